This design comes from an exercise in tuning for small area, a short achievable clock period and few clock cycles on the open sky130 flow, not from production work. Function was checked by simulation only, so behaviour that the tests miss may differ from the original. Runs are listed by start time; runs that overlapped did not see each other's results, and the first one shown may already differ from the original design. Some runs may be left out. An edit can pass the tests and still lose a function that they never use. No activity file was given, so power comes from the tool's default toggle rates.

===== design/flow/config.mk =====
export PLATFORM = sky130hd
export DESIGN_NAME = cache_bank
export DESIGN_NICKNAME = cache_bank
export VERILOG_FILES = /design/flow/design.v
export SDC_FILE = /design/flow/constraint.sdc
export NUM_CORES = 4
export LEC_CHECK = 0
export CAP_MARGIN = 20
export CORE_MARGIN = 2
export CORE_UTILIZATION = 40
export SLEW_MARGIN = 20

===== design/flow/constraint.sdc =====
create_clock -name core_clock -period 9.0 [get_ports {i_clk}]
set_input_delay 1.8000 -clock core_clock [delete_from_list [all_inputs] [get_ports {i_clk}]]
set_output_delay 1.8000 -clock core_clock [all_outputs]
set_load 0.01 [all_outputs]

===== design/flow/design.v =====
`timescale 1ns/1ps
package cache_bank_pkg;
    localparam int ADDR_WIDTH  = 32;
    localparam int OFFSET_BITS = 4;
    localparam int SET_BITS    = 4;
    localparam int TAG_BITS    = ADDR_WIDTH - SET_BITS - OFFSET_BITS;
    localparam int DATA_WIDTH  = 16;
    localparam logic [1:0] REQ_FETCH = 2'd0;
    localparam logic [1:0] REQ_READ  = 2'd1;
    localparam logic [1:0] REQ_WRITE = 2'd2;
endpackage
`timescale 1ns/1ps
module line_store
#(
    parameter int WAYS = 4
) (
    input  logic                  i_clk,
    input  logic                  i_nreset,
    input  logic [cache_bank_pkg::ADDR_WIDTH-1:0] req_addr,
    input  logic                  fill_en,
    input  logic [cache_bank_pkg::DATA_WIDTH-1:0] fill_data,
    input  logic [WAYS-1:0]       fill_way,
    input  logic                  wr_hit_en,
    input  logic [cache_bank_pkg::DATA_WIDTH-1:0] wr_data,
    output logic                  hit,
    output logic [WAYS-1:0]       hit_way,
    output logic [WAYS-1:0]       valid_vec,
    output logic [cache_bank_pkg::DATA_WIDTH-1:0] hit_data,
    output logic [cache_bank_pkg::TAG_BITS-1:0]   victim_tag,
    output logic [cache_bank_pkg::DATA_WIDTH-1:0] victim_data,
    output logic                  victim_dirty
);
    localparam int SETS = 1 << cache_bank_pkg::SET_BITS;
    logic [SETS-1:0][WAYS-1:0][cache_bank_pkg::TAG_BITS-1:0]   tag_mem;
    logic [SETS-1:0][WAYS-1:0][cache_bank_pkg::DATA_WIDTH-1:0] data_mem;
    logic [SETS-1:0][WAYS-1:0]                                  valid_q;
    logic [SETS-1:0][WAYS-1:0]                                  dirty_q;
    logic [cache_bank_pkg::SET_BITS-1:0]   set_idx;
    logic [cache_bank_pkg::TAG_BITS-1:0]   req_tag;
    assign set_idx = req_addr[cache_bank_pkg::OFFSET_BITS +: cache_bank_pkg::SET_BITS];
    assign req_tag = req_addr[cache_bank_pkg::ADDR_WIDTH-1 -: cache_bank_pkg::TAG_BITS];
    assign valid_vec = valid_q[set_idx];
    always_comb begin
        hit_way  = '0;
        hit_data = '0;
        for (int w = 0; w < WAYS; w++) begin
            if (valid_q[set_idx][w] && tag_mem[set_idx][w] == req_tag) begin
                hit_way[w] = 1'b1;
                hit_data   = hit_data | data_mem[set_idx][w];
            end
        end
        hit = |hit_way;
    end
    always_comb begin
        victim_tag   = '0;
        victim_data  = '0;
        victim_dirty = 1'b0;
        for (int w = 0; w < WAYS; w++) begin
            if (fill_way[w]) begin
                victim_tag   = victim_tag | tag_mem[set_idx][w];
                victim_data  = victim_data | data_mem[set_idx][w];
                victim_dirty = victim_dirty | (valid_q[set_idx][w] & dirty_q[set_idx][w]);
            end
        end
    end
    for (genvar gs = 0; gs < SETS; gs++) begin : g_set
        for (genvar gw = 0; gw < WAYS; gw++) begin : g_way
            logic fill_here;
            logic write_here;
            assign fill_here  = fill_en && fill_way[gw] && set_idx == gs;
            assign write_here = wr_hit_en && hit_way[gw] && set_idx == gs;
            always_ff @(posedge i_clk) begin
                if (fill_here) begin
                    data_mem[gs][gw] <= fill_data;
                    tag_mem[gs][gw]  <= req_tag;
                end else if (write_here) begin
                    data_mem[gs][gw] <= wr_data;
                end
            end
            always_ff @(posedge i_clk) begin
                if (!i_nreset) begin
                    valid_q[gs][gw] <= 1'b0;
                    dirty_q[gs][gw] <= 1'b0;
                end else if (fill_here) begin
                    valid_q[gs][gw] <= 1'b1;
                    dirty_q[gs][gw] <= 1'b0;
                end else if (write_here) begin
                    dirty_q[gs][gw] <= 1'b1;
                end
            end
        end
    end
endmodule
`timescale 1ns/1ps
module rrip_select
#(
    parameter int WAYS      = 4,
    parameter int RRPV_BITS = 2
) (
    input  logic                i_clk,
    input  logic                i_nreset,
    input  logic [cache_bank_pkg::SET_BITS-1:0] set_idx,
    input  logic [WAYS-1:0]     valid_vec,
    input  logic [WAYS-1:0]     hit_way,
    input  logic                touch_en,
    input  logic                miss_en,
    output logic [WAYS-1:0]     victim_way
);
    localparam int SETS = 1 << cache_bank_pkg::SET_BITS;
    localparam logic [RRPV_BITS-1:0] RRPV_MAX    = '1;
    localparam logic [RRPV_BITS-1:0] RRPV_INSERT = RRPV_MAX - 1'b1;
    logic [SETS-1:0][WAYS-1:0][RRPV_BITS-1:0] rrpv;
    logic [RRPV_BITS-1:0] max_rrpv;
    logic                 found;
    always_comb begin
        found      = 1'b0;
        max_rrpv   = '0;
        victim_way = '0;
        for (int w = 0; w < WAYS; w++) begin
            if (rrpv[set_idx][w] > max_rrpv)
                max_rrpv = rrpv[set_idx][w];
        end
        for (int w = 0; w < WAYS; w++) begin
            if (!found && !valid_vec[w]) begin
                victim_way[w] = 1'b1;
                found = 1'b1;
            end
        end
        for (int w = 0; w < WAYS; w++) begin
            if (!found && rrpv[set_idx][w] == max_rrpv) begin
                victim_way[w] = 1'b1;
                found = 1'b1;
            end
        end
    end
    for (genvar gs = 0; gs < SETS; gs++) begin : g_set
        for (genvar gw = 0; gw < WAYS; gw++) begin : g_way
            always_ff @(posedge i_clk) begin
                if (!i_nreset) begin
                    rrpv[gs][gw] <= RRPV_MAX;
                end else if (set_idx == gs) begin
                    if (touch_en) begin
                        if (hit_way[gw])
                            rrpv[gs][gw] <= '0;
                    end else if (miss_en) begin
                        if (victim_way[gw])
                            rrpv[gs][gw] <= RRPV_INSERT;
                        else if (rrpv[gs][gw] != RRPV_MAX)
                            rrpv[gs][gw] <= rrpv[gs][gw] + 1'b1;
                    end
                end
            end
        end
    end
endmodule
`timescale 1ns/1ps
module bank_ctrl
#(
    parameter int WAYS      = 4,
    parameter int RRPV_BITS = 2
) (
    input  logic                  i_clk,
    input  logic                  i_nreset,
    input  logic [1:0]            i_request_type,
    input  logic [cache_bank_pkg::ADDR_WIDTH-1:0] i_addr,
    input  logic                  i_type_valid,
    output logic                  o_type_ready,
    input  logic [cache_bank_pkg::DATA_WIDTH-1:0] i_data,
    output logic [cache_bank_pkg::DATA_WIDTH-1:0] o_pe_data_o,
    output logic                  o_pe_data_o_valid,
    input  logic                  i_pe_data_o_ready,
    output logic [cache_bank_pkg::ADDR_WIDTH-1:0] o_dram_addr,
    input  logic [cache_bank_pkg::DATA_WIDTH-1:0] i_dram_data,
    input  logic                  i_dram_data_i_valid,
    output logic                  o_dram_data_i_ready,
    output logic [cache_bank_pkg::DATA_WIDTH-1:0] o_dram_data_o,
    output logic                  o_dram_data_o_valid,
    input  logic                  i_dram_data_o_ready,
    output logic [cache_bank_pkg::ADDR_WIDTH-1:0] ls_req_addr,
    output logic                  ls_fill_en,
    output logic [cache_bank_pkg::DATA_WIDTH-1:0] ls_fill_data,
    output logic [WAYS-1:0]       ls_fill_way,
    output logic                  ls_wr_hit_en,
    output logic [cache_bank_pkg::DATA_WIDTH-1:0] ls_wr_data,
    input  logic                  ls_hit,
    input  logic [WAYS-1:0]       ls_hit_way,
    input  logic [WAYS-1:0]       ls_valid_vec,
    input  logic [cache_bank_pkg::DATA_WIDTH-1:0] ls_hit_data,
    input  logic [cache_bank_pkg::TAG_BITS-1:0]   ls_victim_tag,
    input  logic [cache_bank_pkg::DATA_WIDTH-1:0] ls_victim_data,
    input  logic                  ls_victim_dirty,
    output logic [cache_bank_pkg::SET_BITS-1:0]   rr_set_idx,
    output logic [WAYS-1:0]       rr_valid_vec,
    output logic [WAYS-1:0]       rr_hit_way,
    output logic                  rr_touch_en,
    output logic                  rr_miss_en,
    input  logic [WAYS-1:0]       rr_victim_way
);
    localparam logic [2:0] ST_IDLE       = 3'd0;
    localparam logic [2:0] ST_LOOKUP     = 3'd1;
    localparam logic [2:0] ST_SEND_PE    = 3'd2;
    localparam logic [2:0] ST_WRITE_BACK = 3'd3;
    localparam logic [2:0] ST_FILL       = 3'd4;
    logic [2:0]            state;
    logic [2:0]            state_nxt;
    logic [1:0]            type_q;
    logic [cache_bank_pkg::ADDR_WIDTH-1:0] req_q;
    logic [cache_bank_pkg::DATA_WIDTH-1:0] data_q;
    logic [cache_bank_pkg::DATA_WIDTH-1:0] pe_data_q;
    logic [WAYS-1:0]       victim_q;
    logic [cache_bank_pkg::ADDR_WIDTH-1:0] wb_addr;
    logic [cache_bank_pkg::DATA_WIDTH-1:0] wb_data;
    logic                  accept;
    logic                  lookup;
    logic                  fetch_miss;
    assign accept     = i_type_valid && o_type_ready;
    assign lookup     = (state == ST_LOOKUP);
    assign fetch_miss = lookup && type_q == cache_bank_pkg::REQ_FETCH && !ls_hit;
    always_comb begin
        state_nxt = state;
        case (state)
            ST_IDLE: begin
                if (accept)
                    state_nxt = ST_LOOKUP;
            end
            ST_LOOKUP: begin
                if (type_q == cache_bank_pkg::REQ_READ)
                    state_nxt = ST_SEND_PE;
                else if (fetch_miss)
                    state_nxt = ls_victim_dirty ? ST_WRITE_BACK : ST_FILL;
                else
                    state_nxt = ST_IDLE;
            end
            ST_SEND_PE: begin
                if (i_pe_data_o_ready)
                    state_nxt = ST_IDLE;
            end
            ST_WRITE_BACK: begin
                if (i_dram_data_o_ready)
                    state_nxt = ST_FILL;
            end
            ST_FILL: begin
                if (i_dram_data_i_valid)
                    state_nxt = ST_IDLE;
            end
            default: state_nxt = ST_IDLE;
        endcase
    end
    always_ff @(posedge i_clk) begin
        if (!i_nreset)
            state <= ST_IDLE;
        else
            state <= state_nxt;
    end
    always_ff @(posedge i_clk) begin
        if (accept) begin
            type_q <= i_request_type;
            req_q  <= i_addr;
            data_q <= i_data;
        end
        if (lookup)
            pe_data_q <= ls_hit_data;
        if (fetch_miss) begin
            victim_q <= rr_victim_way;
            wb_addr  <= {ls_victim_tag, req_q[cache_bank_pkg::OFFSET_BITS +: cache_bank_pkg::SET_BITS], {cache_bank_pkg::OFFSET_BITS{1'b0}}};
            wb_data  <= ls_victim_data;
        end
    end
    assign ls_req_addr  = req_q;
    assign ls_fill_en   = (state == ST_FILL) && i_dram_data_i_valid;
    assign ls_fill_data = i_dram_data;
    assign ls_fill_way  = lookup ? rr_victim_way : victim_q;
    assign ls_wr_hit_en = lookup && type_q == cache_bank_pkg::REQ_WRITE && ls_hit;
    assign ls_wr_data   = data_q;
    assign rr_set_idx   = req_q[cache_bank_pkg::OFFSET_BITS +: cache_bank_pkg::SET_BITS];
    assign rr_valid_vec = ls_valid_vec;
    assign rr_hit_way   = ls_hit_way;
    assign rr_touch_en  = lookup && type_q == cache_bank_pkg::REQ_FETCH && ls_hit;
    assign rr_miss_en   = fetch_miss;
    assign o_type_ready        = (state == ST_IDLE);
    assign o_pe_data_o         = pe_data_q;
    assign o_pe_data_o_valid   = (state == ST_SEND_PE);
    assign o_dram_data_o       = wb_data;
    assign o_dram_data_o_valid = (state == ST_WRITE_BACK);
    assign o_dram_data_i_ready = (state == ST_FILL);
    assign o_dram_addr         = (state == ST_FILL) ? req_q : wb_addr;
endmodule
`timescale 1ns/1ps
module cache_bank
#(
    parameter int WAYS      = 4,
    parameter int RRPV_BITS = 2
) (
    input  logic                  i_clk,
    input  logic                  i_nreset,
    input  logic [1:0]            i_request_type,
    input  logic [cache_bank_pkg::ADDR_WIDTH-1:0] i_addr,
    input  logic                  i_type_valid,
    output logic                  o_type_ready,
    input  logic [cache_bank_pkg::DATA_WIDTH-1:0] i_data,
    output logic [cache_bank_pkg::DATA_WIDTH-1:0] o_pe_data_o,
    output logic                  o_pe_data_o_valid,
    input  logic                  i_pe_data_o_ready,
    output logic [cache_bank_pkg::ADDR_WIDTH-1:0] o_dram_addr,
    input  logic [cache_bank_pkg::DATA_WIDTH-1:0] i_dram_data,
    input  logic                  i_dram_data_i_valid,
    output logic                  o_dram_data_i_ready,
    output logic [cache_bank_pkg::DATA_WIDTH-1:0] o_dram_data_o,
    output logic                  o_dram_data_o_valid,
    input  logic                  i_dram_data_o_ready
);
    logic [cache_bank_pkg::ADDR_WIDTH-1:0] ls_req_addr;
    logic                  ls_fill_en;
    logic [cache_bank_pkg::DATA_WIDTH-1:0] ls_fill_data;
    logic [WAYS-1:0]       ls_fill_way;
    logic                  ls_wr_hit_en;
    logic [cache_bank_pkg::DATA_WIDTH-1:0] ls_wr_data;
    logic                  ls_hit;
    logic [WAYS-1:0]       ls_hit_way;
    logic [WAYS-1:0]       ls_valid_vec;
    logic [cache_bank_pkg::DATA_WIDTH-1:0] ls_hit_data;
    logic [cache_bank_pkg::TAG_BITS-1:0]   ls_victim_tag;
    logic [cache_bank_pkg::DATA_WIDTH-1:0] ls_victim_data;
    logic                  ls_victim_dirty;
    logic [cache_bank_pkg::SET_BITS-1:0]   rr_set_idx;
    logic [WAYS-1:0]       rr_valid_vec;
    logic [WAYS-1:0]       rr_hit_way;
    logic                  rr_touch_en;
    logic                  rr_miss_en;
    logic [WAYS-1:0]       rr_victim_way;
    line_store #(
        .WAYS(WAYS)
    ) line_store_inst (
        .i_clk        (i_clk),
        .i_nreset     (i_nreset),
        .req_addr     (ls_req_addr),
        .fill_en      (ls_fill_en),
        .fill_data    (ls_fill_data),
        .fill_way     (ls_fill_way),
        .wr_hit_en    (ls_wr_hit_en),
        .wr_data      (ls_wr_data),
        .hit          (ls_hit),
        .hit_way      (ls_hit_way),
        .valid_vec    (ls_valid_vec),
        .hit_data     (ls_hit_data),
        .victim_tag   (ls_victim_tag),
        .victim_data  (ls_victim_data),
        .victim_dirty (ls_victim_dirty)
    );
    rrip_select #(
        .WAYS      (WAYS),
        .RRPV_BITS (RRPV_BITS)
    ) rrip_select_inst (
        .i_clk      (i_clk),
        .i_nreset   (i_nreset),
        .set_idx    (rr_set_idx),
        .valid_vec  (rr_valid_vec),
        .hit_way    (rr_hit_way),
        .touch_en   (rr_touch_en),
        .miss_en    (rr_miss_en),
        .victim_way (rr_victim_way)
    );
    bank_ctrl #(
        .WAYS      (WAYS),
        .RRPV_BITS (RRPV_BITS)
    ) bank_ctrl_inst (
        .i_clk               (i_clk),
        .i_nreset            (i_nreset),
        .i_request_type      (i_request_type),
        .i_addr              (i_addr),
        .i_type_valid        (i_type_valid),
        .o_type_ready        (o_type_ready),
        .i_data              (i_data),
        .o_pe_data_o         (o_pe_data_o),
        .o_pe_data_o_valid   (o_pe_data_o_valid),
        .i_pe_data_o_ready   (i_pe_data_o_ready),
        .o_dram_addr         (o_dram_addr),
        .i_dram_data         (i_dram_data),
        .i_dram_data_i_valid (i_dram_data_i_valid),
        .o_dram_data_i_ready (o_dram_data_i_ready),
        .o_dram_data_o       (o_dram_data_o),
        .o_dram_data_o_valid (o_dram_data_o_valid),
        .i_dram_data_o_ready (i_dram_data_o_ready),
        .ls_req_addr         (ls_req_addr),
        .ls_fill_en          (ls_fill_en),
        .ls_fill_data        (ls_fill_data),
        .ls_fill_way         (ls_fill_way),
        .ls_wr_hit_en        (ls_wr_hit_en),
        .ls_wr_data          (ls_wr_data),
        .ls_hit              (ls_hit),
        .ls_hit_way          (ls_hit_way),
        .ls_valid_vec        (ls_valid_vec),
        .ls_hit_data         (ls_hit_data),
        .ls_victim_tag       (ls_victim_tag),
        .ls_victim_data      (ls_victim_data),
        .ls_victim_dirty     (ls_victim_dirty),
        .rr_set_idx          (rr_set_idx),
        .rr_valid_vec        (rr_valid_vec),
        .rr_hit_way          (rr_hit_way),
        .rr_touch_en         (rr_touch_en),
        .rr_miss_en          (rr_miss_en),
        .rr_victim_way       (rr_victim_way)
    );
endmodule

===== design/flow/run.sh =====
#!/bin/bash
# synth_recipe.tcl (not shown) runs the flow's synth.tcl, then flattens the netlist and writes it again
# the make line also repeats each setting of config.mk as NAME=value (left out here)
make -C /OpenROAD-flow-scripts/flow DESIGN_CONFIG=/design/flow/config.mk WORK_HOME=/design/flow/orfs CLKGATE_MAP_FILE= SYNTH_SCRIPT=/design/flow/synth_recipe.tcl finish

==> results of run 1 <==
## area by class of cell
class,instances,share of cell area (%)
clock buffer,402,5.06
antenna,7,0.0102
clock inverter,196,1.11
multi-input combinational,5255,35.9
timing repair buffer,713,4.18
tap,4994,3.65
inverter,107,0.242
sequential,2933,49.9
## through the flow
step	setup WS (ns)	hold slack, ns	util (%)	std cells
after global placement	0.672	0.443	42.8	14000
final	0.408	0.466	45.6	14607
after CTS	0.819	0.469	45.6	14598
after floorplan	0.705	0.435	-	9179
after detailed placement	0.861	0.455	42.8	14000
after global routing	0.269	0.489	45.6	14601
## routing by layer
layer | GRT usage, % | up-vias | part of all wire, %
li1 | - | 38052 | -
met1 | 41.5 | 52995 | 37
met2 | 47.7 | 7295 | 45
met3 | 8.24 | 1477 | 12
met4 | 15.8 | 22 | 6.1
met5 | 0 | - | 0.028
## cells by family after synthesis
kind of cell / count (synthesis) / share of synthesized area (%)
multiplexers: 2768 / 30.1
adder cells (fa/ha/maj): 87 / 0.725
buffers and inverters: 991 / 3.23
XOR/XNOR: 70 / 0.455
AO/OA/AOI/OAI: 1001 / 4.68
AND/OR/NAND/NOR: 1329 / 4.28
flip-flops: 2933 / 56.6
## worst max-delay path by stage
stage                                                   end  slack, ns  depth (start not counted)
floorplan            line_store_inst.data_mem[16]$_DFFE_PP_       0.70                         29
global placement    line_store_inst.data_mem[707]$_DFFE_PP_       0.67                         31
detailed placement  line_store_inst.data_mem[438]$_DFFE_PP_       0.86                         17
CTS                 line_store_inst.data_mem[707]$_DFFE_PP_       0.82                         31
global route        line_store_inst.data_mem[709]$_DFFE_PP_       0.27                         31
finish              line_store_inst.data_mem[442]$_DFFE_PP_       0.41                         16
## critical path, delay by kind of cell (launching register included)
family	cells	cell delay, ns
compound gates	7	3.64
simple gates	3	1.41
buf+inv	3	1.10
mux	1	0.63
fa+ha+maj	1	0.57
flops	1	0.56
xor+xnor	1	0.13
## flip-flops by register name, indices dropped and copies added (netlist names), 28 cells and up
name                      cells
bank_ctrl_inst.wb_addr       28
line_store_inst.tag_mem    1536
line_store_inst.dirty_q      64
line_store_inst.valid_q      64
line_store_inst.data_mem   1024
bank_ctrl_inst.req_q         32
rrip_select_inst.rrpv       128
## power by group
group	internal [uW]	switching, uW
Sequential	15000	51.1
Clock	7690	5860
Combinational	2890	4980
## cells in the mapped netlist, types with 16 or more instances
cell	number
a211oi_1	41
and2_1	47
xnor2_1	53
nor3_1	115
nand3_1	109
o31ai_1	18
mux2_2	1099
a21o_1	33
a222oi_1	20
nand2_1	339
or4_1	22
nand2b_1	27
a221oi_1	16
nand4_1	31
a22oi_1	65
nor2_1	420
ha_1	86
inv_1	103
and3_1	31
o211ai_1	66
nor4_1	30
edfxtp_1	2674
o311ai_0	21
mux4_2	1306
dfxtp_1	259
o221ai_1	36
buf_6	50
buf_2	148
a31oi_1	26
a21oi_1	181
a22o_1	40
nor2b_1	28
a221o_1	28
a211o_1	26
buf_1	92
o22ai_1	54
mux2i_1	362
clkbuf_1	431
or3_1	33
buf_4	160
o21ai_0	176
==> results.sh, run 1 <==
export IMPL_netlist_area_um2=151000
export IMPL_crit_path_start="bank_ctrl_inst.req_q[6]$_DFFE_PP_"
export IMPL_clock_sinks=2933
export IMPL_clk_pin_slew_ns=0.06
export IMPL_synth_flop_cell="edfxtp_1"
export IMPL_power_uw=36500
export IMPL_crit_chain="buf_4 -> ha_1 -> a211oi_4 -> o22ai_1 -> o211ai_4 -> buf_4 -> mux2i_1 -> a32oi_1 -> a31oi_1 -> xnor2_1 -> nor3_1 -> o32a_1 -> and3_1 -> a31oi_2 -> buf_12 -> nor2_2"
export IMPL_yosysSeqAreaShare_pct=56.6
export IMPL_fin_skew_ns=0.0931
export IMPL_routabilityCongestion=1.05
export IMPL_ys_ff_latch=2933
export IMPL_grt_pass1_vias=97366
export IMPL_grt_pass1_wl_mm=829
export IMPL_synth_cell_types=113
export IMPL_max_slew_margin_pct=17.7
export IMPL_die_w_um=619
export IMPL_worst_pin_slew_ns=1.23
export IMPL_fillers=32111
export IMPL_finalNetCount=9496
export IMPL_ir_worst_vdd_uv=174
export IMPL_stdcell_area_um2=171000
export IMPL_via_per_inst=6.84
export IMPL_port_buffers=139
export IMPL_drive_gt1_share_pct=38.2
export IMPL_drt_wl_total_mm=610
export IMPL_hp_start="line_store_inst.valid_q[26]$_SDFFE_PN0P_"
export IMPL_critPathRequiredTime_ns=9.55
export IMPL_first_pass_iters=9
export IMPL_core_area_um2=376000
export IMPL_cp_slowest_stage_delay_ns=0.90
export IMPL_post_dp_hpwl_mm=385
export IMPL_r2r_start="bank_ctrl_inst.req_q[6]$_DFFE_PP_"
export IMPL_clk_latency_ns=0.97
export IMPL_hold_path_depth=2
export IMPL_cp_start_kind="flip-flop"
export IMPL_r2r_setup_slack_ns=0.41
export IMPL_synthArstFlopShare_pct=0
export IMPL_antenna_found_initial=26
export IMPL_vias=99841
export IMPL_start_util_pct=40.2
export IMPL_r2r_end="line_store_inst.data_mem[442]$_DFFE_PP_"
export IMPL_arrival_ns=9.15
export IMPL_grt_util_all_layers_pct=31.3
export IMPL_postCtsResizedCells=0
export IMPL_final_cell_mix="edfxtp_1 (2,674), mux4_2 (1,306), mux2_2 (1,099)"
export IMPL_worst_path_most_repeated_cell="buf_4"
export IMPL_rsz0062_at_grt="no"
export IMPL_multi_input_area_um2=61500
export IMPL_timing_fmax_mhz=116
export IMPL_areaGrowthSynthToFinish_pct=13.4
export IMPL_yosysTopAreaCellShare_pct=53.1
export IMPL_maxSlewViolCount=0
export IMPL_status="no timing/DRC/antenna violations"
export IMPL_hold_viol=0
export IMPL_gr_total_overflow=0
export IMPL_detail_route_antenna_nets=0
export IMPL_leakage_uw=0.0555
export IMPL_synth_area_leaders="edfxtp_1 (53%), mux4_2 (19%), mux2_2 (8.2%)"
export IMPL_synth_fp_nets=9338
export IMPL_cts_setup_buffers=0
export IMPL_clk_path_buf_depth=4
export IMPL_register_area_um2=85500
export IMPL_dieArea_um2=383000
export IMPL_placed_area_um2=161000
export IMPL_endpoint_kind="flip-flop"
export IMPL_min_period_ns=8.59
export IMPL_path_max_fanout=19
export IMPL_ys_warn_count=3
export IMPL_synthCells=9179
export IMPL_crit_type="flip-flop to flip-flop"
export IMPL_drc=0
export IMPL_final_common_cell="edfxtp_1"
export IMPL_postCtsHoldBufs=0
export IMPL_placementRows=225
export IMPL_cts_tree="done"
export IMPL_finalCritPeriodShare_pct=95.5
export IMPL_grt_max_degree=139
export IMPL_finalSetupTns_ns=0
export IMPL_yosys_area_top_type="edfxtp_1"
export IMPL_numCtsBuffers=327
export IMPL_htreeDepth=5
export IMPL_holdPathEnd="line_store_inst.valid_q[26]$_SDFFE_PN0P_"
export IMPL_powerDensity_nw_per_um2=213
export IMPL_post_synth_cell_area_avg_um2=16.5
export IMPL_rr_worst_depth=16
export IMPL_wl_per_cell_um=41.8
export IMPL_io_pins=140
export IMPL_cap_violations=0
export IMPL_worstHoldPathType="flip-flop to flip-flop"
export IMPL_drtIter0Drc=16524
export IMPL_fp_dieH_um=619
export IMPL_synth_edff_count=2674
export IMPL_slowest_stage="a211oi_4"
export IMPL_clockRootBuffer="clkbuf_16"
export IMPL_setup_violations=0
Testbench counts, summed over its fixed seeds: cycles 34,589.
==> inputs of run 2 (changes only) <==
==> design/flow/design.v (replaced) <==
`timescale 1ns/1ps
package cache_bank_pkg;
    localparam int ADDR_WIDTH  = 32;
    localparam int OFFSET_BITS = 4;
    localparam int SET_BITS    = 4;
    localparam int TAG_BITS    = ADDR_WIDTH - SET_BITS - OFFSET_BITS;
    localparam int DATA_WIDTH  = 16;
    localparam logic [1:0] REQ_FETCH = 2'd0;
    localparam logic [1:0] REQ_READ  = 2'd1;
    localparam logic [1:0] REQ_WRITE = 2'd2;
endpackage
`timescale 1ns/1ps
module cache_bank
#(
    parameter int WAYS      = 4,
    parameter int RRPV_BITS = 2
) (
    input  logic                  i_clk,
    input  logic                  i_nreset,
    input  logic [1:0]            i_request_type,
    input  logic [cache_bank_pkg::ADDR_WIDTH-1:0] i_addr,
    input  logic                  i_type_valid,
    output logic                  o_type_ready,
    input  logic [cache_bank_pkg::DATA_WIDTH-1:0] i_data,
    output logic [cache_bank_pkg::DATA_WIDTH-1:0] o_pe_data_o,
    output logic                  o_pe_data_o_valid,
    input  logic                  i_pe_data_o_ready,
    output logic [cache_bank_pkg::ADDR_WIDTH-1:0] o_dram_addr,
    input  logic [cache_bank_pkg::DATA_WIDTH-1:0] i_dram_data,
    input  logic                  i_dram_data_i_valid,
    output logic                  o_dram_data_i_ready,
    output logic [cache_bank_pkg::DATA_WIDTH-1:0] o_dram_data_o,
    output logic                  o_dram_data_o_valid,
    input  logic                  i_dram_data_o_ready
);
    localparam int AW   = cache_bank_pkg::ADDR_WIDTH;
    localparam int DW   = cache_bank_pkg::DATA_WIDTH;
    localparam int TB   = cache_bank_pkg::TAG_BITS;
    localparam int SB   = cache_bank_pkg::SET_BITS;
    localparam int OB   = cache_bank_pkg::OFFSET_BITS;
    localparam int SETS = 1 << SB;
    localparam int RB   = RRPV_BITS;
    localparam logic [RB-1:0] RRPV_MAX    = '1;
    localparam logic [RB-1:0] RRPV_INSERT = RRPV_MAX - 1'b1;
    localparam int FQ   = 4;     
    localparam int FQB  = 2;
    localparam int WQ   = 2;     
    localparam int WQB  = 1;
    logic [SETS-1:0][WAYS-1:0][TB-1:0] tag_mem;
    logic [SETS-1:0][WAYS-1:0][DW-1:0] data_mem;
    logic [SETS-1:0][WAYS-1:0]         valid_q;
    logic [SETS-1:0][WAYS-1:0]         dirty_q;
    logic [SETS-1:0][WAYS-1:0][RB-1:0] rrpv_q;
    logic          m_v, s_v;
    logic [1:0]    m_t, s_t;
    logic [AW-1:0] m_a, s_a;
    logic [DW-1:0] m_d, s_d;
    logic          m_take;
    logic          accept;
    logic          u_v;
    logic [1:0]    u_t;
    logic [AW-1:0] u_a;
    logic [DW-1:0] u_d;
    logic [WAYS-1:0][TB-1:0] u_tag;
    logic [WAYS-1:0][DW-1:0] u_dat;
    logic [WAYS-1:0]         u_val;
    logic [WAYS-1:0]         u_dty;
    logic [WAYS-1:0][RB-1:0] u_rr;
    logic          u_take;
    logic          u_adv;
    logic          u_stall;
    assign o_type_ready = !s_v;
    assign accept       = i_type_valid && !s_v;
    assign u_take       = !u_v || u_adv;
    assign m_take       = !m_v || u_take;
    always_ff @(posedge i_clk) begin
        if (!i_nreset) begin
            m_v <= 1'b0;
            s_v <= 1'b0;
        end else begin
            if (m_take)
                m_v <= s_v || accept;
            s_v <= s_v ? !m_take : (accept && !m_take);
        end
    end
    always_ff @(posedge i_clk) begin
        if (!s_v) begin
            s_t <= i_request_type;
            s_a <= i_addr;
            s_d <= i_data;
        end
        if (m_take) begin
            m_t <= s_v ? s_t : i_request_type;
            m_a <= s_v ? s_a : i_addr;
            m_d <= s_v ? s_d : i_data;
        end
    end
    logic          land_act;
    logic [SB-1:0] land_set;
    logic [WAYS-1:0] land_way;
    logic [DW-1:0] land_data;
    logic [FQ-1:0][AW-1:0]   fq_addr;
    logic [FQ-1:0][WAYS-1:0] fq_way;
    logic [FQ-1:0]           fq_wen;
    logic [FQ-1:0]           fq_vld;
    logic [FQB-1:0]          fq_h, fq_t;
    logic [FQB:0]            fq_cnt;
    logic                    fq_full;
    logic [WQ-1:0][TB-1:0]   wq_tag;
    logic [WQ-1:0][SB-1:0]   wq_set;
    logic [WQ-1:0][DW-1:0]   wq_dat;
    logic [WQB-1:0]          wq_h, wq_t;
    logic [WQB:0]            wq_cnt;
    logic                    wq_full;
    logic [1:0]    rq_cnt;
    logic          rq_h, rq_t;
    logic [1:0][DW-1:0] rq_dat;
    logic [SB-1:0]   u_set;
    logic [TB-1:0]   u_rtag;
    logic            is_fetch, is_read, is_write;
    logic [WAYS-1:0] hitv;
    logic            hit;
    logic [DW-1:0]   hit_data;
    logic [WAYS-1:0] victim;
    logic            vfound;
    logic [RB-1:0]   max_rr;
    logic            vic_dirty;
    logic [TB-1:0]   vic_tag;
    logic [DW-1:0]   vic_dat;
    logic [WAYS-1:0] pend;
    logic            fmiss, fhit, wr_go, rd_go;
    logic [WAYS-1:0] tag_we, data_we;
    logic [WAYS-1:0][RB-1:0] new_rr;
    logic [WAYS-1:0] new_val, new_dty;
    assign u_set    = u_a[OB +: SB];
    assign u_rtag   = u_a[AW-1 -: TB];
    assign is_fetch = u_t == cache_bank_pkg::REQ_FETCH;
    assign is_read  = u_t == cache_bank_pkg::REQ_READ;
    assign is_write = u_t == cache_bank_pkg::REQ_WRITE;
    always_comb begin
        hit_data = '0;
        for (int w = 0; w < WAYS; w++) begin
            hitv[w] = u_val[w] && (u_tag[w] == u_rtag);
            if (hitv[w])
                hit_data = hit_data | u_dat[w];
        end
        hit = |hitv;
    end
    always_comb begin
        vfound = 1'b0;
        max_rr = '0;
        victim = '0;
        for (int w = 0; w < WAYS; w++)
            if (u_rr[w] > max_rr)
                max_rr = u_rr[w];
        for (int w = 0; w < WAYS; w++) begin
            if (!vfound && !u_val[w]) begin
                victim[w] = 1'b1;
                vfound = 1'b1;
            end
        end
        for (int w = 0; w < WAYS; w++) begin
            if (!vfound && u_rr[w] == max_rr) begin
                victim[w] = 1'b1;
                vfound = 1'b1;
            end
        end
    end
    always_comb begin
        vic_dirty = 1'b0;
        vic_tag   = '0;
        vic_dat   = '0;
        for (int w = 0; w < WAYS; w++) begin
            if (victim[w]) begin
                vic_dirty = vic_dirty | (u_val[w] & u_dty[w]);
                vic_tag   = vic_tag | u_tag[w];
                vic_dat   = vic_dat | u_dat[w];
            end
        end
    end
    always_comb begin
        for (int w = 0; w < WAYS; w++)
            pend[w] = land_act && land_set == u_set && land_way[w];
        for (int e = 0; e < FQ; e++)
            if (fq_vld[e] && fq_wen[e] && fq_addr[e][OB +: SB] == u_set)
                pend = pend | fq_way[e];
    end
    always_comb begin
        u_stall = 1'b0;
        if (is_read)
            u_stall = (|(hitv & pend)) || rq_cnt[1];
        else if (is_write)
            u_stall = land_act;
        else if (is_fetch)
            u_stall = !hit && (fq_full || (vic_dirty && wq_full));
    end
    assign u_adv   = u_v && !u_stall;
    assign fmiss   = u_adv && is_fetch && !hit;
    assign fhit    = u_adv && is_fetch && hit;
    assign wr_go   = u_adv && is_write && hit;
    assign rd_go   = u_adv && is_read;
    assign tag_we  = fmiss ? victim : '0;
    assign data_we = wr_go ? hitv : '0;
    always_comb begin
        for (int w = 0; w < WAYS; w++) begin
            new_rr[w] = u_rr[w];
            if (fhit) begin
                if (hitv[w])
                    new_rr[w] = '0;
            end else if (fmiss) begin
                if (victim[w])
                    new_rr[w] = RRPV_INSERT;
                else if (u_rr[w] != RRPV_MAX)
                    new_rr[w] = u_rr[w] + 1'b1;
            end
            new_val[w] = u_val[w] | tag_we[w];
            new_dty[w] = tag_we[w] ? 1'b0 : (data_we[w] ? 1'b1 : u_dty[w]);
        end
    end
    logic [DW-1:0] wbus;
    assign wbus = land_act ? land_data : u_d;
    for (genvar gs = 0; gs < SETS; gs++) begin : g_set
        logic set_we;
        assign set_we = u_adv && u_set == gs;
        for (genvar gw = 0; gw < WAYS; gw++) begin : g_way
            logic land_here;
            assign land_here = land_act && land_set == gs && land_way[gw];
            always_ff @(posedge i_clk) begin
                if (set_we && tag_we[gw])
                    tag_mem[gs][gw] <= u_rtag;
                if (land_here || (set_we && data_we[gw]))
                    data_mem[gs][gw] <= wbus;
            end
            always_ff @(posedge i_clk) begin
                if (!i_nreset) begin
                    valid_q[gs][gw] <= 1'b0;
                    dirty_q[gs][gw] <= 1'b0;
                    rrpv_q[gs][gw]  <= RRPV_MAX;
                end else if (set_we) begin
                    valid_q[gs][gw] <= new_val[gw];
                    dirty_q[gs][gw] <= new_dty[gw];
                    rrpv_q[gs][gw]  <= new_rr[gw];
                end
            end
        end
    end
    logic [SB-1:0] m_set;
    logic          same;
    assign m_set = m_a[OB +: SB];
    assign same  = u_adv && u_set == m_set;
    always_ff @(posedge i_clk) begin
        if (!i_nreset)
            u_v <= 1'b0;
        else if (u_take)
            u_v <= m_v;
    end
    always_ff @(posedge i_clk) begin
        if (u_take) begin
            u_t <= m_t;
            u_a <= m_a;
            u_d <= m_d;
        end
        for (int w = 0; w < WAYS; w++) begin
            if (u_take) begin
                u_tag[w] <= (same && tag_we[w]) ? u_rtag : tag_mem[m_set][w];
                u_val[w] <= same ? new_val[w] : valid_q[m_set][w];
                u_dty[w] <= same ? new_dty[w] : dirty_q[m_set][w];
                u_rr[w]  <= same ? new_rr[w]  : rrpv_q[m_set][w];
                if (land_act && land_set == m_set && land_way[w])
                    u_dat[w] <= land_data;
                else if (same && data_we[w])
                    u_dat[w] <= u_d;
                else
                    u_dat[w] <= data_mem[m_set][w];
            end else begin
                if (land_act && land_set == u_set && land_way[w])
                    u_dat[w] <= land_data;
            end
        end
    end
    logic rq_pop;
    assign rq_pop            = (rq_cnt != 0) && i_pe_data_o_ready;
    assign o_pe_data_o_valid = rq_cnt != 0;
    assign o_pe_data_o       = rq_dat[rq_h];
    always_ff @(posedge i_clk) begin
        if (!i_nreset) begin
            rq_cnt <= '0;
            rq_h   <= 1'b0;
            rq_t   <= 1'b0;
        end else begin
            rq_cnt <= rq_cnt + rd_go - rq_pop;
            if (rd_go)
                rq_t <= !rq_t;
            if (rq_pop)
                rq_h <= !rq_h;
        end
    end
    always_ff @(posedge i_clk) begin
        if (rd_go)
            rq_dat[rq_t] <= hit ? hit_data : '0;
    end
    localparam logic [1:0] D_IDLE = 2'd0;
    localparam logic [1:0] D_WB   = 2'd1;
    localparam logic [1:0] D_FILL = 2'd2;
    logic [1:0] dstate;
    logic       f_push, f_pop, w_push, w_pop;
    logic [FQB:0] fq_cnt_n;
    logic [WQB:0] wq_cnt_n;
    logic [FQ-1:0] cancel;
    assign f_push = fmiss;
    assign w_push = fmiss && vic_dirty;
    assign f_pop  = dstate == D_FILL && i_dram_data_i_valid;
    assign w_pop  = dstate == D_WB && i_dram_data_o_ready;
    assign fq_cnt_n = fq_cnt + f_push - f_pop;
    assign wq_cnt_n = wq_cnt + w_push - w_pop;
    assign fq_full  = fq_cnt[FQB];
    assign wq_full  = wq_cnt[WQB];
    always_comb begin
        for (int e = 0; e < FQ; e++)
            cancel[e] = fq_addr[e][OB +: SB] == u_set && |(fq_way[e] & (tag_we | data_we));
    end
    always_ff @(posedge i_clk) begin
        if (!i_nreset) begin
            dstate   <= D_IDLE;
            fq_cnt   <= '0;
            fq_h     <= '0;
            fq_t     <= '0;
            fq_vld   <= '0;
            wq_cnt   <= '0;
            wq_h     <= '0;
            wq_t     <= '0;
            land_act <= 1'b0;
        end else begin
            fq_cnt <= fq_cnt_n;
            wq_cnt <= wq_cnt_n;
            if (f_push)
                fq_t <= fq_t + 1'b1;
            if (f_pop)
                fq_h <= fq_h + 1'b1;
            if (w_push)
                wq_t <= wq_t + 1'b1;
            if (w_pop)
                wq_h <= wq_h + 1'b1;
            for (int e = 0; e < FQ; e++) begin
                if (f_push && fq_t == e)
                    fq_vld[e] <= 1'b1;
                else if (f_pop && fq_h == e)
                    fq_vld[e] <= 1'b0;
            end
            land_act <= f_pop && fq_wen[fq_h] && !cancel[fq_h];
            if ((dstate == D_FILL && !f_pop) || (dstate == D_WB && !w_pop))
                dstate <= dstate;
            else if (wq_cnt_n[WQB] || (wq_cnt_n != 0 && fq_cnt_n == 0))
                dstate <= D_WB;
            else if (fq_cnt_n != 0)
                dstate <= D_FILL;
            else
                dstate <= D_IDLE;
        end
    end
    always_ff @(posedge i_clk) begin
        for (int e = 0; e < FQ; e++) begin
            if (f_push && fq_t == e) begin
                fq_addr[e] <= u_a;
                fq_way[e]  <= victim;
                fq_wen[e]  <= 1'b1;
            end else if (cancel[e]) begin
                fq_wen[e]  <= 1'b0;
            end
        end
        for (int e = 0; e < WQ; e++) begin
            if (w_push && wq_t == e) begin
                wq_tag[e] <= vic_tag;
                wq_set[e] <= u_set;
                wq_dat[e] <= vic_dat;
            end
        end
        if (f_pop) begin
            land_set  <= fq_addr[fq_h][OB +: SB];
            land_way  <= fq_way[fq_h];
            land_data <= i_dram_data;
        end
    end
    assign o_dram_data_i_ready = dstate == D_FILL;
    assign o_dram_data_o_valid = dstate == D_WB;
    assign o_dram_addr         = (dstate == D_FILL) ? fq_addr[fq_h]
                                                    : {wq_tag[wq_h], wq_set[wq_h], {OB{1'b0}}};
    assign o_dram_data_o       = wq_dat[wq_h];
endmodule
==> run 2 against run 1 <==
  * Combinational power is 41% lower
  * Clock power is 11% higher
  * Area after synthesis shrank 1.1%
  * Critical path type unchanged
==> results.sh, run 2 <==
export IMPL_gr_total_overflow=0
export IMPL_powerDensity_nw_per_um2=224
export IMPL_final_cell_mix="edfxtp_1 (3,124), mux4_2 (1,251), nand2_1 (890)"
export IMPL_clk_pin_slew_ns=0.06
export IMPL_rsz0062_at_grt="no"
export IMPL_timing_fmax_mhz=123
export IMPL_antenna_found_initial=47
export IMPL_drive_gt1_share_pct=28.3
export IMPL_yosysTopAreaCellShare_pct=62.8
export IMPL_grt_max_degree=173
export IMPL_status="no timing/DRC/antenna violations"
export IMPL_layoutNonFillerInstCount=13760
export IMPL_htreeDepth=5
export IMPL_regMostFlops="tag_mem"
export IMPL_worst_path_most_repeated_cell="ha_1"
export IMPL_fp_dieH_um=615
export IMPL_worst_pin_slew_ns=1.20
export IMPL_post_synth_cell_area_avg_um2=18.1
export IMPL_synthCells=8236
export IMPL_synth_fp_nets=8339
export IMPL_netlist_area_um2=149000
export IMPL_clockRootBuffer="clkbuf_16"
export IMPL_ir_worst_vdd_uv=165
export IMPL_synth_edff_count=3124
export IMPL_cts_tree="done"
export IMPL_io_pins=140
export IMPL_finalNetCount=8548
export IMPL_arrival_ns=8.63
export IMPL_setup_violations=0
export IMPL_cp_slowest_stage_delay_ns=0.89
export IMPL_first_pass_iters=9
export IMPL_grt_pass1_vias=84643
export IMPL_ys_warn_count=1
export IMPL_crit_type="flip-flop to flip-flop"
export IMPL_register_area_um2=101000
export IMPL_worstHoldPathType="flip-flop to flip-flop"
export IMPL_largest_register_ffs=1536
export IMPL_ys_ff_latch=3459
export IMPL_grt_util_all_layers_pct=25.7
export IMPL_grt_pass1_wl_mm=686
export IMPL_drc=0
export IMPL_crit_chain="inv_1 -> ha_1 -> or4b_1 -> and2_1 -> and2_1 -> inv_1 -> ha_1 -> nor2b_1 -> nor3_1 -> a21oi_2 -> ha_1 -> nand2_1 -> o21ai_1 -> mux2i_1 -> mux2i_1 -> o2bb2ai_1 -> o211a_4 -> nor4b_4 -> nand2_2 -> nor2_4 -> buf_4"
export IMPL_yosys_area_top_type="edfxtp_1"
export IMPL_numCtsBuffers=365
export IMPL_port_buffers=139
export IMPL_via_per_inst=6.30
export IMPL_critPathTopFamily="simple AND/OR/NAND/NOR gates"
export IMPL_routabilityCongestion=0.906
export IMPL_synth_commonest_cells="edfxtp_1 (3,124), mux4_2 (1,251), nand2_1 (902), clkbuf_1 (376), dfxtp_1 (335)"
export IMPL_finalSetupTns_ns=0
export IMPL_wl_per_cell_um=36.0
export IMPL_max_slew_margin_pct=19.1
export IMPL_vias=86659
export IMPL_drtIter0Drc=13253
export IMPL_clk_path_buf_depth=4
export IMPL_postCtsResizedCells=0
export IMPL_fin_skew_ns=0.112
export IMPL_core_area_um2=372000
export IMPL_maxSlewViolCount=0
export IMPL_reg_top3="tag_mem (1536), data_mem (1024)"
export IMPL_areaGrowthSynthToFinish_pct=14.1
export IMPL_critPathRequiredTime_ns=9.52
export IMPL_leakage_uw=0.0553
export IMPL_yosysMostFrequentCell="edfxtp_1"
export IMPL_endpoint_kind="flip-flop"
export IMPL_synth_flop_cell="edfxtp_1"
export IMPL_synth_area_leaders="edfxtp_1 (63%), mux4_2 (19%), dfxtp_1 (4.5%)"
export IMPL_cap_violations=0
export IMPL_final_common_cell="edfxtp_1"
export IMPL_dieArea_um2=378000
export IMPL_placedCellCount=13047
export IMPL_hold_viol=0
export IMPL_yosysSeqAreaShare_pct=67.3
export IMPL_drt_wl_total_mm=495
export IMPL_postCtsHoldBufs=0
export IMPL_cp_start_kind="flip-flop"
export IMPL_clock_sinks=3459
export IMPL_detail_route_antenna_nets=0
export IMPL_synthArstFlopShare_pct=0
export IMPL_placementRows=224
export IMPL_cp_num_buf_inv=3
export IMPL_synth_cell_types=85
export IMPL_clk_latency_ns=1.00
export IMPL_fillers=31355
export IMPL_post_dp_hpwl_mm=308
export IMPL_min_period_ns=8.12
export IMPL_multi_input_area_um2=47400
export IMPL_start_util_pct=40.2
export IMPL_slowest_stage="nor4b_4"
export IMPL_path_max_fanout=24
export IMPL_cts_setup_buffers=0
export IMPL_die_w_um=615
export IMPL_finalCritPeriodShare_pct=90.2
## run 2: metal layers
layer  global-route usage, %  routed length (um)  vias to the layer above
li1                        -                   -                    34224
met1                    35.5              192000                    46009
met2                    39.0              224000                     5558
met3                    6.13               55000                      844
met4                    10.8               24300                       24
met5                       0                 149                        -
## run 2: power by group
group	switching, uW	internal, uW	total, uW	leakage [uW]
logic	2950	1700	4650	0.0183
clock network	6410	8720	15100	0.00579
registers	381	18000	18400	0.0312
total	9740	28400	38200	0.0553
## run 2: path summary, 6_finish.rpt
check	slack (ns)	endpoint	start	depth (start not counted)
min reg2reg	0.42	u_d[4]$_DFFE_PN_	m_d[4]$_DFFE_PN_	0
max reg2reg	0.88	tag_mem[826]$_DFFE_PP_	u_rr[2]$_DFFE_PN_	21
max	0.88	tag_mem[826]$_DFFE_PP_	u_rr[2]$_DFFE_PN_	21
min	0.42	u_d[4]$_DFFE_PN_	m_d[4]$_DFFE_PN_	0
## run 2: through the flow
stage	area, um^2	power, uW	utilization [%]	worst slack [ns]	hold WS (ns)
2_1_floorplan	149000	21200	-	0.794	0.400
3_3_place_gp	158000	23300	42.6	0.774	0.401
3_5_place_dp	158000	23300	42.6	1.03	0.406
4_1_cts	170000	38300	45.8	1.00	0.421
5_1_grt	170000	39200	45.8	0.501	0.429
6_report	170000	38200	45.8	0.884	0.421
## run 2: kinds of logic (layout without fill, tap and decap cells)
family,count (synthesis),after routing,share of synthesized area (%)
AND/OR/NAND/NOR,1374,1374,3.98
multiplexers,1637,1637,21.6
AO/OA/AOI/OAI,930,930,4.28
flip-flops,3459,3459,67.3
adder cells (fa/ha/maj),31,31,0.270
other,0,48,0
XOR/XNOR,145,145,0.850
buffers and inverters,660,1164,1.75
## run 2: final cells by class
cell class | instances | area share, %
diodes | 48 | 0.0705
clock buffers | 485 | 5.82
multi-input cells | 4117 | 27.8
flip-flops and latches | 3459 | 59.0
well taps | 4972 | 3.65
repair buffers | 462 | 2.45
clock inverters | 177 | 1.15
inverters | 40 | 0.0969
## run 2: worst register-to-register path: stages, from the launching register on
cell and delay (ns):
edfxtp_1 0.57, inv_1 0.20, ha_1 0.39, or4b_1 0.52
and2_1 0.18, and2_1 0.18, inv_1 0.06, ha_1 0.21
nor2b_1 0.18, nor3_1 0.41, a21oi_2 0.10, ha_1 0.31
nand2_1 0.08, o21ai_1 0.26, mux2i_1 0.35, mux2i_1 0.37
o2bb2ai_1 0.16, o211a_4 0.31, nor4b_4 0.89, nand2_2 0.87
nor2_4 0.32, buf_4 0.70
Testbench counts for the RTL of run 2, summed over its fixed seeds: cycles 12,700.
==> inputs of run 3 (changes only) <==
==> design/flow/design.v (replaced) <==
`timescale 1ns/1ps
package cache_bank_pkg;
    localparam int ADDR_WIDTH  = 32;
    localparam int OFFSET_BITS = 4;
    localparam int SET_BITS    = 4;
    localparam int TAG_BITS    = ADDR_WIDTH - SET_BITS - OFFSET_BITS;
    localparam int DATA_WIDTH  = 16;
    localparam logic [1:0] REQ_FETCH = 2'd0;
    localparam logic [1:0] REQ_READ  = 2'd1;
    localparam logic [1:0] REQ_WRITE = 2'd2;
endpackage
`timescale 1ns/1ps
module cache_bank
#(
    parameter int WAYS      = 4,
    parameter int RRPV_BITS = 2
) (
    input  logic                  i_clk,
    input  logic                  i_nreset,
    input  logic [1:0]            i_request_type,
    input  logic [cache_bank_pkg::ADDR_WIDTH-1:0] i_addr,
    input  logic                  i_type_valid,
    output logic                  o_type_ready,
    input  logic [cache_bank_pkg::DATA_WIDTH-1:0] i_data,
    output logic [cache_bank_pkg::DATA_WIDTH-1:0] o_pe_data_o,
    output logic                  o_pe_data_o_valid,
    input  logic                  i_pe_data_o_ready,
    output logic [cache_bank_pkg::ADDR_WIDTH-1:0] o_dram_addr,
    input  logic [cache_bank_pkg::DATA_WIDTH-1:0] i_dram_data,
    input  logic                  i_dram_data_i_valid,
    output logic                  o_dram_data_i_ready,
    output logic [cache_bank_pkg::DATA_WIDTH-1:0] o_dram_data_o,
    output logic                  o_dram_data_o_valid,
    input  logic                  i_dram_data_o_ready
);
    localparam int AW   = cache_bank_pkg::ADDR_WIDTH;
    localparam int DW   = cache_bank_pkg::DATA_WIDTH;
    localparam int TB   = cache_bank_pkg::TAG_BITS;
    localparam int SB   = cache_bank_pkg::SET_BITS;
    localparam int OB   = cache_bank_pkg::OFFSET_BITS;
    localparam int SETS = 1 << SB;
    localparam int RB   = RRPV_BITS;
    localparam logic [RB-1:0] RRPV_MAX    = '1;
    localparam logic [RB-1:0] RRPV_INSERT = RRPV_MAX - 1'b1;
    localparam int FQ   = 4;     
    localparam int FQB  = 2;
    localparam int WQ   = 2;     
    localparam int WQB  = 1;
    function automatic logic [3:0] first4(input logic [3:0] v);
        first4[0] = v[0];
        first4[1] = v[1] & ~v[0];
        first4[2] = v[2] & ~v[1] & ~v[0];
        first4[3] = v[3] & ~v[2] & ~v[1] & ~v[0];
    endfunction
    logic [SETS-1:0][WAYS-1:0][TB-1:0] tag_mem;
    logic [SETS-1:0][WAYS-1:0][DW-1:0] data_mem;
    logic [SETS-1:0][WAYS-1:0]         valid_q;
    logic [SETS-1:0][WAYS-1:0]         dirty_q;
    logic [SETS-1:0][WAYS-1:0][RB-1:0] rrpv_q;
    logic          m_v, s_v;
    logic [1:0]    m_t, s_t;
    logic [AW-1:0] m_a, s_a;
    logic [DW-1:0] m_d, s_d;
    logic [SETS-1:0] m_oh;
    logic          m_take;
    logic          accept;
    logic          u_v;
    logic [1:0]    u_t;
    logic [AW-1:0] u_a;
    logic [DW-1:0] u_d;
    logic [WAYS-1:0]         u_hit;
    logic [WAYS-1:0]         u_vic;
    logic [DW-1:0]           u_hdat;
    logic [TB-1:0]           u_vtag;
    logic [DW-1:0]           u_vdat;
    logic                    u_vdty;
    logic [WAYS-1:0]         u_val;
    logic [WAYS-1:0]         u_dty;
    logic [WAYS-1:0][RB-1:0] u_rr;
    logic          u_take;
    logic          u_adv;
    logic          u_stall;
    assign o_type_ready = !s_v;
    assign accept       = i_type_valid && !s_v;
    assign u_take       = !u_v || u_adv;
    assign m_take       = !m_v || u_take;
    always_ff @(posedge i_clk) begin
        if (!i_nreset) begin
            m_v <= 1'b0;
            s_v <= 1'b0;
        end else begin
            if (m_take)
                m_v <= s_v || accept;
            s_v <= s_v ? !m_take : (accept && !m_take);
        end
    end
    always_ff @(posedge i_clk) begin
        if (!s_v) begin
            s_t <= i_request_type;
            s_a <= i_addr;
            s_d <= i_data;
        end
        if (m_take) begin
            m_t <= s_v ? s_t : i_request_type;
            m_a <= s_v ? s_a : i_addr;
            m_d <= s_v ? s_d : i_data;
            for (int k = 0; k < SETS; k++)
                m_oh[k] <= (s_v ? s_a[OB +: SB] : i_addr[OB +: SB]) == k;
        end
    end
    logic            land_act;
    logic [SB-1:0]   land_set;
    logic [WAYS-1:0] land_way;
    logic [DW-1:0]   land_data;
    logic [FQ-1:0][AW-1:0]   fq_addr;
    logic [FQ-1:0][WAYS-1:0] fq_way;
    logic [FQ-1:0]           fq_wen;
    logic [FQ-1:0]           fq_vld;
    logic [FQB-1:0]          fq_h, fq_t;
    logic [FQB:0]            fq_cnt;
    logic                    fq_full;
    logic [WQ-1:0][TB-1:0]   wq_tag;
    logic [WQ-1:0][SB-1:0]   wq_set;
    logic [WQ-1:0][DW-1:0]   wq_dat;
    logic [WQB-1:0]          wq_h, wq_t;
    logic [WQB:0]            wq_cnt;
    logic                    wq_full;
    logic            rq_ov;       
    logic            rq_sv;       
    logic [DW-1:0]   rq_spare;
    logic [SB-1:0]   u_set;
    logic [TB-1:0]   u_rtag;
    logic            is_fetch, is_read, is_write;
    logic            hit;
    logic [WAYS-1:0] pend;
    logic            fmiss, fhit, wr_go, rd_go;
    logic [WAYS-1:0] tag_we, data_we;
    logic [WAYS-1:0][RB-1:0] new_rr;
    logic [WAYS-1:0] new_val, new_dty;
    assign u_set    = u_a[OB +: SB];
    assign u_rtag   = u_a[AW-1 -: TB];
    assign is_fetch = u_t == cache_bank_pkg::REQ_FETCH;
    assign is_read  = u_t == cache_bank_pkg::REQ_READ;
    assign is_write = u_t == cache_bank_pkg::REQ_WRITE;
    assign hit      = |u_hit;
    always_comb begin
        pend = (land_act && land_set == u_set) ? land_way : '0;
        for (int e = 0; e < FQ; e++)
            if (fq_vld[e] && fq_wen[e] && fq_addr[e][OB +: SB] == u_set)
                pend = pend | fq_way[e];
    end
    always_comb begin
        u_stall = 1'b0;
        if (is_read)
            u_stall = (|(u_hit & pend)) || rq_sv;
        else if (is_write)
            u_stall = land_act && |(land_way & u_hit);
        else if (is_fetch)
            u_stall = !hit && (fq_full || (u_vdty && wq_full));
    end
    assign u_adv   = u_v && !u_stall;
    assign fmiss   = u_adv && is_fetch && !hit;
    assign fhit    = u_adv && is_fetch && hit;
    assign wr_go   = u_adv && is_write && hit;
    assign rd_go   = u_adv && is_read;
    assign tag_we  = fmiss ? u_vic : '0;
    assign data_we = wr_go ? u_hit : '0;
    always_comb begin
        for (int w = 0; w < WAYS; w++) begin
            new_rr[w] = u_rr[w];
            if (fhit) begin
                if (u_hit[w])
                    new_rr[w] = '0;
            end else if (fmiss) begin
                if (u_vic[w])
                    new_rr[w] = RRPV_INSERT;
                else if (u_rr[w] != RRPV_MAX)
                    new_rr[w] = u_rr[w] + 1'b1;
            end
            new_val[w] = u_val[w] | tag_we[w];
            new_dty[w] = tag_we[w] ? 1'b0 : (data_we[w] ? 1'b1 : u_dty[w]);
        end
    end
    logic [WAYS-1:0][DW-1:0] wbus;
    always_comb
        for (int w = 0; w < WAYS; w++)
            wbus[w] = (land_act && land_way[w]) ? land_data : u_d;
    for (genvar gs = 0; gs < SETS; gs++) begin : g_set
        logic set_we;
        logic set_land;
        assign set_we   = u_adv && u_set == gs;
        assign set_land = land_act && land_set == gs;
        for (genvar gw = 0; gw < WAYS; gw++) begin : g_way
            always_ff @(posedge i_clk) begin
                if (set_we && tag_we[gw])
                    tag_mem[gs][gw] <= u_rtag;
                if ((set_land && land_way[gw]) || (set_we && data_we[gw]))
                    data_mem[gs][gw] <= wbus[gw];
            end
            always_ff @(posedge i_clk) begin
                if (!i_nreset) begin
                    valid_q[gs][gw] <= 1'b0;
                    dirty_q[gs][gw] <= 1'b0;
                    rrpv_q[gs][gw]  <= RRPV_MAX;
                end else if (set_we) begin
                    valid_q[gs][gw] <= new_val[gw];
                    dirty_q[gs][gw] <= new_dty[gw];
                    rrpv_q[gs][gw]  <= new_rr[gw];
                end
            end
        end
    end
    logic [SB-1:0] m_set;
    logic [TB-1:0] m_rtag;
    logic          same;
    logic          tags_eq;
    logic [WAYS-1:0][TB-1:0] nl_tag;
    logic [WAYS-1:0][DW-1:0] nl_dat;
    logic [WAYS-1:0]         nl_val, nl_dty, nl_hit;
    logic [WAYS-1:0][RB-1:0] nl_rr;
    logic [WAYS-1:0]         nl_vic;
    logic [WAYS-1:0]         e3, e2, e1;
    logic [DW-1:0]           nl_hdat;
    logic [TB-1:0]           nl_vtag;
    logic [DW-1:0]           nl_vdat;
    logic                    nl_vdty;
    assign m_set   = m_a[OB +: SB];
    assign m_rtag  = m_a[AW-1 -: TB];
    assign same    = u_adv && u_set == m_set;
    assign tags_eq = m_rtag == u_rtag;
    logic [WAYS-1:0][TB-1:0] rd_tag;
    logic [WAYS-1:0][DW-1:0] rd_dat;
    logic [WAYS-1:0]         rd_val, rd_dty;
    logic [WAYS-1:0][RB-1:0] rd_rr;
    always_comb begin
        rd_tag = '0;
        rd_dat = '0;
        rd_val = '0;
        rd_dty = '0;
        rd_rr  = '0;
        for (int k = 0; k < SETS; k++) begin
            rd_tag = rd_tag | (tag_mem[k]  & {(WAYS*TB){m_oh[k]}});
            rd_dat = rd_dat | (data_mem[k] & {(WAYS*DW){m_oh[k]}});
            rd_val = rd_val | (valid_q[k]  & {WAYS{m_oh[k]}});
            rd_dty = rd_dty | (dirty_q[k]  & {WAYS{m_oh[k]}});
            rd_rr  = rd_rr  | (rrpv_q[k]   & {(WAYS*RB){m_oh[k]}});
        end
    end
    always_comb begin
        for (int w = 0; w < WAYS; w++) begin
            nl_val[w] = same ? new_val[w] : rd_val[w];
            nl_dty[w] = same ? new_dty[w] : rd_dty[w];
            nl_rr[w]  = same ? new_rr[w]  : rd_rr[w];
            if (same && tag_we[w]) begin
                nl_tag[w] = u_rtag;
                nl_hit[w] = tags_eq;
            end else begin
                nl_tag[w] = rd_tag[w];
                nl_hit[w] = rd_val[w] && rd_tag[w] == m_rtag;
            end
            if (land_act && land_set == m_set && land_way[w])
                nl_dat[w] = land_data;
            else if (same && data_we[w])
                nl_dat[w] = u_d;
            else
                nl_dat[w] = rd_dat[w];
            e3[w] = nl_rr[w] == 2'd3;
            e2[w] = nl_rr[w] == 2'd2;
            e1[w] = nl_rr[w] == 2'd1;
        end
        if (!(&nl_val))
            nl_vic = first4(~nl_val);
        else if (|e3)
            nl_vic = first4(e3);
        else if (|e2)
            nl_vic = first4(e2);
        else if (|e1)
            nl_vic = first4(e1);
        else
            nl_vic = 4'b0001;
        nl_hdat = '0;
        nl_vtag = '0;
        nl_vdat = '0;
        nl_vdty = 1'b0;
        for (int w = 0; w < WAYS; w++) begin
            if (nl_hit[w])
                nl_hdat = nl_hdat | nl_dat[w];
            if (nl_vic[w]) begin
                nl_vtag = nl_vtag | nl_tag[w];
                nl_vdat = nl_vdat | nl_dat[w];
                nl_vdty = nl_vdty | (nl_val[w] & nl_dty[w]);
            end
        end
    end
    always_ff @(posedge i_clk) begin
        if (!i_nreset)
            u_v <= 1'b0;
        else if (u_take)
            u_v <= m_v;
    end
    always_ff @(posedge i_clk) begin
        if (u_take) begin
            u_t    <= m_t;
            u_a    <= m_a;
            u_d    <= m_d;
            u_hit  <= nl_hit;
            u_vic  <= nl_vic;
            u_hdat <= nl_hdat;
            u_vtag <= nl_vtag;
            u_vdat <= nl_vdat;
            u_vdty <= nl_vdty;
            u_val  <= nl_val;
            u_dty  <= nl_dty;
            u_rr   <= nl_rr;
        end else if (land_act && land_set == u_set && |(land_way & u_hit)) begin
            u_hdat <= land_data;
        end
    end
    logic          rq_free;
    logic [DW-1:0] rd_word;
    assign rq_free = !rq_ov || i_pe_data_o_ready;
    assign rd_word = hit ? u_hdat : '0;
    always_ff @(posedge i_clk) begin
        if (!i_nreset) begin
            rq_ov <= 1'b0;
            rq_sv <= 1'b0;
        end else begin
            if (rq_free) begin
                rq_ov <= rq_sv || rd_go;
                rq_sv <= rq_sv && rd_go;
            end else if (rd_go) begin
                rq_sv <= 1'b1;
            end
        end
    end
    always_ff @(posedge i_clk) begin
        if (rq_free)
            o_pe_data_o <= rq_sv ? rq_spare : rd_word;
        if (rd_go && (rq_sv || !rq_free))
            rq_spare <= rd_word;
    end
    assign o_pe_data_o_valid = rq_ov;
    logic         st_wb, st_fill;
    logic         f_push, f_pop, w_push, w_pop;
    logic [FQB:0] fq_cnt_n, fq_left;
    logic [WQB:0] wq_cnt_n, wq_left;
    logic [FQB-1:0] fq_hn;
    logic [WQB-1:0] wq_hn;
    logic [FQ-1:0]  cancel;
    logic         go_wb, go_fill, busy;
    assign f_push   = fmiss;
    assign w_push   = fmiss && u_vdty;
    assign f_pop    = st_fill && i_dram_data_i_valid;
    assign w_pop    = st_wb && i_dram_data_o_ready;
    assign fq_left  = fq_cnt - f_pop;
    assign wq_left  = wq_cnt - w_pop;
    assign fq_cnt_n = fq_left + f_push;
    assign wq_cnt_n = wq_left + w_push;
    assign fq_hn    = fq_h + f_pop;
    assign wq_hn    = wq_h + w_pop;
    assign fq_full  = fq_cnt[FQB];
    assign wq_full  = wq_cnt[WQB];
    assign busy     = (st_fill && !f_pop) || (st_wb && !w_pop);
    assign go_wb    = !busy && (wq_cnt_n[WQB] || (wq_cnt_n != 0 && fq_cnt_n == 0));
    assign go_fill  = !busy && !go_wb && fq_cnt_n != 0;
    logic [AW-1:0]   fh_addr, fn_addr;
    logic [WAYS-1:0] fh_way;
    logic            fh_wen, fh_cancel;
    logic [TB-1:0]   wn_tag;
    logic [SB-1:0]   wn_set;
    logic [DW-1:0]   wn_dat;
    always_comb begin
        fh_addr   = '0;
        fn_addr   = '0;
        fh_way    = '0;
        fh_wen    = 1'b0;
        fh_cancel = 1'b0;
        for (int e = 0; e < FQ; e++) begin
            if (fq_h == e) begin
                fh_addr   = fh_addr | fq_addr[e];
                fh_way    = fh_way | fq_way[e];
                fh_wen    = fh_wen | fq_wen[e];
                fh_cancel = fh_cancel | cancel[e];
            end
            if (fq_hn == e)
                fn_addr = fn_addr | fq_addr[e];
        end
        wn_tag = '0;
        wn_set = '0;
        wn_dat = '0;
        for (int e = 0; e < WQ; e++) begin
            if (wq_hn == e) begin
                wn_tag = wn_tag | wq_tag[e];
                wn_set = wn_set | wq_set[e];
                wn_dat = wn_dat | wq_dat[e];
            end
        end
    end
    always_comb
        for (int e = 0; e < FQ; e++)
            cancel[e] = fq_addr[e][OB +: SB] == u_set && |(fq_way[e] & (tag_we | data_we));
    always_ff @(posedge i_clk) begin
        if (!i_nreset) begin
            st_wb    <= 1'b0;
            st_fill  <= 1'b0;
            fq_cnt   <= '0;
            fq_h     <= '0;
            fq_t     <= '0;
            fq_vld   <= '0;
            wq_cnt   <= '0;
            wq_h     <= '0;
            wq_t     <= '0;
            land_act <= 1'b0;
        end else begin
            fq_cnt <= fq_cnt_n;
            wq_cnt <= wq_cnt_n;
            fq_h   <= fq_hn;
            wq_h   <= wq_hn;
            if (f_push)
                fq_t <= fq_t + 1'b1;
            if (w_push)
                wq_t <= wq_t + 1'b1;
            for (int e = 0; e < FQ; e++) begin
                if (f_push && fq_t == e)
                    fq_vld[e] <= 1'b1;
                else if (f_pop && fq_h == e)
                    fq_vld[e] <= 1'b0;
            end
            land_act <= f_pop && fh_wen && !fh_cancel;
            if (!busy) begin
                st_wb   <= go_wb;
                st_fill <= go_fill;
            end
        end
    end
    always_ff @(posedge i_clk) begin
        for (int e = 0; e < FQ; e++) begin
            if (f_push && fq_t == e) begin
                fq_addr[e] <= u_a;
                fq_way[e]  <= u_vic;
                fq_wen[e]  <= 1'b1;
            end else if (cancel[e]) begin
                fq_wen[e]  <= 1'b0;
            end
        end
        for (int e = 0; e < WQ; e++) begin
            if (w_push && wq_t == e) begin
                wq_tag[e] <= u_vtag;
                wq_set[e] <= u_set;
                wq_dat[e] <= u_vdat;
            end
        end
        if (f_pop) begin
            land_set  <= fh_addr[OB +: SB];
            land_way  <= fh_way;
            land_data <= i_dram_data;
        end
        if (go_fill)
            o_dram_addr <= (fq_left == 0) ? u_a : fn_addr;
        else if (go_wb)
            o_dram_addr <= (wq_left == 0) ? {u_vtag, u_set, {OB{1'b0}}}
                                          : {wn_tag, wn_set, {OB{1'b0}}};
        if (go_wb)
            o_dram_data_o <= (wq_left == 0) ? u_vdat : wn_dat;
    end
    assign o_dram_data_i_ready = st_fill;
    assign o_dram_data_o_valid = st_wb;
endmodule
--- a/design/flow/config.mk
+++ b/design/flow/config.mk
@@ -7,5 +7,6 @@
 export LEC_CHECK = 0
 export CAP_MARGIN = 20
 export CORE_MARGIN = 2
-export CORE_UTILIZATION = 40
+export CORE_UTILIZATION = 55
+export SETUP_SLACK_MARGIN = 5
 export SLEW_MARGIN = 20
==> run 3 against run 2 <==
  * Highest routed layer unchanged
  * Largest cell class unchanged
  * Total power down 6.8%
  * Clock power down 6%
  * Sequential cell count down 33
  * Via count down 0.99%
  * Worst setup slack better by 4.0 ns
==> results.sh, run 3 <==
export IMPL_status="no timing/DRC/antenna violations"
export IMPL_first_pass_iters=9
export IMPL_drc=0
export IMPL_yosysMostFrequentCell="edfxtp_1"
export IMPL_htreeDepth=5
export IMPL_slowest_stage="edfxtp_1"
export IMPL_dieArea_um2=242000
export IMPL_yosysSeqAreaShare_pct=76.1
export IMPL_worstHoldPathType="flip-flop to flip-flop"
export IMPL_synth_fp_nets=8318
export IMPL_placementRows=179
export IMPL_crit_type="flip-flop to flip-flop"
export IMPL_worst_pin_slew_ns=1.14
export IMPL_gr_total_overflow=0
export IMPL_numCtsBuffers=358
export IMPL_path_max_fanout=9
export IMPL_fp_dieH_um=492
export IMPL_antenna_found_initial=16
export IMPL_worst_path_most_repeated_cell="buf_12"
export IMPL_die_w_um=492
export IMPL_synth_edff_count=3093
export IMPL_grt_max_degree=105
export IMPL_powerDensity_nw_per_um2=230
export IMPL_setup_violations=0
export IMPL_vias=85803
export IMPL_clk_pin_slew_ns=0.06
export IMPL_rsz0062_at_grt="yes"
export IMPL_timing_fmax_mhz=241
export IMPL_ir_worst_vdd_uv=202
export IMPL_drive_gt1_share_pct=18.8
export IMPL_routabilityCongestion=0.951
export IMPL_cp_slowest_stage_delay_ns=0.44
export IMPL_grt_util_all_layers_pct=37.5
export IMPL_wl_per_cell_um=38.5
export IMPL_areaGrowthSynthToFinish_pct=18.4
export IMPL_busiest_layer="met2"
export IMPL_postCtsHoldBufs=0
export IMPL_drtIter0Drc=12660
export IMPL_ys_ff_latch=3426
export IMPL_via_per_inst=7.02
export IMPL_placedCellCount=11211
export IMPL_netlist_area_um2=131000
export IMPL_max_slew_margin_pct=23.9
export IMPL_rr_worst_depth=17
export IMPL_r2r_setup_slack_ns=4.85
export IMPL_reg_top3="tag_mem (1536), data_mem (1024)"
export IMPL_clk_path_buf_depth=4
export IMPL_final_common_cell="edfxtp_1"
export IMPL_yosys_area_top_type="edfxtp_1"
export IMPL_comb_power_share_pct=9.2
export IMPL_post_dp_hpwl_mm=253
export IMPL_grt_pass1_vias=80515
export IMPL_ys_warn_count=1
export IMPL_critPathRequiredTime_ns=9.76
export IMPL_post_synth_cell_area_avg_um2=15.9
export IMPL_cp_num_buf_inv=4
export IMPL_grtUsageMet2_pct=58.5
export IMPL_synth_area_leaders="edfxtp_1 (71%), dfxtp_1 (5.1%), a22oi_1 (3.8%)"
export IMPL_clockRootBuffer="clkbuf_16"
export IMPL_cts_tree="done"
export IMPL_hold_viol=0
export IMPL_synth_commonest_cells="edfxtp_1 (3,093), a22oi_1 (665), nand2_1 (495), nor2_1 (455), a22o_1 (418)"
export IMPL_fin_skew_ns=0.0757
export IMPL_crit_chain="buf_12 -> xnor2_1 -> nand4_2 -> o22ai_2 -> o41ai_2 -> nand4_1 -> buf_6 -> o21ai_4 -> buf_12 -> nand2_8 -> mux2i_2 -> a311oi_4 -> a21oi_2 -> o21ai_4 -> buf_12 -> nand2_8 -> o211ai_1"
export IMPL_start_util_pct=55.2
export IMPL_regMostFlops="tag_mem"
export IMPL_synth_flop_cell="edfxtp_1"
export IMPL_cap_violations=0
export IMPL_crit_cells=17
export IMPL_switching_power_uw=8560
export IMPL_cp_start_kind="flip-flop"
export IMPL_largest_register_ffs=1536
export IMPL_drt_wl_total_mm=470
export IMPL_finalNetCount=8835
export IMPL_p_sw_share_pct=24.0
export IMPL_maxSlewViolCount=0
export IMPL_port_buffers=139
export IMPL_leakage_uw=0.0507
export IMPL_clockPowerShare_pct=39.9
export IMPL_clock_sinks=3426
export IMPL_seqPwrFrac_pct=51.0
export IMPL_p_int_uw=27000
export IMPL_grt_pass1_wl_mm=635
export IMPL_finalSetupTns_ns=0
export IMPL_clk_latency_ns=0.97
export IMPL_synthCells=8235
export IMPL_synthArstFlopShare_pct=0
export IMPL_final_cell_mix="edfxtp_1 (3,093), a22oi_1 (653), nand2_1 (447)"
export IMPL_arrival_ns=4.92
export IMPL_synth_cell_types=80
export IMPL_r2r_start="u_a[7]$_DFFE_PN_"
export IMPL_crit_path_start="u_a[7]$_DFFE_PN_"
export IMPL_critPathTopFamily="compound AO/OA/AOI/OAI gates"
export IMPL_met3_usage_pct=7.12
export IMPL_core_area_um2=237000
export IMPL_endpoint_kind="flip-flop"
export IMPL_min_period_ns=4.15
export IMPL_yosysTopAreaCellShare_pct=71.0
export IMPL_r2r_end="u_vdat[1]$_DFFE_PN_"
export IMPL_finalCritPeriodShare_pct=46.2
export IMPL_detail_route_antenna_nets=0
export IMPL_crit_path_end="u_vdat[1]$_DFFE_PN_"
export IMPL_met1_usage_pct=49.3
export IMPL_layoutNonFillerInstCount=12216
export IMPL_io_pins=140
==> run 3: cell types whose count changed after synthesis, moves of 134 or more <==
cell      previous run  this run
nand2_1            902       495
a221oi_1             2       388
nor2_1             152       455
mux4_2            1251        40
nand3_1             60       194
a22oi_1             38       665
a22o_1               1       418
==> run 3: repair_timing <==
item	CTS	global route
setup endpoints to repair	3071	1600
setup buffers	170	109
gates resized for setup	303	358
hold endpoints to repair	0	0
pin swaps	93	94
cloned	40	27
==> run 3: worst register-to-register path, cell delays in order, from the launching register on <==
cell	delay, ns
edfxtp_1	0.44
buf_12	0.18
xnor2_1	0.15
nand4_2	0.18
o22ai_2	0.11
o41ai_2	0.34
nand4_1	0.16
buf_6	0.16
o21ai_4	0.26
buf_12	0.19
nand2_8	0.09
mux2i_2	0.20
a311oi_4	0.39
a21oi_2	0.16
o21ai_4	0.37
buf_12	0.21
nand2_8	0.15
o211ai_1	0.27
==> run 3: kinds of logic after synthesis <==
family,Yosys count,share of synthesized area (%)
flops,3426,76.1
mux,285,2.71
buf+inv,642,1.94
compound gates,2246,13.1
fa+ha+maj,11,0.105
simple gates,1469,5.06
xor+xnor,156,1.04
==> run 3: through the flow <==
stage / utilization (%) / power (uW) / hold WS (ns) / cell area (um^2) / setup slack (ns)
2_1_floorplan: - / 19900 / 0.400 / 131000 / 4.52
3_3_place_gp: 57.8 / 21300 / 0.401 / 137000 / 3.15
3_5_place_dp: 57.8 / 21400 / 0.407 / 137000 / 3.09
4_1_cts: 64.0 / 35400 / 0.419 / 152000 / 4.84
5_1_grt: 65.3 / 36400 / 0.424 / 155000 / 4.78
6_report: 65.3 / 35600 / 0.418 / 155000 / 4.85
==> run 3: per-layer routing <==
layer	up-vias	share of wire (%)
met4	10	7.2
met1	43880	36
met3	1385	11
li1	34401	-
met2	6127	46
met5	-	0.040
==> run 3: worst min-delay path by stage <==
stage                       from                end  slack, ns  cells past startpoint
2_1_floorplan   m_a[0]$_DFFE_PN_   u_a[0]$_DFFE_PN_       0.40                      0
3_3_place_gp    m_a[1]$_DFFE_PN_   u_a[1]$_DFFE_PN_       0.40                      0
3_5_place_dp   m_d[14]$_DFFE_PN_  u_d[14]$_DFFE_PN_       0.41                      0
4_1_cts         m_a[3]$_DFFE_PN_   u_a[3]$_DFFE_PN_       0.42                      0
5_1_grt         m_a[1]$_DFFE_PN_   u_a[1]$_DFFE_PN_       0.42                      0
6_report        m_a[1]$_DFFE_PN_   u_a[1]$_DFFE_PN_       0.42                      0
==> run 3: cell type report <==
type	count	area, um^2
inverters	43	194
fillers	16540	82200
well taps	3167	3960
clock buffers	475	9650
repair buffers	714	8320
multi-input cells	4208	31800
diodes	18	45.0
flip-flops and latches	3426	99600
clock inverters	164	1420
repair inverters	1	5.00
==> run 3: power by group through the flow <==
stage          sequential [uW]  clock (uW)  combinational, uW
2_1_floorplan            18300           0               1600
3_3_place_gp             18500           0               2850
3_5_place_dp             18500           0               2880
4_1_cts                  18100       14300               3020
5_1_grt                  18100       14900               3390
6_report                 18100       14200               3260
Testbench counts for the RTL of run 3, summed over its fixed seeds: cycles 12,476.
==> inputs of run 4 (changes only) <==
--- a/design/flow/design.v
+++ b/design/flow/design.v
@@ -44,8 +44,6 @@
     localparam logic [RB-1:0] RRPV_INSERT = RRPV_MAX - 1'b1;
     localparam int FQ   = 4;     
     localparam int FQB  = 2;
-    localparam int WQ   = 2;     
-    localparam int WQB  = 1;
     function automatic logic [3:0] first4(input logic [3:0] v);
         first4[0] = v[0];
         first4[1] = v[1] & ~v[0];
@@ -80,18 +78,21 @@
     logic          u_take;
     logic          u_adv;
     logic          u_stall;
-    assign o_type_ready = !s_v;
-    assign accept       = i_type_valid && !s_v;
+    logic rdy_q;
+    assign o_type_ready = rdy_q;
+    assign accept       = i_type_valid && rdy_q;
     assign u_take       = !u_v || u_adv;
     assign m_take       = !m_v || u_take;
     always_ff @(posedge i_clk) begin
         if (!i_nreset) begin
-            m_v <= 1'b0;
-            s_v <= 1'b0;
+            m_v   <= 1'b0;
+            s_v   <= 1'b0;
+            rdy_q <= 1'b1;
         end else begin
             if (m_take)
                 m_v <= s_v || accept;
-            s_v <= s_v ? !m_take : (accept && !m_take);
+            s_v   <= s_v ? !m_take : (accept && !m_take);
+            rdy_q <= s_v ? m_take : !(accept && !m_take);
         end
     end
     always_ff @(posedge i_clk) begin
@@ -119,11 +120,9 @@
     logic [FQB-1:0]          fq_h, fq_t;
     logic [FQB:0]            fq_cnt;
     logic                    fq_full;
-    logic [WQ-1:0][TB-1:0]   wq_tag;
-    logic [WQ-1:0][SB-1:0]   wq_set;
-    logic [WQ-1:0][DW-1:0]   wq_dat;
-    logic [WQB-1:0]          wq_h, wq_t;
-    logic [WQB:0]            wq_cnt;
+    logic                    wq_v;
+    logic [TB-1:0]           wq_tag;
+    logic [SB-1:0]           wq_set;
     logic                    wq_full;
     logic            rq_ov;       
     logic            rq_sv;       
@@ -133,7 +132,9 @@
     logic            is_fetch, is_read, is_write;
     logic            hit;
     logic [WAYS-1:0] pend;
-    logic            fmiss, fhit, wr_go, rd_go;
+    logic            f_push;
+    logic [SB-1:0]   m_set;
+    logic            fmiss, wr_go, rd_go;
     logic [WAYS-1:0] tag_we, data_we;
     logic [WAYS-1:0][RB-1:0] new_rr;
     logic [WAYS-1:0] new_val, new_dty;
@@ -143,42 +144,65 @@
     assign is_read  = u_t == cache_bank_pkg::REQ_READ;
     assign is_write = u_t == cache_bank_pkg::REQ_WRITE;
     assign hit      = |u_hit;
+    logic [WAYS-1:0] pw_m, pw_u;
+    logic [WAYS-1:0] u_pw;
+    logic [FQ-1:0]   cancel;
     always_comb begin
-        pend = (land_act && land_set == u_set) ? land_way : '0;
-        for (int e = 0; e < FQ; e++)
-            if (fq_vld[e] && fq_wen[e] && fq_addr[e][OB +: SB] == u_set)
-                pend = pend | fq_way[e];
+        pw_m = (f_push && u_set == m_set) ? u_vic : '0;
+        pw_u = f_push ? u_vic : '0;
+        for (int e = 0; e < FQ; e++) begin
+            if (fq_vld[e] && fq_wen[e] && !cancel[e]) begin
+                if (fq_addr[e][OB +: SB] == m_set)
+                    pw_m = pw_m | fq_way[e];
+                if (fq_addr[e][OB +: SB] == u_set)
+                    pw_u = pw_u | fq_way[e];
+            end
+        end
     end
+    always_ff @(posedge i_clk)
+        u_pw <= u_take ? pw_m : pw_u;
+    assign pend = u_pw;
+    logic rd_wait, wr_wait, f_wait;
+    assign rd_wait = (|(u_hit & pend)) || rq_sv;
+    assign wr_wait = land_act && |(land_way & u_hit);
+    assign f_wait  = fq_full || (u_vdty && wq_full);
     always_comb begin
         u_stall = 1'b0;
         if (is_read)
-            u_stall = (|(u_hit & pend)) || rq_sv;
+            u_stall = rd_wait;
         else if (is_write)
-            u_stall = land_act && |(land_way & u_hit);
+            u_stall = wr_wait;
         else if (is_fetch)
-            u_stall = !hit && (fq_full || (u_vdty && wq_full));
+            u_stall = !hit && f_wait;
     end
     assign u_adv   = u_v && !u_stall;
-    assign fmiss   = u_adv && is_fetch && !hit;
-    assign fhit    = u_adv && is_fetch && hit;
-    assign wr_go   = u_adv && is_write && hit;
-    assign rd_go   = u_adv && is_read;
+    assign fmiss   = u_v && is_fetch && !hit && !f_wait;
+    assign wr_go   = u_v && is_write && hit && !wr_wait;
+    assign rd_go   = u_v && is_read && !rd_wait;
     assign tag_we  = fmiss ? u_vic : '0;
     assign data_we = wr_go ? u_hit : '0;
+    logic            f_fmiss, f_fhit;
+    logic [WAYS-1:0] f_tag_we, f_data_we;
+    assign f_fmiss   = u_v && is_fetch && !hit;
+    assign f_fhit    = u_v && is_fetch && hit;
+    assign f_tag_we  = f_fmiss ? u_vic : '0;
+    assign f_data_we = (u_v && is_write && hit) ? u_hit : '0;
+    logic [WAYS-1:0] wr_way;
+    assign wr_way = (u_v && is_write) ? (u_hit & ~(land_act ? land_way : '0)) : '0;
     always_comb begin
         for (int w = 0; w < WAYS; w++) begin
             new_rr[w] = u_rr[w];
-            if (fhit) begin
+            if (f_fhit) begin
                 if (u_hit[w])
                     new_rr[w] = '0;
-            end else if (fmiss) begin
+            end else if (f_fmiss) begin
                 if (u_vic[w])
                     new_rr[w] = RRPV_INSERT;
                 else if (u_rr[w] != RRPV_MAX)
                     new_rr[w] = u_rr[w] + 1'b1;
             end
-            new_val[w] = u_val[w] | tag_we[w];
-            new_dty[w] = tag_we[w] ? 1'b0 : (data_we[w] ? 1'b1 : u_dty[w]);
+            new_val[w] = u_val[w] | f_tag_we[w];
+            new_dty[w] = f_tag_we[w] ? 1'b0 : (f_data_we[w] ? 1'b1 : u_dty[w]);
         end
     end
     logic [WAYS-1:0][DW-1:0] wbus;
@@ -188,13 +212,14 @@
     for (genvar gs = 0; gs < SETS; gs++) begin : g_set
         logic set_we;
         logic set_land;
-        assign set_we   = u_adv && u_set == gs;
+        assign set_we   = u_v && u_set == gs
+                          && ((is_fetch && (hit || !f_wait)) || (is_write && hit));
         assign set_land = land_act && land_set == gs;
         for (genvar gw = 0; gw < WAYS; gw++) begin : g_way
             always_ff @(posedge i_clk) begin
-                if (set_we && tag_we[gw])
+                if (set_we && f_tag_we[gw])
                     tag_mem[gs][gw] <= u_rtag;
-                if ((set_land && land_way[gw]) || (set_we && data_we[gw]))
+                if ((set_land && land_way[gw]) || (u_set == gs && wr_way[gw]))
                     data_mem[gs][gw] <= wbus[gw];
             end
             always_ff @(posedge i_clk) begin
@@ -210,9 +235,10 @@
             end
         end
     end
-    logic [SB-1:0] m_set;
     logic [TB-1:0] m_rtag;
     logic          same;
+    logic          same_r;      
+    logic [SB-1:0] m_nset;
     logic          tags_eq;
     logic [WAYS-1:0][TB-1:0] nl_tag;
     logic [WAYS-1:0][DW-1:0] nl_dat;
@@ -226,7 +252,10 @@
     logic                    nl_vdty;
     assign m_set   = m_a[OB +: SB];
     assign m_rtag  = m_a[AW-1 -: TB];
-    assign same    = u_adv && u_set == m_set;
+    assign same    = u_v && same_r;
+    assign m_nset  = s_v ? s_a[OB +: SB] : i_addr[OB +: SB];
+    always_ff @(posedge i_clk)
+        same_r <= (m_take ? m_nset : m_set) == (u_take ? m_set : u_set);
     assign tags_eq = m_rtag == u_rtag;
     logic [WAYS-1:0][TB-1:0] rd_tag;
     logic [WAYS-1:0][DW-1:0] rd_dat;
@@ -251,7 +280,7 @@
             nl_val[w] = same ? new_val[w] : rd_val[w];
             nl_dty[w] = same ? new_dty[w] : rd_dty[w];
             nl_rr[w]  = same ? new_rr[w]  : rd_rr[w];
-            if (same && tag_we[w]) begin
+            if (same && f_tag_we[w]) begin
                 nl_tag[w] = u_rtag;
                 nl_hit[w] = tags_eq;
             end else begin
@@ -260,7 +289,7 @@
             end
             if (land_act && land_set == m_set && land_way[w])
                 nl_dat[w] = land_data;
-            else if (same && data_we[w])
+            else if (same && f_data_we[w])
                 nl_dat[w] = u_d;
             else
                 nl_dat[w] = rd_dat[w];
@@ -341,34 +370,27 @@
     end
     assign o_pe_data_o_valid = rq_ov;
     logic         st_wb, st_fill;
-    logic         f_push, f_pop, w_push, w_pop;
+    logic         f_pop, w_push, w_pop;
     logic [FQB:0] fq_cnt_n, fq_left;
-    logic [WQB:0] wq_cnt_n, wq_left;
+    logic         fq_left_nz;
     logic [FQB-1:0] fq_hn;
-    logic [WQB-1:0] wq_hn;
-    logic [FQ-1:0]  cancel;
     logic         go_wb, go_fill, busy;
     assign f_push   = fmiss;
     assign w_push   = fmiss && u_vdty;
     assign f_pop    = st_fill && i_dram_data_i_valid;
     assign w_pop    = st_wb && i_dram_data_o_ready;
     assign fq_left  = fq_cnt - f_pop;
-    assign wq_left  = wq_cnt - w_pop;
     assign fq_cnt_n = fq_left + f_push;
-    assign wq_cnt_n = wq_left + w_push;
     assign fq_hn    = fq_h + f_pop;
-    assign wq_hn    = wq_h + w_pop;
     assign fq_full  = fq_cnt[FQB];
-    assign wq_full  = wq_cnt[WQB];
+    assign wq_full  = wq_v;
     assign busy     = (st_fill && !f_pop) || (st_wb && !w_pop);
-    assign go_wb    = !busy && (wq_cnt_n[WQB] || (wq_cnt_n != 0 && fq_cnt_n == 0));
-    assign go_fill  = !busy && !go_wb && fq_cnt_n != 0;
+    assign go_wb    = !busy && ((wq_v && !w_pop) || w_push);
+    assign fq_left_nz = fq_cnt > 1 || (fq_cnt == 1 && !f_pop);
+    assign go_fill  = !busy && !go_wb && (fq_left_nz || f_push);
     logic [AW-1:0]   fh_addr, fn_addr;
     logic [WAYS-1:0] fh_way;
     logic            fh_wen, fh_cancel;
-    logic [TB-1:0]   wn_tag;
-    logic [SB-1:0]   wn_set;
-    logic [DW-1:0]   wn_dat;
     always_comb begin
         fh_addr   = '0;
         fn_addr   = '0;
@@ -385,16 +407,6 @@
             if (fq_hn == e)
                 fn_addr = fn_addr | fq_addr[e];
         end
-        wn_tag = '0;
-        wn_set = '0;
-        wn_dat = '0;
-        for (int e = 0; e < WQ; e++) begin
-            if (wq_hn == e) begin
-                wn_tag = wn_tag | wq_tag[e];
-                wn_set = wn_set | wq_set[e];
-                wn_dat = wn_dat | wq_dat[e];
-            end
-        end
     end
     always_comb
         for (int e = 0; e < FQ; e++)
@@ -407,19 +419,14 @@
             fq_h     <= '0;
             fq_t     <= '0;
             fq_vld   <= '0;
-            wq_cnt   <= '0;
-            wq_h     <= '0;
-            wq_t     <= '0;
+            wq_v     <= 1'b0;
             land_act <= 1'b0;
         end else begin
             fq_cnt <= fq_cnt_n;
-            wq_cnt <= wq_cnt_n;
+            wq_v   <= w_push || (wq_v && !w_pop);
             fq_h   <= fq_hn;
-            wq_h   <= wq_hn;
             if (f_push)
                 fq_t <= fq_t + 1'b1;
-            if (w_push)
-                wq_t <= wq_t + 1'b1;
             for (int e = 0; e < FQ; e++) begin
                 if (f_push && fq_t == e)
                     fq_vld[e] <= 1'b1;
@@ -443,12 +450,10 @@
                 fq_wen[e]  <= 1'b0;
             end
         end
-        for (int e = 0; e < WQ; e++) begin
-            if (w_push && wq_t == e) begin
-                wq_tag[e] <= u_vtag;
-                wq_set[e] <= u_set;
-                wq_dat[e] <= u_vdat;
-            end
+        if (w_push) begin
+            wq_tag        <= u_vtag;
+            wq_set        <= u_set;
+            o_dram_data_o <= u_vdat;
         end
         if (f_pop) begin
             land_set  <= fh_addr[OB +: SB];
@@ -456,12 +461,10 @@
             land_data <= i_dram_data;
         end
         if (go_fill)
-            o_dram_addr <= (fq_left == 0) ? u_a : fn_addr;
+            o_dram_addr <= fq_left_nz ? fn_addr : u_a;
         else if (go_wb)
-            o_dram_addr <= (wq_left == 0) ? {u_vtag, u_set, {OB{1'b0}}}
-                                          : {wn_tag, wn_set, {OB{1'b0}}};
-        if (go_wb)
-            o_dram_data_o <= (wq_left == 0) ? u_vdat : wn_dat;
+            o_dram_addr <= w_push ? {u_vtag, u_set, {OB{1'b0}}}
+                                  : {wq_tag, wq_set, {OB{1'b0}}};
     end
     assign o_dram_data_i_ready = st_fill;
     assign o_dram_data_o_valid = st_wb;
==> design/flow/flow/run.sh (new file) <==
#!/bin/bash
set -euo pipefail
bash standard.sh SETUP_SLACK_MARGIN=5.6 finish > standard_make.log 2>&1
==> design/flow/standard.sh (new file) <==
#!/bin/bash
# synth_recipe.tcl (not shown) runs the flow's synth.tcl, then flattens the netlist and writes it again
# the make line also repeats each setting of config.mk as NAME=value (left out here)
make -C /OpenROAD-flow-scripts/flow DESIGN_CONFIG=/design/flow/config.mk WORK_HOME=/design/flow/orfs CLKGATE_MAP_FILE= SYNTH_SCRIPT=/design/flow/synth_recipe.tcl "${@:-finish}"
--- a/design/flow/config.mk
+++ b/design/flow/config.mk
@@ -8,5 +8,8 @@
 export CAP_MARGIN = 20
 export CORE_MARGIN = 2
 export CORE_UTILIZATION = 55
+export CTS_CLUSTER_DIAMETER = 100
+export CTS_CLUSTER_SIZE = 25
 export SETUP_SLACK_MARGIN = 5
 export SLEW_MARGIN = 20
+export TNS_END_PERCENT = 5
removed: design/flow/run.sh
==> run 4 against run 3 <==
  * Final cell count decreased by 5.9%
  * Worst hold slack improved by 0.0041 ns
  * Core utilization decreased by 3.6 points
  * Clock skew decreased by 0.039 ns
  * Sequential cell count decreased by 57
  * Wire length increased by 0.60%
  * Cell area decreased by 6.5%
  * Sequential share of layout area increased by 3.3 points
  * Clock power decreased by 42%
==> results.sh, run 4 <==
export IMPL_cap_violations=0
export IMPL_areaGrowthSynthToFinish_pct=11.8
export IMPL_fp_dieH_um=489
export IMPL_worst_path_most_repeated_cell="buf_4"
export IMPL_wl_per_cell_um=41.1
export IMPL_placementRows=178
export IMPL_placed_area_um2=135000
export IMPL_regMostFlops="tag_mem"
export IMPL_grt_util_all_layers_pct=37.5
export IMPL_maxSlewViolCount=0
export IMPL_arrival_ns=4.45
export IMPL_clk_path_buf_depth=3
export IMPL_synthAdderAreaFrac_pct=0.102
export IMPL_clk_latency_ns=0.88
export IMPL_synth_cell_types=87
export IMPL_synth_area_mux_share_pct=2.23
export IMPL_max_slew_margin_pct=5.95
export IMPL_drtIter0Drc=13228
export IMPL_synthCells=8019
export IMPL_clk_pin_slew_ns=0.10
export IMPL_start_util_pct=55.2
export IMPL_cp_num_buf_inv=5
export IMPL_synth_comb_area_leader="compound AO/OA/AOI/OAI gates"
export IMPL_endpoint_kind="flip-flop"
export IMPL_fillers=17259
export IMPL_via_per_inst=7.21
export IMPL_setup_violations=0
export IMPL_crit_chain="buf_4 -> buf_4 -> bufbuf_16 -> a22o_1 -> a221oi_1 -> and4_1 -> xnor2_1 -> nor4_1 -> nand3_1 -> o21ai_4 -> buf_4 -> clkbuf_16 -> a221oi_1 -> a21oi_1"
export IMPL_synth_edff_count=3033
export IMPL_post_synth_cell_area_avg_um2=16.2
export IMPL_synthSimpleGateAreaFrac_pct=4.94
export IMPL_dieArea_um2=239000
export IMPL_synthArstFlopShare_pct=0
export IMPL_clock_sinks=3369
export IMPL_ys_ff_latch=3369
export IMPL_powerDensity_nw_per_um2=202
export IMPL_core_area_um2=235000
export IMPL_grt_max_degree=146
export IMPL_critPathRequiredTime_ns=9.71
export IMPL_slowest_stage="and4_1"
export IMPL_finalSetupTns_ns=0
export IMPL_yosysSeqAreaShare_pct=75.5
export IMPL_path_max_fanout=39
export IMPL_status="no timing/DRC/antenna violations"
export IMPL_critPathTopFamily="buffers and inverters"
export IMPL_htreeDepth=4
export IMPL_routabilityCongestion=0.929
export IMPL_cp_start_kind="flip-flop"
export IMPL_final_cell_mix="edfxtp_1 (3,033), a22oi_1 (626), nand2_1 (592)"
export IMPL_stdcell_area_um2=145000
export IMPL_cts_tree="done"
export IMPL_drt_wl_total_mm=473
export IMPL_post_dp_hpwl_mm=241
export IMPL_port_buffers=139
export IMPL_synth_compound_area_share_pct=13.9
export IMPL_antenna_found_initial=24
export IMPL_io_pins=140
export IMPL_synth_area_leaders="edfxtp_1 (70%), dfxtp_1 (5.2%), a22oi_1 (3.7%)"
export IMPL_drive_gt1_share_pct=14.8
export IMPL_leakage_uw=0.0472
export IMPL_min_period_ns=3.74
export IMPL_reg_top3="tag_mem (1536), data_mem (1024)"
export IMPL_finalNetCount=8336
export IMPL_synth_xor_area_share_pct=1.18
export IMPL_numCtsBuffers=156
export IMPL_grt_pass1_wl_mm=620
export IMPL_netlist_area_um2=130000
export IMPL_die_w_um=489
export IMPL_largest_register_ffs=1536
export IMPL_gr_total_overflow=0
export IMPL_synth_commonest_cells="edfxtp_1 (3,033), a22oi_1 (631), nand2_1 (613), a22o_1 (469), a221oi_1 (423)"
export IMPL_fin_skew_ns=0.0365
export IMPL_finalCritPeriodShare_pct=41.6
export IMPL_vias=82889
export IMPL_cp_slowest_stage_delay_ns=0.44
export IMPL_detail_route_antenna_nets=0
export IMPL_final_common_cell="edfxtp_1"
export IMPL_worst_pin_slew_ns=1.41
export IMPL_yosysMostFrequentCell="edfxtp_1"
export IMPL_crit_type="flip-flop to flip-flop"
export IMPL_synth_fp_nets=8101
export IMPL_rsz0062_at_grt="yes"
export IMPL_synth_flop_cell="edfxtp_1"
export IMPL_drc=0
export IMPL_ir_worst_vdd_uv=210
export IMPL_yosysTopAreaCellShare_pct=70.3
export IMPL_yosys_area_top_type="edfxtp_1"
export IMPL_hold_viol=0
export IMPL_worstHoldPathType="flip-flop to flip-flop"
export IMPL_first_pass_iters=12
export IMPL_ys_warn_count=1
export IMPL_timing_fmax_mhz=267
export IMPL_grt_pass1_vias=76338
export IMPL_clockRootBuffer="clkbuf_16"
-- run 4: cell types whose count changed after synthesis, moves of 76 or more --
cell / before / now
buf_2: 29 / 140
nor2_1: 455 / 242
clkbuf_1: 405 / 303
o21ai_0: 154 / 66
a21boi_0: 2 / 78
a21oi_1: 196 / 114
nand2_1: 495 / 613
nand3_1: 194 / 59
-- run 4: routing by layer --
layer | vias to the layer above | wire length (um) | global-route usage [%] | share of wire, %
met2 | 6009 | 217000 | 59.1 | 46
met1 | 42681 | 168000 | 49.1 | 35
met4 | 14 | 35700 | 22.0 | 7.5
met5 | - | 93 | 0 | 0.020
met3 | 1227 | 52500 | 6.64 | 11
li1 | 32958 | - | - | -
-- run 4: logic make-up (layout without fill, tap and decap cells) --
group / Yosys count / count (layout)
adders and majority gates: 10 / 10
muxes: 219 / 220
xor gates and xnor gates: 175 / 175
buffers and inverters: 634 / 945
other: 0 / 10
AOI/OAI and AO/OA: 2267 / 2268
DFF: 3369 / 3369
and+or+nand+nor: 1345 / 1352
-- run 4: final timing paths --
check / from / endpoint / slack [ns] / depth (start not counted)
hold reg to reg: m_d[8]$_DFFE_PN_ / u_d[8]$_DFFE_PN_ / 0.42 / 0
setup reg to reg: m_oh[15]$_DFFE_PN_ / u_hdat[2]$_DFFE_PP_ / 5.26 / 14
hold / removal: m_d[8]$_DFFE_PN_ / u_d[8]$_DFFE_PN_ / 0.42 / 0
setup / recovery: m_oh[15]$_DFFE_PN_ / u_hdat[2]$_DFFE_PP_ / 5.26 / 14
-- run 4: stage by stage --
step	hold WS, ns	total power (uW)	utilization (%)	worst slack, ns	instances
2_1_floorplan	0.400	19500	-	5.16	8019
3_3_place_gp	0.404	20900	57.6	4.13	10986
3_5_place_dp	0.406	20900	57.7	4.06	10995
4_1_cts	0.426	29000	60.7	5.28	11352
5_1_grt	0.433	29900	61.7	5.27	11495
6_report	0.422	29300	61.7	5.26	11499
-- run 4: final cells by class --
cell class                 instances  area [um^2]  share of cell area [%]
clock inverter                    21          279                   0.193
inverter                          42          181                   0.125
timing repair buffer             659         7660                    5.29
multi-input combinational       4025        30700                    21.2
timing repair inverter             1         16.3                  0.0112
antenna                           10         25.0                  0.0173
tap                             3150         3940                    2.72
clock buffer                     222         4280                    2.95
sequential                      3369        97800                    67.5
-- run 4: power breakdown --
part           switching (uW)  total (uW)  internal, uW
combinational            2150        3220          1080
sequential                294       17700         17400
clock                    4910        8300          3390
total                    7350       29300         21900
-- run 4: worst register-to-register path: cells and delay by family (launching register included) --
kind | cells | cell delay, ns
AO/OA/AOI/OAI | 5 | 0.96
buffers and inverters | 5 | 1.24
AND/OR/NAND/NOR | 3 | 0.87
flip-flops | 1 | 0.39
XOR/XNOR | 1 | 0.13
-- run 4: timing repair --
item                                    in CTS  in global routing
gates cloned                                35                 34
hold endpoints to repair                     0                  0
hold buffers                                 0                  0
endpoints found under the setup margin    1489                738
setup buffers                               79                 92
resized for setup                          203                215
pin swaps                                   27                 59
Testbench counts for the RTL of run 4, summed over its fixed seeds: cycles 12,511.
==> inputs of run 5 (changes only) <==
--- a/design/flow/design.v
+++ b/design/flow/design.v
@@ -55,12 +55,11 @@
     logic [SETS-1:0][WAYS-1:0]         valid_q;
     logic [SETS-1:0][WAYS-1:0]         dirty_q;
     logic [SETS-1:0][WAYS-1:0][RB-1:0] rrpv_q;
-    logic          m_v, s_v;
-    logic [1:0]    m_t, s_t;
-    logic [AW-1:0] m_a, s_a;
-    logic [DW-1:0] m_d, s_d;
+    logic          m_v;
+    logic [1:0]    m_t;
+    logic [AW-1:0] m_a;
+    logic [DW-1:0] m_d;
     logic [SETS-1:0] m_oh;
-    logic          m_take;
     logic          accept;
     logic          u_v;
     logic [1:0]    u_t;
@@ -78,35 +77,28 @@
     logic          u_take;
     logic          u_adv;
     logic          u_stall;
-    logic rdy_q;
+    logic rdy_q, rdy_n;
+    logic m_v_n;
     assign o_type_ready = rdy_q;
     assign accept       = i_type_valid && rdy_q;
     assign u_take       = !u_v || u_adv;
-    assign m_take       = !m_v || u_take;
+    assign m_v_n        = accept || (m_v && !u_take);
     always_ff @(posedge i_clk) begin
         if (!i_nreset) begin
             m_v   <= 1'b0;
-            s_v   <= 1'b0;
             rdy_q <= 1'b1;
         end else begin
-            if (m_take)
-                m_v <= s_v || accept;
-            s_v   <= s_v ? !m_take : (accept && !m_take);
-            rdy_q <= s_v ? m_take : !(accept && !m_take);
+            m_v   <= m_v_n;
+            rdy_q <= rdy_n;
         end
     end
     always_ff @(posedge i_clk) begin
-        if (!s_v) begin
-            s_t <= i_request_type;
-            s_a <= i_addr;
-            s_d <= i_data;
-        end
-        if (m_take) begin
-            m_t <= s_v ? s_t : i_request_type;
-            m_a <= s_v ? s_a : i_addr;
-            m_d <= s_v ? s_d : i_data;
+        if (accept) begin
+            m_t <= i_request_type;
+            m_a <= i_addr;
+            m_d <= i_data;
             for (int k = 0; k < SETS; k++)
-                m_oh[k] <= (s_v ? s_a[OB +: SB] : i_addr[OB +: SB]) == k;
+                m_oh[k] <= i_addr[OB +: SB] == k;
         end
     end
     logic            land_act;
@@ -253,9 +245,9 @@
     assign m_set   = m_a[OB +: SB];
     assign m_rtag  = m_a[AW-1 -: TB];
     assign same    = u_v && same_r;
-    assign m_nset  = s_v ? s_a[OB +: SB] : i_addr[OB +: SB];
+    assign m_nset  = accept ? i_addr[OB +: SB] : m_set;
     always_ff @(posedge i_clk)
-        same_r <= (m_take ? m_nset : m_set) == (u_take ? m_set : u_set);
+        same_r <= m_nset == (u_take ? m_set : u_set);
     assign tags_eq = m_rtag == u_rtag;
     logic [WAYS-1:0][TB-1:0] rd_tag;
     logic [WAYS-1:0][DW-1:0] rd_dat;
@@ -466,6 +458,28 @@
             o_dram_addr <= w_push ? {u_vtag, u_set, {OB{1'b0}}}
                                   : {wq_tag, wq_set, {OB{1'b0}}};
     end
+    logic            u_v_n, rq_sv_n, land_act_n, wq_v_n, u_vdty_n;
+    logic [1:0]      u_t_n;
+    logic [WAYS-1:0] u_hit_n, u_pw_n, land_way_n;
+    logic            stall_n;
+    always_comb begin
+        u_v_n      = u_take ? m_v    : u_v;
+        u_t_n      = u_take ? m_t    : u_t;
+        u_hit_n    = u_take ? nl_hit : u_hit;
+        u_pw_n     = u_take ? pw_m   : pw_u;
+        u_vdty_n   = u_take ? nl_vdty : u_vdty;
+        rq_sv_n    = rq_free ? (rq_sv && rd_go) : (rq_sv || rd_go);
+        land_act_n = f_pop && fh_wen && !fh_cancel;
+        land_way_n = f_pop ? fh_way : land_way;
+        wq_v_n     = w_push || (wq_v && !w_pop);
+        case (u_t_n)
+            cache_bank_pkg::REQ_READ:  stall_n = (|(u_hit_n & u_pw_n)) || rq_sv_n;
+            cache_bank_pkg::REQ_WRITE: stall_n = land_act_n && |(land_way_n & u_hit_n);
+            cache_bank_pkg::REQ_FETCH: stall_n = !(|u_hit_n) && (fq_cnt_n[FQB] || (u_vdty_n && wq_v_n));
+            default:                   stall_n = 1'b0;
+        endcase
+        rdy_n = !m_v_n || !u_v_n || !stall_n;
+    end
     assign o_dram_data_i_ready = st_fill;
     assign o_dram_data_o_valid = st_wb;
 endmodule
--- a/design/flow/config.mk
+++ b/design/flow/config.mk
@@ -12,4 +12,3 @@
 export CTS_CLUSTER_SIZE = 25
 export SETUP_SLACK_MARGIN = 5
 export SLEW_MARGIN = 20
-export TNS_END_PERCENT = 5
==> run 5 against run 4 <==
  * Still clean on timing, DRC and antenna
  * Total power fell by 3.1%
  * Clock-buffer cell count fell by 42
  * Area after synthesis shrank 1.6%
  * Synthesized cell count shrank 0.85%
  * Sequential share of layout area shrank 1.5 points
  * Clock skew increased by 0.0093 ns
  * Final cell count fell by 0.29%
  * Cell area up 1.1%
  * Register-to-register slack lost 0.13 ns
  * Critical path type unchanged
==> results.sh, run 5 <==
export IMPL_status="no timing/DRC/antenna violations"
export IMPL_clockRootBuffer="clkbuf_16"
export IMPL_synthArstFlopShare_pct=0
export IMPL_post_dp_hpwl_mm=250
export IMPL_ir_worst_vdd_uv=172
export IMPL_setup_violations=0
export IMPL_routabilityCongestion=0.970
export IMPL_synth_commonest_cells="edfxtp_1 (3,022), a22oi_1 (543), nand2_1 (539), a22o_1 (506), a221oi_1 (453)"
export IMPL_synthAdderAreaFrac_pct=0.104
export IMPL_detail_route_antenna_nets=0
export IMPL_hold_path_depth=0
export IMPL_endpoint_kind="flip-flop"
export IMPL_synth_compound_area_share_pct=14.0
export IMPL_crit_chain="xor2_1 -> nor4_1 -> nand3_2 -> or2_2 -> nor2_1 -> a21oi_1 -> o21ai_4 -> a22oi_2 -> a31oi_1 -> a311oi_2"
export IMPL_grt_util_all_layers_pct=39.6
export IMPL_finalCritPeriodShare_pct=43.1
export IMPL_slowest_stage="edfxtp_1"
export IMPL_gr_total_overflow=0
export IMPL_largest_register_ffs=1536
export IMPL_path_max_fanout=8
export IMPL_dieArea_um2=236000
export IMPL_cap_violations=0
export IMPL_htreeDepth=4
export IMPL_postCtsHoldBufs=0
export IMPL_first_pass_iters=12
export IMPL_yosysSeqAreaShare_pct=75.8
export IMPL_placementRows=176
export IMPL_wl_per_cell_um=42.1
export IMPL_grt_pass1_wl_mm=645
export IMPL_clock_sinks=3318
export IMPL_synth_area_mux_share_pct=1.81
export IMPL_worstHoldPathType="flip-flop to flip-flop"
export IMPL_cp_slowest_stage_delay_ns=1.13
export IMPL_r2r_setup_slack_ns=5.12
export IMPL_fin_skew_ns=0.0459
export IMPL_synth_edff_count=3022
export IMPL_clk_pin_slew_ns=0.11
export IMPL_final_cell_mix="edfxtp_1 (3,022), a22oi_1 (540), nand2_1 (514)"
export IMPL_clk_latency_ns=0.89
export IMPL_final_common_cell="edfxtp_1"
export IMPL_synth_fp_nets=8033
export IMPL_max_slew_margin_pct=20.9
export IMPL_fp_dieH_um=485
export IMPL_finalNetCount=8459
export IMPL_core_area_um2=230000
export IMPL_drt_wl_total_mm=483
export IMPL_maxSlewViolCount=0
export IMPL_start_util_pct=55.4
export IMPL_powerDensity_nw_per_um2=194
export IMPL_cts_tree="done"
export IMPL_yosysMostFrequentCell="edfxtp_1"
export IMPL_post_synth_cell_area_avg_um2=16.0
export IMPL_grt_max_degree=126
export IMPL_holdPathEnd="u_d[15]$_DFFE_PN_"
export IMPL_rr_worst_depth=10
export IMPL_drtIter0Drc=14322
export IMPL_r2r_start="m_a[27]$_DFFE_PP_"
export IMPL_critPathRequiredTime_ns=9.74
export IMPL_synth_flop_cell="edfxtp_1"
export IMPL_yosysTopAreaCellShare_pct=71.2
export IMPL_antenna_found_initial=20
export IMPL_ys_ff_latch=3318
export IMPL_synth_comb_area_leader="compound AO/OA/AOI/OAI gates"
export IMPL_via_per_inst=7.39
export IMPL_drive_gt1_share_pct=18.5
export IMPL_hp_start="m_d[15]$_DFFE_PP_"
export IMPL_drc=0
export IMPL_numCtsBuffers=152
export IMPL_regMostFlops="tag_mem"
export IMPL_die_w_um=485
export IMPL_reg_top3="tag_mem (1536), data_mem (1024)"
export IMPL_timing_fmax_mhz=258
export IMPL_leakage_uw=0.0477
export IMPL_dp_slack_ns=3.57
export IMPL_vias=84716
export IMPL_synth_area_leaders="edfxtp_1 (71%), dfxtp_1 (4.6%), a22o_1 (3.5%)"
export IMPL_rsz0062_at_grt="yes"
export IMPL_port_buffers=139
export IMPL_arrival_ns=4.62
export IMPL_synthSimpleGateAreaFrac_pct=5.08
export IMPL_finalSetupTns_ns=0
export IMPL_io_pins=140
export IMPL_synthCells=7951
export IMPL_ys_warn_count=1
export IMPL_r2r_end="rdy_q$_SDFF_PN1_"
export IMPL_clk_path_buf_depth=3
export IMPL_areaGrowthSynthToFinish_pct=14.8
export IMPL_crit_type="flip-flop to flip-flop"
export IMPL_synth_xor_area_share_pct=1.17
export IMPL_yosys_area_top_type="edfxtp_1"
export IMPL_cp_start_kind="flip-flop"
export IMPL_hold_viol=0
export IMPL_worst_pin_slew_ns=1.18
export IMPL_synth_cell_types=79
export IMPL_grt_pass1_vias=77944
export IMPL_fin_ws_ns=5.12
export IMPL_min_period_ns=3.88
export IMPL_netlist_area_um2=128000
## run 5: per-stage QoR
step	utilization [%]	power [uW]	cell area, um^2	hold WS, ns	cells
2_1_floorplan	-	19100	128000	0.400	7951
3_3_place_gp	58.0	20200	134000	0.403	10843
3_5_place_dp	58.1	20200	134000	0.405	10855
4_1_cts	62.5	28200	144000	0.427	11333
5_1_grt	63.6	28900	146000	0.431	11452
6_report	63.6	28300	146000	0.427	11466
## run 5: timing repair
action,4_1_cts,5_1_grt
resized for setup,688,252
pin swaps,126,97
setup buffers,199,95
setup endpoints to repair,1899,1007
gates cloned,78,20
## run 5: area by class of cell
cell class                 instances  area, um^2
timing repair inverter             3        28.8
multi-input combinational       4030       31800
tap                             3026        3790
clock inverter                    21         275
antenna                           16        40.0
sequential                      3318       96700
fill                           16439       83900
timing repair buffer             833        9580
inverter                          39         221
clock buffer                     180        3970
## run 5: cells by family (layout without fill, tap and decap cells)
| family | after synthesis | count (layout) |
|---|---|---|
| DFF | 3318 | 3318 |
| AOI/OAI and AO/OA | 2286 | 2290 |
| and+or+nand+nor | 1361 | 1395 |
| buffers and inverters | 641 | 1076 |
| xor gates and xnor gates | 170 | 170 |
| muxes | 165 | 165 |
| adders and majority gates | 10 | 10 |
| other | 0 | 16 |
## run 5: critical path, delay by kind of cell, from the launching register on
kind | cells | cell delay (ns)
AOI/OAI and AO/OA | 5 | 0.71
DFF | 1 | 1.13
and+or+nand+nor | 4 | 1.75
xor gates and xnor gates | 1 | 0.14
## run 5: worst max-delay path by stage
stage | start | endpoint | depth (start not counted)
6_report | m_a[27]$_DFFE_PP_ | rdy_q$_SDFF_PN1_ | 10
5_1_grt | m_oh[5]$_DFFE_PP_ | rdy_q$_SDFF_PN1_ | 16
3_3_place_gp | m_oh[11]$_DFFE_PP_ | u_vtag[12]$_DFFE_PN_ | 13
3_5_place_dp | m_oh[11]$_DFFE_PP_ | u_vtag[11]$_DFFE_PN_ | 13
2_1_floorplan | i_type_valid | rdy_q$_SDFF_PN1_ | 8
4_1_cts | land_way[3]$_DFF_P_ | rdy_q$_SDFF_PN1_ | 14
## run 5: report_power, final
group | leakage [uW] | switching, uW | internal [uW]
Clock | 0.00206 | 4780 | 3200
Sequential | 0.0298 | 232 | 17200
Combinational | 0.0158 | 1990 | 975
Total | 0.0476 | 7000 | 21300
## run 5: metal layers
metal	global-route usage [%]	part of all wire [%]	vias up
met2	60.5	45	6364
met5	0.755	0.043	-
li1	-	-	33198
met4	25.1	8.0	16
met3	10.0	12	1532
met1	51.0	35	43606
Testbench counts for the RTL of run 5, summed over its fixed seeds: cycles 12,511.
==> inputs of run 6 (changes only) <==
==> design/flow/design.v: back to that of run 4 <==
==> design/flow/flow/run.sh (replaced) <==
#!/bin/bash
set -euo pipefail
bash standard.sh SETUP_SLACK_MARGIN=5.8 finish > standard_make.log 2>&1
--- a/design/flow/config.mk
+++ b/design/flow/config.mk
@@ -7,8 +7,9 @@
 export LEC_CHECK = 0
 export CAP_MARGIN = 20
 export CORE_MARGIN = 2
-export CORE_UTILIZATION = 55
+export CORE_UTILIZATION = 62
 export CTS_CLUSTER_DIAMETER = 100
-export CTS_CLUSTER_SIZE = 25
+export CTS_CLUSTER_SIZE = 22
 export SETUP_SLACK_MARGIN = 5
 export SLEW_MARGIN = 20
+export TNS_END_PERCENT = 5
==> run 6 against run 5 <==
  * First-iteration DRC count up 9.5%
  * Worst setup slack better by 0.22 ns
  * Largest power group unchanged
  * Global-route usage up 5.4 points
  * Non-clock buffer count down 71
  * Synthesized cell count up 0.86%
  * Clock skew down 0.0050 ns
  * Clock power up 7.3%
  * Cell area up 0.96%
==> results.sh, run 6 <==
export IMPL_status="no timing/DRC/antenna violations"
export IMPL_largest_register_ffs=1536
export IMPL_clockRootBuffer="clkbuf_16"
export IMPL_grtUsageMet2_pct=65.8
export IMPL_path_max_fanout=23
export IMPL_hold_path_depth=0
export IMPL_ys_warn_count=1
export IMPL_p_int_uw=22300
export IMPL_setup_violations=0
export IMPL_ys_ff_latch=3369
export IMPL_powerDensity_nw_per_um2=202
export IMPL_io_pins=140
export IMPL_leakage_uw=0.0488
export IMPL_finalCritPeriodShare_pct=40.6
export IMPL_fin_skew_ns=0.0409
export IMPL_core_area_um2=207000
export IMPL_gr_total_overflow=0
export IMPL_critPathRequiredTime_ns=9.49
export IMPL_worst_pin_slew_ns=1.27
export IMPL_drc=0
export IMPL_grt_util_all_layers_pct=45.1
export IMPL_r2r_end="tag_mem[44]$_DFFE_PP_"
export IMPL_crit_type="flip-flop to flip-flop"
export IMPL_cp_start_kind="flip-flop"
export IMPL_hp_start="m_d[11]$_DFFE_PN_"
export IMPL_p_sw_share_pct=25.0
export IMPL_worstHoldPathType="flip-flop to flip-flop"
export IMPL_synth_commonest_cells="edfxtp_1 (3,033), a22oi_1 (631), nand2_1 (613), a22o_1 (469), a221oi_1 (423)"
export IMPL_synth_flop_cell="edfxtp_1"
export IMPL_finalSetupTns_ns=0
export IMPL_hold_viol=0
export IMPL_final_common_cell="edfxtp_1"
export IMPL_r2r_setup_slack_ns=5.34
export IMPL_drive_gt1_share_pct=17.4
export IMPL_vias=85025
export IMPL_netlist_area_um2=130000
export IMPL_clk_latency_ns=0.88
export IMPL_seqPwrFrac_pct=59.6
export IMPL_endpoint_kind="flip-flop"
export IMPL_synth_edff_count=3033
export IMPL_finalNetCount=8457
export IMPL_regMostFlops="tag_mem"
export IMPL_routabilityCongestion=0.958
export IMPL_cap_violations=0
export IMPL_post_dp_hpwl_mm=236
export IMPL_cts_tree="done"
export IMPL_maxSlewViolCount=0
export IMPL_yosysTopAreaCellShare_pct=70.3
export IMPL_synth_area_leaders="edfxtp_1 (70%), dfxtp_1 (5.2%), a22oi_1 (3.7%)"
export IMPL_switching_power_uw=7460
export IMPL_yosys_area_top_type="edfxtp_1"
export IMPL_clockPowerShare_pct=28.7
export IMPL_reg_top3="tag_mem (1536), data_mem (1024)"
export IMPL_drtIter0Drc=15689
export IMPL_grt_max_degree=142
export IMPL_die_w_um=461
export IMPL_timing_fmax_mhz=274
export IMPL_dieArea_um2=213000
export IMPL_comb_power_share_pct=11.7
export IMPL_placementRows=167
export IMPL_clk_pin_slew_ns=0.10
export IMPL_htreeDepth=4
export IMPL_max_slew_margin_pct=14.6
export IMPL_r2r_start="u_vdty$_DFFE_PN_"
export IMPL_grt_pass1_vias=78957
export IMPL_first_pass_iters=7
export IMPL_fp_dieH_um=461
export IMPL_grt_pass1_wl_mm=651
export IMPL_synth_cell_types=87
export IMPL_synth_fp_nets=8101
export IMPL_wl_per_cell_um=42.8
export IMPL_busiest_layer="met2"
export IMPL_yosysMostFrequentCell="edfxtp_1"
export IMPL_holdPathEnd="u_d[11]$_DFFE_PN_"
export IMPL_start_util_pct=62.4
export IMPL_power_uw=29800
export IMPL_areaGrowthSynthToFinish_pct=14.1
export IMPL_arrival_ns=4.15
export IMPL_numCtsBuffers=173
export IMPL_min_period_ns=3.66
export IMPL_clk_path_buf_depth=3
export IMPL_met3_usage_pct=13.5
export IMPL_rr_worst_depth=6
export IMPL_final_cell_mix="edfxtp_1 (3,033), a22oi_1 (605), nand2_1 (592)"
export IMPL_rsz0062_at_grt="yes"
export IMPL_port_buffers=139
export IMPL_synthArstFlopShare_pct=0
export IMPL_clock_sinks=3369
export IMPL_detail_route_antenna_nets=0
export IMPL_antenna_found_initial=33
export IMPL_met1_usage_pct=56.4
export IMPL_yosysSeqAreaShare_pct=75.5
export IMPL_via_per_inst=7.55
export IMPL_drt_wl_total_mm=482
export IMPL_synthCells=8019
export IMPL_post_synth_cell_area_avg_um2=16.2
export IMPL_ir_worst_vdd_uv=219
## run 6: changes by cell type after synthesis, moves of 37 or more
cell and change:
nand2_1 +74, clkbuf_1 -77, o211ai_1 +75, o22ai_1 -65, a22oi_1 +88, o21ai_0 -45, nand3_1 -92, mux2_2 +66
dfxtp_1 +40, nor2_1 -37, buf_2 +64, a22o_1 -37
## run 6: through the flow
stage | hold WS [ns] | cell area, um^2 | util [%] | setup WS [ns] | instances
final | 0.418 | 148000 | 71.2 | 5.34 | 11259
after global placement | 0.401 | 135000 | 64.8 | 3.66 | 10589
after floorplan | 0.400 | 130000 | - | 5.28 | 8019
after global routing | 0.431 | 148000 | 71.2 | 5.34 | 11243
after CTS | 0.432 | 147000 | 70.8 | 5.40 | 11187
after detailed placement | 0.405 | 135000 | 64.9 | 3.60 | 10599
## run 6: how the worst max path moves through the flow
| stage | slack [ns] | depth (start not counted) | start | endpoint |
|---|---|---|---|---|
| global route | 5.34 | 6 | u_vdty$_DFFE_PN_ | tag_mem[45]$_DFFE_PP_ |
| detailed placement | 3.60 | 7 | i_dram_data_i_valid | o_dram_addr[25]$_DFFE_PP_ |
| global placement | 3.66 | 7 | i_dram_data_i_valid | o_dram_addr[24]$_DFFE_PP_ |
| floorplan | 5.28 | 6 | i_dram_data_i_valid | o_dram_addr[0]$_SDFFCE_PN0P_ |
| CTS | 5.40 | 1 | o_pe_data_o[9]$_DFFE_PN_ | o_pe_data_o[9] |
| finish | 5.34 | 6 | u_vdty$_DFFE_PN_ | tag_mem[44]$_DFFE_PP_ |
## run 6: final cells by class
cell class | instances | area (um^2)
fill | 13273 | 59700
antenna | 19 | 47.5
timing repair inverter | 1 | 16.3
inverter | 42 | 183
clock buffer | 233 | 4630
multi-input combinational | 4026 | 31400
tap | 2788 | 3490
sequential | 3369 | 97800
timing repair buffer | 762 | 10000
clock inverter | 19 | 251
## run 6: critical path, cell delays in order (launching register included)
cell      delay [ns]
edfxtp_1        0.51
a21o_1          0.35
o21ai_0         0.29
and3b_2         0.58
nand2_2         0.31
buf_4           0.46
nor2_4          0.71
## run 6: layer usage
metal | part of all wire, % | wire length (um)
met5 | 0.021 | 99
met1 | 33 | 158000
met4 | 9.9 | 47900
met3 | 14 | 65800
met2 | 44 | 210000
## run 6: cell families (layout without fill, tap and decap cells)
logic type | after synthesis | count (layout) | synth area share, %
mux | 219 | 220 | 2.23
buf+inv | 634 | 1057 | 2.18
other cells | 0 | 19 | 0
flops | 3369 | 3369 | 75.5
fa+ha+maj | 10 | 10 | 0.102
compound gates | 2267 | 2268 | 13.9
xor+xnor | 175 | 175 | 1.18
simple gates | 1345 | 1353 | 4.94
## run 6: repair_timing
item | CTS | global route
pin swaps | 147 | 32
resized for setup | 616 | 62
endpoints found under the setup margin | 2583 | 2105
setup buffers | 237 | 40
hold buffers | 0 | 0
gates cloned | 99 | 6
## run 6: power by group through the flow
stage          combinational [uW]  clock (uW)  sequential (uW)
2_1_floorplan                1520           0            18000
3_3_place_gp                 2700           0            18100
3_5_place_dp                 2740           0            18100
4_1_cts                      3310        8520            17700
5_1_grt                      3570        9020            17800
6_report                     3480        8560            17800
Testbench counts for the RTL of run 6, summed over its fixed seeds: cycles 12,511.
==> inputs of run 7 (changes only) <==
==> design/flow/flow/run.sh (replaced) <==
#!/bin/bash
set -euo pipefail
bash standard.sh SETUP_SLACK_MARGIN=5.35 finish > standard_make.log 2>&1
--- a/design/flow/config.mk
+++ b/design/flow/config.mk
@@ -7,7 +7,7 @@
 export LEC_CHECK = 0
 export CAP_MARGIN = 20
 export CORE_MARGIN = 2
-export CORE_UTILIZATION = 62
+export CORE_UTILIZATION = 55
 export CTS_CLUSTER_DIAMETER = 100
 export CTS_CLUSTER_SIZE = 22
 export SETUP_SLACK_MARGIN = 5
==> run 7 against run 6 <==
  * Still clean on timing, DRC and antenna
  * Total power shrank 0.81%
  * Area after synthesis is the same
  * Synthesized cell count did not move
  * Worst hold slack improved by 0.0045 ns
  * Fmax shrank 4.9%
  * First-iteration DRC count fell by 22%
  * Critical path depth increased by 7
  * Clock skew decreased by 0.011 ns
  * Wire length down 5.4%
  * Largest power group unchanged
==> results.sh, run 7 <==
export IMPL_numCtsBuffers=174
export IMPL_antenna_found_initial=15
export IMPL_largest_register_ffs=1536
export IMPL_core_area_um2=235000
export IMPL_status="no timing/DRC/antenna violations"
export IMPL_netlist_area_um2=130000
export IMPL_yosys_area_top_type="edfxtp_1"
export IMPL_clk_pin_slew_ns=0.10
export IMPL_synth_flop_cell="edfxtp_1"
export IMPL_clockPowerShare_pct=29.6
export IMPL_ir_worst_vdd_uv=195
export IMPL_max_slew_margin_pct=21.1
export IMPL_maxSlewViolCount=0
export IMPL_port_buffers=139
export IMPL_fp_dieH_um=489
export IMPL_finalCritPeriodShare_pct=42.7
export IMPL_hold_path_depth=0
export IMPL_r2r_end="u_hdat[6]$_DFFE_PP_"
export IMPL_drt_wl_total_mm=456
export IMPL_multi_input_area_um2=30100
export IMPL_r2r_start="m_oh[13]$_DFFE_PN_"
export IMPL_via_per_inst=7.16
export IMPL_regMostFlops="tag_mem"
export IMPL_seqPwrFrac_pct=60.0
export IMPL_reg_top3="tag_mem (1536), data_mem (1024)"
export IMPL_leakage_uw=0.0464
export IMPL_finalNetCount=8230
export IMPL_clock_sinks=3369
export IMPL_synthArstFlopShare_pct=0
export IMPL_synth_fp_nets=8101
export IMPL_crit_type="flip-flop to flip-flop"
export IMPL_holdPathEnd="u_d[8]$_DFFE_PN_"
export IMPL_yosysSeqAreaShare_pct=75.5
export IMPL_vias=81620
export IMPL_grt_max_degree=146
export IMPL_synthCells=8019
export IMPL_fillers=17393
export IMPL_start_util_pct=55.2
export IMPL_yosysTopAreaCellShare_pct=70.3
export IMPL_placedCellCount=10995
export IMPL_path_max_fanout=24
export IMPL_hp_start="m_d[8]$_DFFE_PN_"
export IMPL_synth_cell_types=87
export IMPL_drtIter0Drc=12183
export IMPL_hold_viol=0
export IMPL_ys_warn_count=1
export IMPL_drc=0
export IMPL_die_w_um=489
export IMPL_cts_tree="done"
export IMPL_clockRootBuffer="clkbuf_16"
export IMPL_busiest_layer="met2"
export IMPL_wl_per_cell_um=40.0
export IMPL_p_int_uw=22200
export IMPL_grt_util_all_layers_pct=36.9
export IMPL_layoutNonFillerInstCount=11398
export IMPL_grt_pass1_wl_mm=613
export IMPL_synth_edff_count=3033
export IMPL_gr_total_overflow=0
export IMPL_grtUsageMet2_pct=58.6
export IMPL_switching_power_uw=7330
export IMPL_detail_route_antenna_nets=0
export IMPL_comb_power_share_pct=10.4
export IMPL_synth_commonest_cells="edfxtp_1 (3,033), a22oi_1 (631), nand2_1 (613), a22o_1 (469), a221oi_1 (423)"
export IMPL_setup_violations=0
export IMPL_met3_usage_pct=6.34
export IMPL_drive_gt1_share_pct=12.7
export IMPL_met1_usage_pct=48.3
export IMPL_routabilityCongestion=0.929
export IMPL_dieArea_um2=239000
export IMPL_final_cell_mix="edfxtp_1 (3,033), a22oi_1 (629), nand2_1 (593)"
export IMPL_rr_worst_depth=13
export IMPL_p_sw_share_pct=24.8
export IMPL_cp_start_kind="flip-flop"
export IMPL_final_common_cell="edfxtp_1"
export IMPL_powerDensity_nw_per_um2=206
export IMPL_first_pass_iters=7
export IMPL_ys_ff_latch=3369
export IMPL_r2r_setup_slack_ns=5.15
export IMPL_fin_skew_ns=0.0304
export IMPL_critPathRequiredTime_ns=9.72
export IMPL_synth_area_leaders="edfxtp_1 (70%), dfxtp_1 (5.2%), a22oi_1 (3.7%)"
export IMPL_worstHoldPathType="flip-flop to flip-flop"
export IMPL_timing_fmax_mhz=260
export IMPL_finalSetupTns_ns=0
export IMPL_post_dp_hpwl_mm=241
export IMPL_arrival_ns=4.57
export IMPL_cap_violations=0
export IMPL_rsz0062_at_grt="yes"
export IMPL_post_synth_cell_area_avg_um2=16.2
export IMPL_min_period_ns=3.85
export IMPL_placementRows=178
export IMPL_io_pins=140
export IMPL_endpoint_kind="flip-flop"
export IMPL_grt_pass1_vias=76305
export IMPL_yosysMostFrequentCell="edfxtp_1"
export IMPL_clk_path_buf_depth=3
export IMPL_htreeDepth=4
export IMPL_worst_pin_slew_ns=1.18
export IMPL_register_area_um2=97800
export IMPL_clk_latency_ns=0.87
export IMPL_areaGrowthSynthToFinish_pct=10.6
export IMPL_fin_util_pct=61.0
-- run 7: cell count changes in the layout (fill, tap and decap cells not counted), moves of 44 or more --
cell             previous run  this run
a221oi_1                  330       419
a221oi_2                   91         4
buf_4                     368       283
buf_16                     90        26
and4_4                     59        15
clkdlybuf4s50_1            93       137
dlygate4sd2_1              44         0
-- run 7: cells by family after synthesis --
kind of cell,share of synthesized area (%)
flops,75.5
mux,2.23
compound gates,13.9
buf+inv,2.18
simple gates,4.94
xor+xnor,1.18
fa+ha+maj,0.102
-- run 7: power by group through the flow --
stage | sequential [uW] | combinational, uW | clock (uW)
after floorplan | 18000 | 1500 | 0
after global placement | 18100 | 2780 | 0
after detailed placement | 18100 | 2820 | 0
after CTS | 17700 | 2950 | 8770
after global routing | 17700 | 3190 | 9250
final | 17700 | 3090 | 8740
-- run 7: through the flow --
stage	total power [uW]	setup WS [ns]	cell area [um^2]	hold slack, ns
floorplan	19500	5.16	130000	0.400
CTS	29400	5.11	142000	0.422
detailed placement	20900	4.06	135000	0.406
finish	29600	5.15	143000	0.423
global placement	20900	4.13	135000	0.404
global route	30200	5.18	143000	0.429
-- run 7: per-layer routing --
layer	vias to the layer above	part of all wire, %
met4	2	7.0
met1	42185	36
li1	32729	-
met2	5542	47
met5	-	0.0029
met3	1162	10
-- run 7: layout make-up --
type	count	share of cell area [%]
antenna	9	0.0157
clock buffer	244	3.30
clock inverter	23	0.224
inverter	42	0.121
multi-input combinational	4020	21.0
sequential	3369	68.3
tap	3150	2.75
timing repair buffer	540	4.28
timing repair inverter	1	0.00786
-- run 7: timing repair --
item / CTS / global route
endpoints found under the setup margin: 529 / 322
setup buffers: 63 / 15
gates resized for setup: 120 / 96
cloned: 22 / 16
hold buffers: 0 / 0
pin swaps: 19 / 7
-- run 7: worst max-delay path by stage --
stage	from	endpoint	slack, ns	cells past startpoint
final	m_oh[13]$_DFFE_PN_	u_hdat[6]$_DFFE_PP_	5.15	13
after global placement	m_oh[13]$_DFFE_PN_	u_hdat[14]$_DFFE_PP_	4.13	12
after floorplan	u_hit[1]$_DFFE_PN_	o_dram_addr[22]$_DFFE_PP_	5.16	10
after CTS	m_oh[4]$_DFFE_PN_	u_hdat[6]$_DFFE_PP_	5.11	12
after global routing	m_oh[13]$_DFFE_PN_	u_hdat[6]$_DFFE_PP_	5.18	13
after detailed placement	u_v$_SDFFE_PN0N_	u_vdat[5]$_DFFE_PN_	4.06	11
-- run 7: critical path, cell delays in order, from the launching register on --
cell       delay (ns)
edfxtp_1         0.44
buf_4            0.19
clkbuf_16        0.21
buf_16           0.27
a22oi_1          0.19
nand4_1          0.17
nor3_4           0.42
xor2_1           0.18
nand4_1          0.11
or4_1            0.53
o31ai_4          0.32
buf_12           0.22
a221oi_1         0.12
a21oi_1          0.19
==> inputs of run 8 (changes only) <==
==> design/flow/flow/run.sh (replaced) <==
#!/bin/bash
set -euo pipefail
bash standard.sh SETUP_SLACK_MARGIN=5.6 finish > standard_make.log 2>&1
--- a/design/flow/config.mk
+++ b/design/flow/config.mk
@@ -7,7 +7,7 @@
 export LEC_CHECK = 0
 export CAP_MARGIN = 20
 export CORE_MARGIN = 2
-export CORE_UTILIZATION = 55
+export CORE_UTILIZATION = 60
 export CTS_CLUSTER_DIAMETER = 100
 export CTS_CLUSTER_SIZE = 22
 export SETUP_SLACK_MARGIN = 5
==> run 8 against run 7 <==
  * Core utilization grew 7.6 points
  * Still clean
  * Wire length up 7.4%
  * Fmax rose by 1.5%
  * Global-route usage up 6.4 points
  * Combinational power is 8.1% higher
  * Worst hold slack better by 0.0010 ns
  * Highest routed layer unchanged
  * Largest cell class unchanged
==> results.sh, run 8 <==
export IMPL_dieArea_um2=220000
export IMPL_largest_register_ffs=1536
export IMPL_holdWs_ns=0.424
export IMPL_drc=0
export IMPL_r2r_end="u_hdat[14]$_DFFE_PP_"
export IMPL_seqPwrFrac_pct=59.8
export IMPL_placementRows=170
export IMPL_first_pass_iters=9
export IMPL_setup_violations=0
export IMPL_post_synth_cell_area_avg_um2=16.2
export IMPL_regMostFlops="tag_mem"
export IMPL_max_slew_margin_pct=17.7
export IMPL_hold_viol=0
export IMPL_r2r_start="m_oh[14]$_DFFE_PN_"
export IMPL_stdcell_area_um2=147000
export IMPL_grt_util_all_layers_pct=43.2
export IMPL_io_pins=140
export IMPL_vias=85457
export IMPL_drtIter0Drc=15582
export IMPL_yosys_area_top_type="edfxtp_1"
export IMPL_htreeDepth=4
export IMPL_clockRootBuffer="clkbuf_16"
export IMPL_comb_power_share_pct=11.3
export IMPL_start_util_pct=60.4
export IMPL_path_max_fanout=38
export IMPL_final_cell_mix="edfxtp_1 (3,033), a22oi_1 (611), nand2_1 (592)"
export IMPL_hp_start="m_d[13]$_DFFE_PN_"
export IMPL_grt_pass1_wl_mm=646
export IMPL_synthArstFlopShare_pct=0
export IMPL_synth_cell_types=87
export IMPL_synth_flop_cell="edfxtp_1"
export IMPL_leakage_uw=0.0487
export IMPL_finalCritPeriodShare_pct=42.1
export IMPL_critPathRequiredTime_ns=9.75
export IMPL_areaGrowthSynthToFinish_pct=13.8
export IMPL_gr_total_overflow=0
export IMPL_synthCells=8019
export IMPL_grt_max_degree=216
export IMPL_finalSetupTns_ns=0
export IMPL_r2r_setup_slack_ns=5.21
export IMPL_fillers=14310
export IMPL_cp_start_kind="flip-flop"
export IMPL_clk_path_buf_depth=3
export IMPL_final_common_cell="edfxtp_1"
export IMPL_clk_latency_ns=0.91
export IMPL_wl_per_cell_um=43.0
export IMPL_synth_edff_count=3033
export IMPL_numCtsBuffers=171
export IMPL_hold_path_depth=0
export IMPL_core_area_um2=215000
export IMPL_clockPowerShare_pct=29.0
export IMPL_synth_commonest_cells="edfxtp_1 (3,033), a22oi_1 (631), nand2_1 (613), a22o_1 (469), a221oi_1 (423)"
export IMPL_crit_type="flip-flop to flip-flop"
export IMPL_min_period_ns=3.79
export IMPL_arrival_ns=4.54
export IMPL_placed_area_um2=135000
export IMPL_via_per_inst=7.51
export IMPL_routabilityCongestion=0.913
export IMPL_detail_route_antenna_nets=0
export IMPL_endpoint_kind="flip-flop"
export IMPL_yosysMostFrequentCell="edfxtp_1"
export IMPL_yosysTopAreaCellShare_pct=70.3
export IMPL_maxSlewViolCount=0
export IMPL_p_sw_share_pct=25.0
export IMPL_worst_pin_slew_ns=1.22
export IMPL_fp_dieH_um=469
export IMPL_synth_fp_nets=8101
export IMPL_finalNetCount=8512
export IMPL_status="no timing/DRC/antenna violations"
export IMPL_worstHoldPathType="flip-flop to flip-flop"
export IMPL_grt_pass1_vias=77369
export IMPL_powerDensity_nw_per_um2=201
export IMPL_clock_sinks=3369
export IMPL_crit_path_start="m_oh[14]$_DFFE_PN_"
export IMPL_dp_slack_ns=3.54
export IMPL_holdPathEnd="u_d[13]$_DFFE_PN_"
export IMPL_ys_ff_latch=3369
export IMPL_antenna_found_initial=20
export IMPL_yosysSeqAreaShare_pct=75.5
export IMPL_port_buffers=139
export IMPL_fin_ws_ns=5.21
export IMPL_post_dp_hpwl_mm=245
export IMPL_reg_top3="tag_mem (1536), data_mem (1024)"
export IMPL_rsz0062_at_grt="yes"
export IMPL_clk_pin_slew_ns=0.11
export IMPL_timing_fmax_mhz=264
export IMPL_drive_gt1_share_pct=16.7
export IMPL_power_uw=29700
export IMPL_die_w_um=469
export IMPL_rr_worst_depth=13
export IMPL_cts_tree="done"
export IMPL_switching_power_uw=7420
export IMPL_ir_worst_vdd_uv=238
export IMPL_cap_violations=0
export IMPL_ys_warn_count=1
export IMPL_fin_skew_ns=0.0341
export IMPL_synth_area_leaders="edfxtp_1 (70%), dfxtp_1 (5.2%), a22oi_1 (3.7%)"
export IMPL_drt_wl_total_mm=489
export IMPL_p_int_uw=22200
export IMPL_netlist_area_um2=130000
==> run 8: cell counts after synthesis <==
No cell type changed its count.
==> run 8: layer usage <==
metal,up-vias,wire length (um),track usage (%)
met5,-,161,0.238
met4,16,42800,30.6
met1,43342,167000,56.1
met3,1597,63300,10.6
met2,7152,217000,64.4
li1,33350,-,-
==> run 8: critical path, stage by stage, from the launching register on <==
cell	delay, ns
edfxtp_1	0.46
clkbuf_16	0.21
buf_12	0.18
a22oi_2	0.23
nand4_1	0.19
nor3_4	0.36
xor2_1	0.17
nand4_1	0.22
or4_4	0.60
o31ai_4	0.29
buf_12	0.19
clkbuf_16	0.16
a22oi_2	0.07
a21oi_1	0.17
==> run 8: area by class of cell <==
| type | instances | area, um^2 | share of cell area [%] |
|---|---|---|---|
| flip-flops and latches | 3369 | 97800 | 66.4 |
| multi-input cells | 4022 | 30800 | 20.9 |
| repair buffers | 820 | 10100 | 6.86 |
| clock buffers | 250 | 4680 | 3.18 |
| well taps | 2838 | 3550 | 2.41 |
| inverters | 42 | 195 | 0.132 |
| clock inverters | 13 | 194 | 0.132 |
| repair inverters | 4 | 57.6 | 0.0390 |
| diodes | 14 | 35.0 | 0.0238 |
==> run 8: metrics by stage <==
| stage | instances | utilization [%] |
|---|---|---|
| global route | 11362 | 68.7 |
| detailed placement | 10716 | 63.0 |
| CTS | 11216 | 67.6 |
| global placement | 10709 | 62.9 |
| floorplan | 8019 | - |
| finish | 11372 | 68.7 |
==> run 8: cells by family (layout without fill, tap and decap cells) <==
group                    count (synthesis)  in the layout  share of synthesized area [%]
AO/OA/AOI/OAI                         2267           2269                           13.9
XOR/XNOR                               175            175                           1.18
adder cells (fa/ha/maj)                 10             10                          0.102
buffers and inverters                  634           1129                           2.18
flip-flops                            3369           3369                           75.5
multiplexers                           219            220                           2.23
other                                    0             14                              0
AND/OR/NAND/NOR                       1345           1348                           4.94
==> run 8: what timing repair did <==
item / 4_1_cts / 5_1_grt
endpoints found under the hold margin: 0 / 0
cloned: 82 / 18
setup buffers: 155 / 121
pin swaps: 52 / 93
resized for setup: 350 / 149
hold buffers: 0 / 0
endpoints found under the setup margin: 1142 / 739
==> run 8: power by group through the flow <==
stage                     sequential (uW)  combinational [uW]  clock (uW)
after global routing                17700                3420        9060
final                               17700                3340        8590
after global placement              18100                2750           0
after detailed placement            18100                2780           0
after CTS                           17700                3070        8540
after floorplan                     18000                1500           0
==> run 8: worst max path at each step <==
stage                                      to  slack, ns  depth (start not counted)
finish                   u_hdat[14]$_DFFE_PP_       5.21                         13
floorplan           o_dram_addr[22]$_DFFE_PP_       5.16                         10
global route             u_hdat[14]$_DFFE_PP_       5.14                         13
global placement    o_dram_addr[16]$_DFFE_PP_       3.63                          7
CTS                            o_pe_data_o[9]       5.34                          1
detailed placement  o_dram_addr[12]$_DFFE_PP_       3.54                          7

## separate check: timing with driven ports
No port has a modelled driver above. Below, the same layouts with a new extraction and two added sets of constraints.
Step 1, drivers: a clkbuf_16 drives i_clk and a buf_2 each remaining input, both assumed.
Step 2, shift: input delay + t, output delay - t, t = (earliest + latest rising clock arrival at the registers) / 2. This alone moves slack from input paths to output paths.
a / b / c = ideal / step 1 / step 2; a / b = the first two.
| run | shift t [ns] | setup slack, ns | cell pins on the clock port's net |
|---|---|---|---|
| run 1 | 1.031 | 0.408 / 0.408 / 0.408 | 1 |
| run 2 | 1.037 | 0.884 / 0.884 / 0.884 | 1 |
| run 3 | 1.033 | 4.846 / 4.846 / 4.155 | 1 |
| run 4 | 0.956 | 5.257 / 5.239 / 4.505 | 1 |
| run 5 | 0.977 | 5.124 / 5.124 / 4.600 | 1 |
| run 6 | 0.964 | 5.344 / 5.329 / 4.781 | 1 |
| run 7 | 0.957 | 5.154 / 5.118 / 4.410 | 1 |
| run 8 | 1.000 | 5.211 / 5.211 / 4.537 | 1 |
After both steps every run listed still meets setup and hold. For run 4, which loses most, drivers alone change the setup slack by -0.018 ns; drivers and shift together by -0.752 ns.
